Source: an optimization exercise on an open RTL-to-GDS flow (aim: small area). Production flows keep margins and buffers that such runs may drop. RTL that was checked went through simulation tests only; none was proved equivalent to the original. The runs stand in the order in which they began. Some may have run side by side, so a run need not build on the results above it, and the first need not be the original design. Some runs may be left out. An edit can pass the tests and still lose a function that they never use. Function not checked in runs 1 and 6: the RTL went through the layout flow alone. Power and IR drop assume default switching activity.

===== design/flow/run.sh =====
#!/bin/bash
# synth_recipe.tcl (not shown) runs the flow's synth.tcl, then flattens the netlist and writes it again
# the make line also repeats each setting of config.mk as NAME=value (left out here)
make -C /OpenROAD-flow-scripts/flow DESIGN_CONFIG=/design/flow/config.mk WORK_HOME=/design/flow/orfs CLKGATE_MAP_FILE= SYNTH_SCRIPT=/design/flow/synth_recipe.tcl finish

===== design/flow/config.mk =====
export PLATFORM = sky130hd
export DESIGN_NAME = meas_point_buf
export DESIGN_NICKNAME = meas_point_buf
export VERILOG_FILES = /design/flow/design.v
export SDC_FILE = /design/flow/constraint.sdc
export NUM_CORES = 4
export LEC_CHECK = 0
export CAP_MARGIN = 20
export CORE_MARGIN = 2
export CORE_UTILIZATION = 45
export SLEW_MARGIN = 20

===== design/flow/constraint.sdc =====
create_clock -name core_clock -period 10.0 [get_ports {wb_clk_i}]
set_input_delay 2.0000 -clock core_clock [delete_from_list [all_inputs] [get_ports {wb_clk_i}]]
set_output_delay 2.0000 -clock core_clock [all_outputs]
set_load 0.01 [all_outputs]

===== design/flow/design.v =====
package meas_pkg;
    localparam int POINT_V_WIDTH   = 16;
    localparam int POINT_T_WIDTH   = 10;
    localparam int POINT_SEQ_WIDTH = 6;
    typedef struct packed {
        logic [POINT_SEQ_WIDTH-1:0] seq;
        logic [POINT_T_WIDTH-1:0]   t;
        logic [POINT_V_WIDTH-1:0]   v;
    } meas_point_t;
endpackage
module fifo_ram_sp #(
    parameter int DEPTH  = 64,
    parameter int WIDTH  = 32,
    parameter int ADDR_W = $clog2(DEPTH)
) (
    input  logic              clk,
    input  logic              we,
    input  logic [ADDR_W-1:0] waddr,
    input  logic [WIDTH-1:0]  wdata,
    input  logic [ADDR_W-1:0] raddr,
    output logic [WIDTH-1:0]  rdata
);
    logic [WIDTH-1:0] mem_r [DEPTH];
    always_ff @(posedge clk) begin
        if (we) begin
            mem_r[waddr] <= wdata;
        end else begin
            mem_r[waddr] <= mem_r[waddr];
        end
    end
    assign rdata = mem_r[raddr];
endmodule
module meas_point_buf #(
    parameter int DEPTH          = 64,
    parameter int V_WIDTH        = meas_pkg::POINT_V_WIDTH,
    parameter int T_WIDTH        = meas_pkg::POINT_T_WIDTH,
    parameter int SEQ_WIDTH      = meas_pkg::POINT_SEQ_WIDTH,
    parameter int DROP_CNT_WIDTH = 16
) (
    input  logic                      wb_clk_i,
    input  logic                      wb_rst_i,
    input  logic                      point_rdy_i,
    input  logic [V_WIDTH-1:0]        point_v_i,
    input  logic [T_WIDTH-1:0]        point_t_i,
    input  logic                      en_i,
    input  logic                      clr_i,
    input  logic                      pop_i,
    output logic [31:0]               rd_data_o,
    output logic                      rd_valid_o,
    output logic [$clog2(DEPTH):0]    level_o,
    output logic                      full_o,
    output logic                      ovf_o,
    output logic                      unf_o,
    output logic [DROP_CNT_WIDTH-1:0] drop_cnt_o
);
    localparam int ADDR_W = $clog2(DEPTH);
    localparam int LVL_W  = ADDR_W + 1;
    localparam logic [ADDR_W-1:0]         ADDR_ONE = ADDR_W'(1);
    localparam logic [LVL_W-1:0]          LVL_ONE  = LVL_W'(1);
    localparam logic [LVL_W-1:0]          LVL_FULL = LVL_W'(DEPTH);
    localparam logic [SEQ_WIDTH-1:0]      SEQ_ONE  = SEQ_WIDTH'(1);
    localparam logic [DROP_CNT_WIDTH-1:0] DROP_ONE = DROP_CNT_WIDTH'(1);
    localparam logic [DROP_CNT_WIDTH-1:0] DROP_MAX = {DROP_CNT_WIDTH{1'b1}};
    logic [ADDR_W-1:0]         wr_ptr_r;
    logic [ADDR_W-1:0]         rd_ptr_r;
    logic [LVL_W-1:0]          level_r;
    logic [SEQ_WIDTH-1:0]      seq_r;
    logic [DROP_CNT_WIDTH-1:0] drop_cnt_r;
    logic                      ovf_r;
    logic                      unf_r;
    logic        empty_s;
    logic        full_s;
    logic        push_ok_s;
    logic        pop_ok_s;
    logic        drop_s;
    logic        pop_empty_s;
    logic        ram_we_s;
    logic [31:0] wr_word_s;
    logic [31:0] ram_rd_s;
    always_comb begin
        empty_s     = (level_r == {LVL_W{1'b0}});
        full_s      = (level_r == LVL_FULL);
        pop_ok_s    = 1'b0;
        pop_empty_s = 1'b0;
        push_ok_s   = 1'b0;
        drop_s      = 1'b0;
        if (pop_i) begin
            pop_ok_s    = ~empty_s;
            pop_empty_s = empty_s;
        end else begin
            pop_ok_s    = 1'b0;
            pop_empty_s = 1'b0;
        end
        if (point_rdy_i && en_i) begin
            push_ok_s = ~full_s | pop_ok_s;
            drop_s    = full_s & ~pop_ok_s;
        end else begin
            push_ok_s = 1'b0;
            drop_s    = 1'b0;
        end
        ram_we_s  = push_ok_s & ~clr_i & ~wb_rst_i;
        wr_word_s = {seq_r, point_t_i, point_v_i};
    end
    fifo_ram_sp #(
        .DEPTH (DEPTH),
        .WIDTH (32)
    ) u_ram (
        .clk   (wb_clk_i),
        .we    (ram_we_s),
        .waddr (wr_ptr_r),
        .wdata (wr_word_s),
        .raddr (rd_ptr_r),
        .rdata (ram_rd_s)
    );
    always_ff @(posedge wb_clk_i) begin
        if (wb_rst_i || clr_i) begin
            wr_ptr_r   <= {ADDR_W{1'b0}};
            rd_ptr_r   <= {ADDR_W{1'b0}};
            level_r    <= {LVL_W{1'b0}};
            seq_r      <= {SEQ_WIDTH{1'b0}};
            drop_cnt_r <= {DROP_CNT_WIDTH{1'b0}};
            ovf_r      <= 1'b0;
            unf_r      <= 1'b0;
        end else begin
            if (push_ok_s) begin
                wr_ptr_r <= wr_ptr_r + ADDR_ONE;
                seq_r    <= seq_r + SEQ_ONE;
            end
            if (pop_ok_s) begin
                rd_ptr_r <= rd_ptr_r + ADDR_ONE;
            end
            case ({push_ok_s, pop_ok_s})
                2'b10:   level_r <= level_r + LVL_ONE;
                2'b01:   level_r <= level_r - LVL_ONE;
                default: level_r <= level_r;
            endcase
            if (drop_s) begin
                ovf_r <= 1'b1;
                if (drop_cnt_r != DROP_MAX) begin
                    drop_cnt_r <= drop_cnt_r + DROP_ONE;
                end
            end
            if (pop_empty_s) begin
                unf_r <= 1'b1;
            end
        end
    end
    assign rd_valid_o = ~empty_s;
    assign rd_data_o  = empty_s ? 32'h0000_0000 : ram_rd_s;
    assign level_o    = level_r;
    assign full_o     = full_s;
    assign ovf_o      = ovf_r;
    assign unf_o      = unf_r;
    assign drop_cnt_o = drop_cnt_r;
endmodule

==> summary.md, run 1 <==
| Metric | Value |
|---|---|
| Half-perimeter wire length of the detailed placement result | between 100 and 150 mm |
| Pleak | ~27 nW |
| Yosys warning total | 2 |
| Average cell area after synthesis | about 23 um^2 |
| FF+latch area | approximately 63000 um^2 |
| Number of clock sinks | 2097 |
| Die Height | roughly 430 um |
| Worst Hold Class | flip-flop to flip-flop |
| Maximum clock skew at final layout | roughly 0.038 ns |
| I/O Buffers | 90 |
| Net count reported at finish | between 3000 and 4000 |
| Smallest hold slack | 0.4806 ns |
| DR pass1 iterations | 7 |
| Number of ports placed on the die boundary | 91 |
| Setup crit end kind | output port |
| Series of cell instances along the critical path | buf_12 -> buf_12 -> mux4_2 -> mux4_2 -> mux2i_1 -> o22ai_1 -> clkdlybuf4s50_1 |
| Post-route standard cell area excluding fillers | between 90000 and 100000 um^2 |
| Worst skew pair latency | 0.84 ns |
| Critical-path maximum fanout | between 50 and 60 |
| Final sum of negative setup slack | 0 ns |
| Metal3 WL | 16.60 mm |
| Cell area after technology mapping | approximately 81000 um^2 |
| Cell area reported after detailed placement | around 85000 um^2 |
| Most area-hungry cell type in the Yosys netlist | sky130_fd_sc_hd__edfxtp_1 |
| Layout cell share with drive strength beyond 1 | a little over a quarter |
| Total global-route track usage | 23.35% |
| Filler Cells Inserted | roughly 14000 |
| Vias post-DR | about 39000 |
| Syn nets | about 3600 |
| Post-CTS repair timing setup buffer count | 0 |
| Quantity of hold-fixing buffers added after cts | 0 |
| Synth top area cells | sky130_fd_sc_hd__edfxtp_1, sky130_fd_sc_hd__mux4_2, sky130_fd_sc_hd__mux2i_1 |
| VDD IR-drop max | roughly 180 uV |
| Required time reported for the critical path endpoint | 8.00 ns |
| Final period utilization | roughly 72% |
| Pin count of the biggest net entering global routing | around 110 |
| Vias in the first global route | 38484 |
| Routability-driven placement congestion ratio | 0.7803 |
| Multi-input gate area | roughly 18000 um^2 |
| CP max stage cell | sky130_fd_sc_hd__dfxtp_4 |
| Starting utilization of the core area | a little under half |
| Run status | complete, no violations |
| Drc violations | 0 |
| Transition time of the tightest slew-check pin | 1.195 ns |
| Kind of start point of the critical path | flip-flop |
| Metal1 wirelength | 87.46 mm |
| Top_reg_cell synth | sky130_fd_sc_hd__edfxtp_1 |
| Number of logic stages on the critical path including buffering | 7 |
| Total power per unit cell area | about 190 nW/um^2 |
| Total placed cells including tap cells | roughly 6000 |
| Wire length on met2 | 101.2 mm |
| Maximum operating frequency | between 100 and 150 MHz |
| # H-tree levels | 4 |
| CP max stage delay | slightly above 0.9 ns |
| Time the final worst path needs with I/O delays and setup | 7.214 ns |
| Fraction of post-synthesis cell area in the top cell type by area | between 70% and 80% |
| Slew Limit Headroom | between 20 and 25% |
| Count of cell types in the netlist | 61 |
| Number of storage elements in the synthesis netlist | ~2100 |
| Number of violations reported at the end of detailed-routing iteration 0 | approximately 4700 |
| Final standard cell count with taps included and fillers excluded | between 6000 and 7000 |
| Width of the die | approximately 430 um |
| Total of max-cap violations | 0 |
| TritonCTS clock tree | done |
| Final setup violation count | 0 |
| Startpoint of the worst-slack reg-to-reg timing path | level_r[0] |
| Vias per Instance | 6.139 |
| EDFF count, synth | 2048 |
| Crit Reg-Reg Endpoint | u_ram.mem_r[39][9] |
| Crit path buf inv count | 3 |
| Slack of the worst reg-to-reg path | between 5 and 6 ns |
| Post-CTS clock slew at the launch and capture registers of the worst setup and hold paths | 0.06 ns |
| Crit path kind | flip-flop to output port |
| Antenna violation net count after detailed routing | 0 |
| Wire length of the first global-routing pass | 297.7 mm |
| Arrival time worst endpoint | between 5 and 6 ns |
| Commonest non-fill, non-tap cells in the layout | sky130_fd_sc_hd__edfxtp_1, sky130_fd_sc_hd__mux4_2, sky130_fd_sc_hd__clkbuf_16 |
| TritonCTS buffer count | ~210 |
| RSZ-0062 raised after global routing | false |
| Post-detailed-routing wire length | between 200 and 250 mm |
| Capture point of the worst path | rd_data_o[5] |
| Worst Hold Path Cells | 2 |
| Total congestion overflow | 0 |
| Count of mapped cells out of synthesis | approximately 3500 |
| Area added between synthesis and finish | 13.17% |
| Number of pins with negative max-slew slack in the final report | 0 |
| Routed length per placed instance | 33.58 um |
| CP top delay family | multiplexers |
| Total Die Area | 182700 um^2 |
| Portion of the post-synthesis area used by sequential elements | 77.43% |
| Area inside the core boundary | 178200 um^2 |
| CTS max path bufs | 3 |
| Number of resized instances in the post-cts repair step | 0 |
| Proportion of synthesized flip-flops having asynchronous set or reset | 0% |
| Most common cell after layout, fill and taps aside | sky130_fd_sc_hd__edfxtp_1 |
| Highest routing layer actually used | met5 |
| Antenna violations before repair | 9 |
| Row count | around 160 |
| Cell at the root of the clock tree | sky130_fd_sc_hd__clkbuf_16 |
| Final Hold Viols | 0 |
| Worst Reg-to-Reg Cells | 7 |
## metal layers
layer	global-route usage [%]	up-vias
met5	0.7672	-
met4	6.461	10
met3	4.492	311
met2	36.48	1680
met1	33.77	21127
li1	-	15434
## synth_stat cells (4+ instances only)
master and instances:
sky130_fd_sc_hd__a2111oi_0 8, sky130_fd_sc_hd__clkbuf_1 39, sky130_fd_sc_hd__nand4_1 17, sky130_fd_sc_hd__xnor2_1 9, sky130_fd_sc_hd__inv_1 9, sky130_fd_sc_hd__mux2i_1 115
sky130_fd_sc_hd__a31oi_1 7, sky130_fd_sc_hd__nand2_1 69, sky130_fd_sc_hd__a22oi_1 28, sky130_fd_sc_hd__a211oi_1 26, sky130_fd_sc_hd__nor3_1 12, sky130_fd_sc_hd__buf_4 41
sky130_fd_sc_hd__edfxtp_1 2048, sky130_fd_sc_hd__dfxtp_1 49, sky130_fd_sc_hd__ha_1 9, sky130_fd_sc_hd__o21ai_0 9, sky130_fd_sc_hd__nand2b_1 4, sky130_fd_sc_hd__o32ai_1 6
sky130_fd_sc_hd__o21ai_1 20, sky130_fd_sc_hd__nand3_1 25, sky130_fd_sc_hd__mux2_2 9, sky130_fd_sc_hd__a221oi_1 8, sky130_fd_sc_hd__o22ai_1 22, sky130_fd_sc_hd__buf_2 77
sky130_fd_sc_hd__buf_6 19, sky130_fd_sc_hd__and3_1 5, sky130_fd_sc_hd__xor2_1 23, sky130_fd_sc_hd__buf_1 13, sky130_fd_sc_hd__a21oi_1 32, sky130_fd_sc_hd__mux4_2 562
sky130_fd_sc_hd__nand3b_1 4, sky130_fd_sc_hd__nor2_1 139, sky130_fd_sc_hd__nor2b_1 30
## area by class of cell
| cell class | instances | share of cell area, % |
|---|---|---|
| Sequential cell | 2097 | 68.46 |
| Multi-Input combinational cell | 1236 | 19.23 |
| Clock buffer | 275 | 6.148 |
| Tap cell | 2355 | 3.227 |
| Timing Repair Buffer | 210 | 2.069 |
| Clock inverter | 91 | 0.8002 |
| Inverter | 12 | 0.05481 |
| Antenna cell | 5 | 0.01370 |
## how the worst min path moves through the flow
stage,start,endpoint,slack (ns)
after global placement,ovf_r,ovf_r,0.46
after detailed placement,ovf_r,ovf_r,0.47
after global routing,rd_ptr_r[1],flip-flop,0.51
after CTS,ovf_r,ovf_r,0.49
after floorplan,rd_ptr_r[1],flip-flop,0.46
final,ovf_r,ovf_r,0.48
## cell families after synthesis
logic type / after synthesis / share of synthesized area (%)
adder cells (fa/ha/maj): 10 / 0.1644
XOR/XNOR: 32 / 0.3473
multiplexers: 686 / 17.24
AO/OA/AOI/OAI: 183 / 1.535
flip-flops: 2097 / 77.43
AND/OR/NAND/NOR: 325 / 1.867
buffers and inverters: 201 / 1.422
## registers in the layout, indices dropped and copies added, names as in the netlist, named ones only
signal	flops
ovf_r	1
seq_r	6
rd_ptr_r	6
level_r	7
u_ram.mem_r	2048
drop_cnt_r	16
unf_r	1
wr_ptr_r	6
## per-stage QoR
stage | worst slack [ns] | power (mW) | utilization, %
floorplan | 4.906 | 10.04 | -
detailed placement | 3.556 | 10.28 | 47.64
finish | 2.786 | 17.49 | 51.24
global route | 2.488 | 18.01 | 51.23
CTS | 2.662 | 17.63 | 51.20
global placement | 3.545 | 10.27 | 47.60
## worst min-delay path: stages (launching register included)
cell and delay [ns]:
sky130_fd_sc_hd__dfxtp_1 0.33, sky130_fd_sc_hd__nor2_1 0.05, sky130_fd_sc_hd__nor2_1 0.07
## power breakdown
| group | internal (mW) | leakage, nW | switching [mW] |
|---|---|---|---|
| clock | 4.19 | 3.10 | 3.21 |
| sequential | 9.62 | 18.9 | 0.0104 |
| combinational | 0.166 | 5.16 | 0.292 |
==> run 2, diff against run 1 <==
==> design/flow/design.v (replaced) <==
package meas_pkg;
    localparam int POINT_V_WIDTH   = 16;
    localparam int POINT_T_WIDTH   = 10;
    localparam int POINT_SEQ_WIDTH = 6;
    typedef struct packed {
        logic [POINT_SEQ_WIDTH-1:0] seq;
        logic [POINT_T_WIDTH-1:0]   t;
        logic [POINT_V_WIDTH-1:0]   v;
    } meas_point_t;
endpackage
module onehot_aoi #(
    parameter int N = 3
) (
    input  logic [N-1:0] sel,
    input  logic [N-1:0] d,
    output logic         y_n
);
    assign y_n = ~|(sel & d);
endmodule
module onehot_mux #(
    parameter int N = 64
) (
    input  logic [N-1:0] sel,
    input  logic [N-1:0] d,
    output logic         y
);
    localparam int G = 3;
    localparam int NG = N / G;
    localparam int NR = N - NG * G;
    logic [NG:0] grp_n;
    for (genvar g = 0; g < NG; g++) begin : g_grp
        onehot_aoi #(.N(G)) u_aoi (
            .sel (sel[g*G +: G]),
            .d   (d[g*G +: G]),
            .y_n (grp_n[g])
        );
    end
    if (NR > 0) begin : g_rest
        onehot_aoi #(.N(NR)) u_aoi (
            .sel (sel[N-1 -: NR]),
            .d   (d[N-1 -: NR]),
            .y_n (grp_n[NG])
        );
    end else begin : g_norest
        assign grp_n[NG] = 1'b1;
    end
    assign y = ~&grp_n;
endmodule
module fifo_ram_sp #(
    parameter int DEPTH  = 64,
    parameter int WIDTH  = 32,
    parameter int LVL_W  = $clog2(DEPTH) + 1
) (
    input  logic             clk,
    input  logic             we,
    input  logic [WIDTH-1:0] wdata,
    input  logic [LVL_W-1:0] level,
    output logic [WIDTH-1:0] rdata
);
    logic [WIDTH-1:0] mem_r [DEPTH];
    logic [DEPTH-1:0] sel_s;
    always_ff @(posedge clk) begin
        if (we) begin
            mem_r[0] <= wdata;
            for (int k = 1; k < DEPTH; k++) begin
                mem_r[k] <= mem_r[k-1];
            end
        end
    end
    always_comb begin
        for (int k = 0; k < DEPTH; k++) begin
            sel_s[k] = (level == LVL_W'(k + 1));
        end
    end
    for (genvar b = 0; b < WIDTH; b++) begin : g_col
        logic [DEPTH-1:0] col_s;
        for (genvar k = 0; k < DEPTH; k++) begin : g_row
            assign col_s[k] = mem_r[k][b];
        end
        onehot_mux #(.N(DEPTH)) u_mux (
            .sel (sel_s),
            .d   (col_s),
            .y   (rdata[b])
        );
    end
endmodule
module meas_point_buf #(
    parameter int DEPTH          = 64,
    parameter int V_WIDTH        = meas_pkg::POINT_V_WIDTH,
    parameter int T_WIDTH        = meas_pkg::POINT_T_WIDTH,
    parameter int SEQ_WIDTH      = meas_pkg::POINT_SEQ_WIDTH,
    parameter int DROP_CNT_WIDTH = 16
) (
    input  logic                      wb_clk_i,
    input  logic                      wb_rst_i,
    input  logic                      point_rdy_i,
    input  logic [V_WIDTH-1:0]        point_v_i,
    input  logic [T_WIDTH-1:0]        point_t_i,
    input  logic                      en_i,
    input  logic                      clr_i,
    input  logic                      pop_i,
    output logic [31:0]               rd_data_o,
    output logic                      rd_valid_o,
    output logic [$clog2(DEPTH):0]    level_o,
    output logic                      full_o,
    output logic                      ovf_o,
    output logic                      unf_o,
    output logic [DROP_CNT_WIDTH-1:0] drop_cnt_o
);
    localparam int ADDR_W = $clog2(DEPTH);
    localparam int LVL_W  = ADDR_W + 1;
    localparam int DATA_W = T_WIDTH + V_WIDTH;
    localparam logic [DROP_CNT_WIDTH-1:0] DROP_MAX = {DROP_CNT_WIDTH{1'b1}};
    logic [LVL_W-1:0]          level_r;
    logic [SEQ_WIDTH-1:0]      seq_r;
    logic [DROP_CNT_WIDTH-1:0] drop_cnt_r;
    logic                      ovf_r;
    logic                      unf_r;
    logic              empty_s;
    logic              full_s;
    logic              push_req_s;
    logic              push_ok_s;
    logic              pop_ok_s;
    logic              drop_s;
    logic [DATA_W-1:0] head_s;
    logic [SEQ_WIDTH-1:0] head_seq_s;
    assign empty_s    = (level_r == '0);
    assign full_s     = level_r[LVL_W-1];
    assign push_req_s = point_rdy_i & en_i;
    assign pop_ok_s   = pop_i & ~empty_s;
    assign push_ok_s  = push_req_s & (~full_s | pop_i);
    assign drop_s     = push_req_s & full_s & ~pop_i;
    fifo_ram_sp #(
        .DEPTH (DEPTH),
        .WIDTH (DATA_W)
    ) u_ram (
        .clk   (wb_clk_i),
        .we    (push_ok_s),
        .wdata ({point_t_i, point_v_i}),
        .level (level_r),
        .rdata (head_s)
    );
    always_ff @(posedge wb_clk_i) begin
        if (wb_rst_i || clr_i) begin
            level_r    <= '0;
            seq_r      <= '0;
            drop_cnt_r <= '0;
            ovf_r      <= 1'b0;
            unf_r      <= 1'b0;
        end else begin
            if (push_ok_s) begin
                seq_r <= seq_r + 1'b1;
            end
            if (push_ok_s != pop_ok_s) begin
                level_r <= pop_ok_s ? level_r - 1'b1 : level_r + 1'b1;
            end
            if (drop_s) begin
                ovf_r <= 1'b1;
                if (drop_cnt_r != DROP_MAX) begin
                    drop_cnt_r <= drop_cnt_r + 1'b1;
                end
            end
            if (pop_i && empty_s) begin
                unf_r <= 1'b1;
            end
        end
    end
    assign head_seq_s = empty_s ? '0 : seq_r - level_r[SEQ_WIDTH-1:0];
    assign rd_valid_o = ~empty_s;
    assign rd_data_o  = {head_seq_s, head_s};
    assign level_o    = level_r;
    assign full_o     = full_s;
    assign ovf_o      = ovf_r;
    assign unf_o      = unf_r;
    assign drop_cnt_o = drop_cnt_r;
endmodule
--- a/design/flow/config.mk
+++ b/design/flow/config.mk
@@ -9,3 +9,4 @@
 export CORE_MARGIN = 2
 export CORE_UTILIZATION = 45
 export SLEW_MARGIN = 20
+export SYNTH_HIERARCHICAL = 1
==> summary.md, run 2 <==
| Metric | Value |
|---|---|
| Cell at the root of the clock tree | sky130_fd_sc_hd__clkbuf_16 |
| Final Hold Viols | 0 |
| Largest register FFs | 1664 |
| Count of cell types in the netlist | 56 |
| Final Core Density | about 52% |
| Layout cell share with drive strength beyond 1 | about an eighth |
| Int Power | ~11 mW |
| Number of violations reported at the end of detailed-routing iteration 0 | just over 8000 |
| Required time reported for the critical path endpoint | around 8.0 ns |
| Wire length of the first global-routing pass | between 200 and 250 mm |
| Average cell area after synthesis | approximately 22 um^2 |
| Switching power as a share of total power | about a fifth |
| Area inside the core boundary | ~130000 um^2 |
| Post-detailed-routing wire length | between 150 and 200 mm |
| Pleak | 21.24 nW |
| TritonCTS clock tree | done |
| Proportion of synthesized flip-flops having asynchronous set or reset | 0% |
| Width of the die | 366.5 um |
| Quantity of hold-fixing buffers added after cts | 0 |
| DR pass1 iterations | 10 |
| Basic-gate share of the synthesized area counting and, or, nand and nor cells | slightly below 4% |
| Worst Hold Class | flip-flop to flip-flop |
| Startpoint of the worst-slack reg-to-reg timing path | level_r[3] |
| Maximum operating frequency | about 140 MHz |
| Final period utilization | between 70% and 80% |
| Number of storage elements in the synthesis netlist | ~1700 |
| Final setup violation count | 0 |
| Total power per unit cell area | roughly 210 nW/um^2 |
| Final sum of negative setup slack | 0 ns |
| Multi-input gate area | 8598 um^2 |
| Most area-hungry cell type in the Yosys netlist | sky130_fd_sc_hd__edfxtp_1 |
| Number of ports placed on the die boundary | 91 |
| Slew Limit Headroom | roughly 25% |
| Fraction of post-synthesis cell area in the top cell type by area | around 84% |
| Post-CTS repair timing setup buffer count | 0 |
| Area added between synthesis and finish | 15.37% |
| Reg with most FFs | u_ram.mem_r |
| Largest registers | u_ram.mem_r: 1664 flops, drop_cnt_r: 16 flops, level_r: 7 flops |
| Number of pins with negative max-slew slack in the final report | 0 |
| Leading cell type by number of instances after synthesis | sky130_fd_sc_hd__edfxtp_1 |
| Relative contribution of combinational cells to total power | under 10% |
| Area fraction in compound gates after synthesis | under 10% |
| Ranking of synthesized cells by instance count | sky130_fd_sc_hd__edfxtp_1, sky130_fd_sc_hd__a222oi_1, sky130_fd_sc_hd__nand4_1, sky130_fd_sc_hd__nor2_1, sky130_fd_sc_hd__nand2_1 |
| Most common cell after layout, fill and taps aside | sky130_fd_sc_hd__edfxtp_1 |
| Run status | complete, no violations |
| Reg power frac | 57.3% |
| # H-tree levels | 4 |
| Post-CTS clock slew at the launch and capture registers of the worst setup and hold paths | about 0.06 ns |
| Transition time of the tightest slew-check pin | roughly 1.1 ns |
| Vias post-DR | between 30000 and 40000 |
| Total Die Area | about 130000 um^2 |
| Antenna violation net count after detailed routing | 0 |
| Part of the total power dissipated in the clock network | ~41% |
| I/O Buffers | 90 |
| RSZ-0062 raised after global routing | false |
| Xor and xnor fraction of the mapped netlist area | less than 1% |
| TritonCTS buffer count | 166 |
| Hold path startpoint | u_ram.mem_r[40][1] |
| Time the final worst path needs with I/O delays and setup | approximately 7.3 ns |
| Share of cell area taken by muxes after synthesis | less than 1% |
| Total of max-cap violations | 0 |
| Total power consumption of the routed design | between 10 and 15 mW |
| Main combinational cell family by area after synthesis | compound AO/OA/AOI/OAI gates |
| Vias in the first global route | roughly 33000 |
| Commonest non-fill, non-tap cells in the layout | sky130_fd_sc_hd__edfxtp_1, sky130_fd_sc_hd__a222oi_1, sky130_fd_sc_hd__clkbuf_16 |
| Drc violations | 0 |
| Starting utilization of the core area | 45.15% |
| Antenna violations before repair | 2 |
| Number of clock sinks | approximately 1700 |
| Switching power total | 2.976 mW |
| Pin count of the biggest net entering global routing | between 200 and 250 |
| Routability-driven placement congestion ratio | 0.8508 |
| Die Height | between 300 and 400 um |
| Worst skew pair latency | 0.79 ns |
| Net count reported at finish | roughly 3100 |
| VDD IR-drop max | around 160 uV |
| Synth top area cells | sky130_fd_sc_hd__edfxtp_1, sky130_fd_sc_hd__a222oi_1, sky130_fd_sc_hd__nand4_1 |
| Crit path kind | flip-flop to output port |
| Arrival time worst endpoint | around 5.3 ns |
| Syn nets | 2789 |
| EDFF count, synth | ~1700 |
| Count of mapped cells out of synthesis | about 2700 |
| Number of resized instances in the post-cts repair step | 0 |
| Total global-route track usage | 24.33% |
| CTS max path bufs | 3 |
| FF+latch area | 50590 um^2 |
| Half-perimeter wire length of the detailed placement result | 96.96 mm |
| Critical-path maximum fanout | 26 |
| Kind of start point of the critical path | flip-flop |
| Portion of the post-synthesis area used by sequential elements | between 80% and 90% |
| Total congestion overflow | 0 |
| Top_reg_cell synth | sky130_fd_sc_hd__edfxtp_1 |
| Adder-Cell Fraction of Synth Area | 0.2031% |
| Critical Path Start | level_r[6] |
| Cell area after technology mapping | between 50000 and 60000 um^2 |
| Maximum clock skew at final layout | roughly 0.029 ns |
| Yosys warning total | 9 |
| Row count | about 130 |
| Routed length per placed instance | roughly 34 um |
| Vias per Instance | 6.841 |
| Setup crit end kind | output port |
| Filler Cells Inserted | around 10000 |
-- run 2: cell types whose count changed in the layout (fill, tap and decap cells not counted), sizes merged, moves of 26 or more --
cell	change
clkdlybuf4s50	+26
a22oi	-28
a222oi	+546
nor4	+27
edfxtp	-384
nor2b	-27
clkbuf	-63
nor2	-39
nand4	+121
mux2i	-113
buf	-51
and4	+26
mux4	-562
-- run 2: path summary, 6_finish.rpt --
check | end | slack [ns] | cells past startpoint
hold reg to reg | u_ram.mem_r[41][1] | 0.44 | 0
hold / removal | u_ram.mem_r[41][1] | 0.44 | 0
setup reg to reg | level_r[6] | 6.64 | 9
setup / recovery | rd_data_o[21] | 2.67 | 8
-- run 2: stage by stage --
| stage | setup WS [ns] | cells | instance area [um^2] | hold WS [ns] |
|---|---|---|---|---|
| 2_1_floorplan | -17.86 | 2748 | 59150 | 0.4252 |
| 3_3_place_gp | 3.541 | 4663 | 63100 | 0.4287 |
| 3_5_place_dp | 3.580 | 4664 | 63120 | 0.4312 |
| 4_1_cts | 2.705 | 4960 | 68160 | 0.4259 |
| 5_1_grt | 2.565 | 4963 | 68220 | 0.4355 |
| 6_report | 2.668 | 4964 | 68230 | 0.4415 |
-- run 2: area by class of cell --
type                            count  area share, %
Sequential cell                  1695          74.15
Tap cell                         1755          3.219
Timing Repair Buffer              186          2.589
Multi-Input combinational cell   1021          12.60
Inverter                           10        0.05502
Antenna cell                        1       0.003668
Clock buffer                      211          6.523
Clock inverter                     85         0.8583
-- run 2: worst max-delay path: stages (launching register included) --
cell	delay, ns
sky130_fd_sc_hd__dfxtp_1	0.68
sky130_fd_sc_hd__or3_1	0.88
sky130_fd_sc_hd__nor2_4	0.04
sky130_fd_sc_hd__buf_4	0.33
sky130_fd_sc_hd__a222oi_1	0.74
sky130_fd_sc_hd__nand4_1	0.43
sky130_fd_sc_hd__nor4_1	0.65
sky130_fd_sc_hd__nand4_1	0.21
sky130_fd_sc_hd__clkdlybuf4s50_1	0.54
-- run 2: logic make-up (layout without fill, tap and decap cells) --
logic type | after synthesis | in the layout
buf+inv | 32 | 492
flops | 1695 | 1695
simple gates | 402 | 402
xor+xnor | 25 | 25
other cells | 0 | 1
mux | 3 | 3
compound gates | 582 | 582
fa+ha+maj | 9 | 9
-- run 2: power groups by stage --
stage	combinational [mW]	clock (mW)	sequential [mW]
after floorplan	0.140	0	8.60
after global placement	0.233	0	8.39
after detailed placement	0.244	0	8.41
after CTS	0.243	6.01	8.27
after global routing	0.263	6.28	8.29
final	0.245	5.92	8.27
-- run 2: layer usage --
metal / global-route usage (%) / vias up / part of all wire [%]
li1: - / 13483 / -
met1: 33.38 / 17542 / 38
met2: 36.40 / 2594 / 45
met3: 6.922 / 342 / 13
met4: 10.72 / 0 / 4.5
met5: 0.03561 / - / 0
==> run 3, diff against run 2 <==
--- a/design/flow/config.mk
+++ b/design/flow/config.mk
@@ -8,5 +8,8 @@
 export CAP_MARGIN = 20
 export CORE_MARGIN = 2
 export CORE_UTILIZATION = 45
+export CTS_CLUSTER_DIAMETER = 150
+export CTS_CLUSTER_SIZE = 25
+export GPL_TIMING_DRIVEN = 0
 export SLEW_MARGIN = 20
 export SYNTH_HIERARCHICAL = 1
==> summary.md, run 3 <==
| Metric | Value |
|---|---|
| Number of clock sinks | ~1700 |
| EDFF count, synth | 1664 |
| Final setup violation count | 0 |
| Average cell area after synthesis | between 20 and 25 um^2 |
| Ranking of synthesized cells by instance count | sky130_fd_sc_hd__edfxtp_1, sky130_fd_sc_hd__a222oi_1, sky130_fd_sc_hd__nand4_1, sky130_fd_sc_hd__nor2_1, sky130_fd_sc_hd__nand2_1 |
| Number of storage elements in the synthesis netlist | between 1500 and 2000 |
| Half-perimeter wire length of the detailed placement result | about 120 mm |
| Maximum operating frequency | roughly 130 MHz |
| Synth top area cells | sky130_fd_sc_hd__edfxtp_1, sky130_fd_sc_hd__a222oi_1, sky130_fd_sc_hd__nand4_1 |
| Routability-driven placement congestion ratio | 0.7983 |
| Total power per unit cell area | about 180 nW/um^2 |
| Pleak | ~21 nW |
| Metal3 WL | 20.40 mm |
| Proportion of synthesized flip-flops having asynchronous set or reset | 0% |
| Width of the die | about 370 um |
| Post-CTS clock slew at the launch and capture registers of the worst setup and hold paths | about 0.10 ns |
| Cell at the root of the clock tree | sky130_fd_sc_hd__clkbuf_16 |
| # H-tree levels | 3 |
| Run status | complete, no violations |
| Number of pins with negative max-slew slack in the final report | 0 |
| Maximum clock skew at final layout | about 0.027 ns |
| Final sum of negative setup slack | 0 ns |
| Vias per Instance | 6.952 |
| Required time reported for the critical path endpoint | around 8 ns |
| Area added between synthesis and finish | 16.21% |
| CTS max path bufs | 3 |
| Reg with most FFs | u_ram.mem_r |
| I/O Buffers | 89 |
| TritonCTS clock tree | done |
| Final Core Density | a little over half |
| Most common cell after layout, fill and taps aside | sky130_fd_sc_hd__edfxtp_1 |
| Number of violations reported at the end of detailed-routing iteration 0 | 7604 |
| DR pass1 iterations | 10 |
| Crit path kind | flip-flop to output port |
| Top_reg_cell synth | sky130_fd_sc_hd__edfxtp_1 |
| Drc violations | 0 |
| Final period utilization | 78.68% |
| Series of cell instances along the critical path | or3b_1 -> clkbuf_1 -> buf_2 -> nor2_4 -> buf_12 -> a222oi_1 -> nand4_1 -> nor4_1 -> nand4_1 -> clkdlybuf4s50_1 |
| Metal1 wirelength | approximately 61 mm |
| Cell repeated most along the worst path | sky130_fd_sc_hd__nand4_1 |
| CP max stage delay | 0.81 ns |
| Fraction of post-synthesis cell area in the top cell type by area | 84.50% |
| Total Die Area | 134300 um^2 |
| Wire length of the first global-routing pass | 236.9 mm |
| Syn nets | 2789 |
| Slew Limit Headroom | roughly 37% |
| Slack of the worst reg-to-reg path | between 5 and 6 ns |
| RSZ-0062 raised after global routing | false |
| Worst Hold Class | flip-flop to flip-flop |
| Number of ports placed on the die boundary | slightly above 90 |
| Total congestion overflow | 0 |
| Vias in the first global route | approximately 33000 |
| Area inside the core boundary | between 100000 and 150000 um^2 |
| Antenna violation net count after detailed routing | 0 |
| Quantity of hold-fixing buffers added after cts | 0 |
| Time the final worst path needs with I/O delays and setup | approximately 7.9 ns |
| Wire length on met2 | 78.02 mm |
| Row count | about 130 |
| Net count reported at finish | ~3100 |
| Routed length per placed instance | roughly 35 um |
| Commonest non-fill, non-tap cells in the layout | sky130_fd_sc_hd__edfxtp_1, sky130_fd_sc_hd__a222oi_1, sky130_fd_sc_hd__nand4_1 |
| Post-CTS repair timing setup buffer count | 0 |
| ANT cells | 0 |
| Highest routing layer actually used | met4 |
| Starting utilization of the core area | approximately 45% |
| Most area-hungry cell type in the Yosys netlist | sky130_fd_sc_hd__edfxtp_1 |
| Transition time of the tightest slew-check pin | approximately 0.94 ns |
| Die Height | between 300 and 400 um |
| Antenna violations before repair | 5 |
| Leading cell type by number of instances after synthesis | sky130_fd_sc_hd__edfxtp_1 |
| Filler Cells Inserted | 9941 |
| Pin count of the biggest net entering global routing | 34 |
| VDD IR-drop max | ~140 uV |
| FF+latch area | slightly above 50000 um^2 |
| Post-detailed-routing wire length | 168.1 mm |
| Largest registers | u_ram.mem_r: 1664 flops, drop_cnt_r: 16 flops, level_r: 7 flops |
| Worst skew pair latency | 0.73 ns |
| Arrival time worst endpoint | approximately 6 ns |
| Vias post-DR | 33724 |
| Yosys warning total | 9 |
| Kind of start point of the critical path | flip-flop |
| Critical-path maximum fanout | 16 |
| Count of mapped cells out of synthesis | approximately 2700 |
| Cell area after technology mapping | between 50000 and 60000 um^2 |
| CP max stage cell | sky130_fd_sc_hd__dfxtp_1 |
| Total global-route track usage | roughly a quarter |
| Count of cell types in the netlist | 56 |
| Largest register FFs | 1664 |
| Layout cell share with drive strength beyond 1 | 10.92% |
| Multi-input gate area | between 8000 and 9000 um^2 |
| Setup crit end kind | output port |
| Final Hold Viols | 0 |
| Number of resized instances in the post-cts repair step | 0 |
| Portion of the post-synthesis area used by sequential elements | 85.55% |
| TritonCTS buffer count | 77 |
| Total of max-cap violations | 0 |
[run 3: logic make-up (layout without fill, tap and decap cells)]
family	after synthesis	count (layout)	share of synthesized area (%)
compound gates	582	582	9.663
fa+ha+maj	9	9	0.2031
mux	3	3	0.05290
flops	1695	1695	85.55
xor+xnor	25	25	0.3703
simple gates	402	402	3.910
buf+inv	32	380	0.2539
[run 3: critical path: cells and delay by family (launching register included)]
kind            cells  cell delay (ns)
buf+inv             4             2.04
flops               1             0.81
simple gates        5             1.79
compound gates      1             0.50
[run 3: final cells by class]
class,count,share of cell area (%)
flip-flops and latches,1695,73.61
plain buffers,22,0.1675
clock buffers,88,2.926
inverters,10,0.05462
multi-input cells,1021,12.94
clock inverters,5,0.08375
well taps,1755,3.195
repair buffers,255,7.020
[run 3: stage by stage]
step / instance area (um^2) / hold slack [ns] / total power [mW] / worst slack (ns) / instances
after CTS: 68720 / 0.4309 / 12.18 / 1.875 / 4851
final: 68720 / 0.4414 / 12.10 / 2.132 / 4851
after floorplan: 59150 / 0.4252 / 8.741 / -17.86 / 2748
after detailed placement: 66650 / 0.4319 / 8.712 / 2.701 / 4758
after global routing: 68720 / 0.4478 / 12.45 / 2.058 / 4851
after global placement: 62240 / 0.4291 / 8.942 / -24.69 / 4592
[run 3: routing by layer]
layer  vias up  track usage (%)
met4         0            10.75
met3       399            4.927
met1     17417            33.34
li1      13377                -
met2      2531            38.04
met5         -                0
[run 3: final timing paths]
| check | from | endpoint | cells past startpoint |
|---|---|---|---|
| min | u_ram.mem_r[60][9] | u_ram.mem_r[61][9] | 0 |
| max reg2reg | level_r[6] | u_ram.mem_r[0][22] | 15 |
| min reg2reg | u_ram.mem_r[60][9] | u_ram.mem_r[61][9] | 0 |
| max | level_r[6] | rd_data_o[4] | 10 |
[run 3: power breakdown]
part	internal [mW]	switching [mW]
combinational	0.113	0.200
sequential	8.09	0.154
clock	1.44	2.10
total	9.65	2.45
==> run 4, diff against run 3 <==
--- a/design/flow/design.v
+++ b/design/flow/design.v
@@ -68,9 +68,10 @@
         end
     end
     always_comb begin
-        for (int k = 0; k < DEPTH; k++) begin
-            sel_s[k] = (level == LVL_W'(k + 1));
+        for (int k = 0; k < DEPTH - 1; k++) begin
+            sel_s[k] = (level[LVL_W-2:0] == (LVL_W-1)'(k + 1));
         end
+        sel_s[DEPTH-1] = level[LVL_W-1];
     end
     for (genvar b = 0; b < WIDTH; b++) begin : g_col
         logic [DEPTH-1:0] col_s;
@@ -152,13 +153,13 @@
                 seq_r <= seq_r + 1'b1;
             end
             if (push_ok_s != pop_ok_s) begin
-                level_r <= pop_ok_s ? level_r - 1'b1 : level_r + 1'b1;
+                level_r <= level_r + {{(LVL_W-1){pop_ok_s}}, 1'b1};
             end
             if (drop_s) begin
                 ovf_r <= 1'b1;
-                if (drop_cnt_r != DROP_MAX) begin
-                    drop_cnt_r <= drop_cnt_r + 1'b1;
-                end
+            end
+            if (drop_s && drop_cnt_r != DROP_MAX) begin
+                drop_cnt_r <= drop_cnt_r + 1'b1;
             end
             if (pop_i && empty_s) begin
                 unf_r <= 1'b1;
--- a/design/flow/config.mk
+++ b/design/flow/config.mk
@@ -10,6 +10,5 @@
 export CORE_UTILIZATION = 45
 export CTS_CLUSTER_DIAMETER = 150
 export CTS_CLUSTER_SIZE = 25
-export GPL_TIMING_DRIVEN = 0
 export SLEW_MARGIN = 20
 export SYNTH_HIERARCHICAL = 1
==> summary.md, run 4 <==
| Metric | Value |
|---|---|
| Drc violations | 0 |
| Reg with most FFs | u_ram.mem_r |
| Top_reg_cell synth | sky130_fd_sc_hd__edfxtp_1 |
| Half-perimeter wire length of the detailed placement result | 89.89 mm |
| VDD IR-drop max | around 140 uV |
| Wire length of the first global-routing pass | 226.2 mm |
| Worst Reg-to-Reg Cells | 5 |
| Row count | ~130 |
| Maximum clock skew at final layout | around 0.048 ns |
| Routed length per placed instance | about 34 um |
| Part of the total power dissipated in the clock network | 29.7% |
| Relative contribution of combinational cells to total power | around 1.9% |
| Number of pins with negative max-slew slack in the final report | 0 |
| Most common cell after layout, fill and taps aside | sky130_fd_sc_hd__edfxtp_1 |
| Synth top area cells | sky130_fd_sc_hd__edfxtp_1, sky130_fd_sc_hd__a222oi_1, sky130_fd_sc_hd__nand4_1 |
| Switching power total | approximately 2.4 mW |
| Run status | complete, no violations |
| Width of the die | 366.1 um |
| Number of violations reported at the end of detailed-routing iteration 0 | 8292 |
| Series of cell instances along the critical path | nand2b_1 -> nor2_4 -> buf_4 -> a222oi_1 -> nand4_1 -> nor4_1 -> nand4_1 -> clkdlybuf4s50_1 |
| Maximum operating frequency | approximately 140 MHz |
| Crit path kind | flip-flop to output port |
| Worst Hold Path EP | u_ram.mem_r[6][13] |
| DR pass1 iterations | 10 |
| TritonCTS buffer count | 77 |
| Final setup violation count | 0 |
| Proportion of synthesized flip-flops having asynchronous set or reset | 0% |
| Routability-driven placement congestion ratio | 0.8036 |
| Vias per Instance | just under 7 |
| Die Height | between 300 and 400 um |
| Final Hold Viols | 0 |
| Net count reported at finish | ~3000 |
| Int Power | 9.606 mW |
| Commonest non-fill, non-tap cells in the layout | sky130_fd_sc_hd__edfxtp_1, sky130_fd_sc_hd__a222oi_1, sky130_fd_sc_hd__nand4_1 |
| Reg power frac | around 68% |
| Number of storage elements in the synthesis netlist | around 1700 |
| # H-tree levels | 3 |
| Hold path startpoint | u_ram.mem_r[5][13] |
| Cell area after technology mapping | between 50000 and 60000 um^2 |
| Layout cell share with drive strength beyond 1 | around 8.2% |
| Number of resized instances in the post-cts repair step | 0 |
| TritonCTS clock tree | done |
| Portion of the post-synthesis area used by sequential elements | approximately 86% |
| Starting utilization of the core area | between 40% and 50% |
| Total power per unit cell area | 185.0 nW/um^2 |
| Total Die Area | around 130000 um^2 |
| CTS max path bufs | 3 |
| Setup crit end kind | output port |
| Worst Hold Class | flip-flop to flip-flop |
| Critical-path maximum fanout | 26 |
| Vias in the first global route | roughly 31000 |
| EDFF count, synth | 1664 |
| Largest registers | u_ram.mem_r: 1664 flops, drop_cnt_r: 16 flops, level_r: 7 flops |
| Count of cell types in the netlist | 51 |
| Area added between synthesis and finish | 10.38% |
| Antenna violation net count after detailed routing | 0 |
| CP top delay family | simple AND/OR/NAND/NOR gates |
| Startpoint of the worst-slack reg-to-reg timing path | level_r[6] |
| Slew Limit Headroom | between 10% and 20% |
| Ranking of synthesized cells by instance count | sky130_fd_sc_hd__edfxtp_1, sky130_fd_sc_hd__a222oi_1, sky130_fd_sc_hd__nand4_1, sky130_fd_sc_hd__nor2_1, sky130_fd_sc_hd__nand2_1 |
| Count of mapped cells out of synthesis | between 2000 and 3000 |
| Area inside the core boundary | 129800 um^2 |
| CP max stage cell | sky130_fd_sc_hd__nor4_1 |
| Required time reported for the critical path endpoint | ~8.0 ns |
| Antenna violations before repair | 2 |
| Post-CTS clock slew at the launch and capture registers of the worst setup and hold paths | ~0.11 ns |
| Total congestion overflow | 0 |
| Pin count of the biggest net entering global routing | 220 |
| Pleak | just under 20 nW |
| Cell at the root of the clock tree | sky130_fd_sc_hd__clkbuf_16 |
| Quantity of hold-fixing buffers added after cts | 0 |
| Syn nets | 2766 |
| Switching power as a share of total power | 20.24% |
| Worst Hold Path Cells | 0 |
| Vias post-DR | around 33000 |
| Cell repeated most along the worst path | sky130_fd_sc_hd__nand4_1 |
| Post-detailed-routing wire length | 160.6 mm |
| Slack of the worst reg-to-reg path | 6.51 ns |
| Most area-hungry cell type in the Yosys netlist | sky130_fd_sc_hd__edfxtp_1 |
| Final sum of negative setup slack | 0 ns |
| Average cell area after synthesis | between 20 and 25 um^2 |
| Total of max-cap violations | 0 |
| RSZ-0062 raised after global routing | false |
| Post-CTS repair timing setup buffer count | 0 |
| Time the final worst path needs with I/O delays and setup | between 7 and 8 ns |
| Total global-route track usage | between 20% and 30% |
| CP max stage delay | 1.06 ns |
| Number of ports placed on the die boundary | 91 |
| Largest register FFs | between 1500 and 2000 |
| Crit path buf inv count | 2 |
| Worst Setup Slack post-DPL | 3.656 ns |
| Number of clock sinks | around 1700 |
| Yosys warning total | 9 |
| Fraction of post-synthesis cell area in the top cell type by area | a little over four fifths |
| Leading cell type by number of instances after synthesis | sky130_fd_sc_hd__edfxtp_1 |
| Final critical-path setup slack | between 2 and 3 ns |
| Kind of start point of the critical path | flip-flop |
| Crit Reg-Reg Endpoint | u_ram.mem_r[0][14] |
| I/O Buffers | 90 |
| Arrival time worst endpoint | 5.37 ns |
| Final period utilization | 73.66% |
| Transition time of the tightest slew-check pin | between 1 and 1.5 ns |
| Worst skew pair latency | just over 0.7 ns |
-- run 4: power by group through the flow --
stage	Sequential, mW	Clock (mW)	Combinational, mW
after floorplan	8.63	0	0.135
after global placement	8.38	0	0.220
after detailed placement	8.39	0	0.229
after CTS	8.23	3.64	0.228
after global routing	8.26	3.88	0.245
final	8.24	3.58	0.228
-- run 4: layer usage --
metal / wire length, um / vias to the layer above / share of wire (%) / GRT usage, %
li1: - / 13060 / - / -
met1: 61140 / 16909 / 38 / 32.10
met2: 73450 / 2397 / 46 / 35.40
met3: 18560 / 285 / 12 / 4.431
met4: 7417 / 0 / 4.6 / 10.49
met5: 0 / - / 0 / 0
-- run 4: cell families after synthesis --
family                   after synthesis  synth area share, %
buffers and inverters                 30               0.2333
adder cells (fa/ha/maj)                9               0.2036
flip-flops                          1695                85.75
AO/OA/AOI/OAI                        578                9.641
multiplexers                           5              0.08484
XOR/XNOR                              23               0.3415
AND/OR/NAND/NOR                      385                3.745
-- run 4: metrics by stage --
| stage | util [%] | hold WS (ns) | area [um^2] | cells | total power [mW] |
|---|---|---|---|---|---|
| CTS | 50.13 | 0.4357 | 65080 | 4716 | 12.10 |
| detailed placement | 48.51 | 0.4316 | 62970 | 4615 | 8.618 |
| global placement | 48.51 | 0.4284 | 62970 | 4615 | 8.599 |
| floorplan | - | 0.4252 | 59020 | 2725 | 8.763 |
| global route | 50.16 | 0.4525 | 65120 | 4717 | 12.39 |
| finish | 50.16 | 0.4269 | 65120 | 4719 | 12.04 |
-- run 4: layout make-up --
cell class / instances / area, um^2
Multi-Input combinational cell: 1000 / 8571
Clock buffer: 96 / 2062
Clock inverter: 5 / 50.05
Fill cell: 10380 / 64690
Sequential cell: 1695 / 50590
Tap cell: 1742 / 2180
Inverter: 11 / 41.29
Timing Repair Buffer: 168 / 1623
Antenna cell: 2 / 5.005
-- run 4: how the worst max path moves through the flow --
| stage | cells past startpoint | slack (ns) | end | start |
|---|---|---|---|---|
| after detailed placement | 8 | 3.66 | rd_data_o[12] | level_r[5] |
| after floorplan | 5 | -23.02 | level_r[2] | pop_i |
| final | 8 | 2.63 | rd_data_o[12] | level_r[5] |
| after global routing | 8 | 2.71 | rd_data_o[12] | level_r[5] |
| after global placement | 8 | 3.75 | rd_data_o[12] | level_r[4] |
| after CTS | 8 | 2.84 | rd_data_o[12] | level_r[5] |
==> run 5, diff against run 4 <==
==> design/flow/flow/run.sh (new file) <==
#!/bin/bash
# Standard layout, with two changes: ports are buffered with the smallest
# buffer, and CTS does not add dummy loads to balance the clock tree.
set -o pipefail
export BUFFER_PORTS_ARGS="-buffer_cell sky130_fd_sc_hd__buf_1"
export CTS_ARGS="-sink_clustering_enable -repair_clock_nets -sink_clustering_size 25 -sink_clustering_max_diameter 150 -dont_use_dummy_load"
bash standard.sh 2>&1 | tee standard_sh.log
==> design/flow/standard.sh (new file) <==
#!/bin/bash
# synth_recipe.tcl (not shown) runs the flow's synth.tcl, then flattens the netlist and writes it again
# the make line also repeats each setting of config.mk as NAME=value (left out here)
make -C /OpenROAD-flow-scripts/flow DESIGN_CONFIG=/design/flow/config.mk WORK_HOME=/design/flow/orfs CLKGATE_MAP_FILE= SYNTH_SCRIPT=/design/flow/synth_recipe.tcl "${@:-finish}"
removed: design/flow/run.sh
==> summary.md, run 5 <==
| Metric | Value |
|---|---|
| Area fraction in compound gates after synthesis | 9.641% |
| Number of resized instances in the post-cts repair step | 0 |
| Commonest non-fill, non-tap cells in the layout | sky130_fd_sc_hd__edfxtp_1, sky130_fd_sc_hd__a222oi_1, sky130_fd_sc_hd__nand4_1 |
| Arrival time worst endpoint | about 4.9 ns |
| DR pass1 iterations | 10 |
| Vias per Instance | 7.002 |
| Setup crit end kind | output port |
| Net count reported at finish | around 3000 |
| Synth top area cells | sky130_fd_sc_hd__edfxtp_1, sky130_fd_sc_hd__a222oi_1, sky130_fd_sc_hd__nand4_1 |
| Count of cell types in the netlist | 51 |
| Crit path kind | flip-flop to output port |
| VDD IR-drop max | approximately 140 uV |
| Half-perimeter wire length of the detailed placement result | 92.66 mm |
| Vias post-DR | about 33000 |
| TritonCTS buffer count | 77 |
| Share of cell area taken by muxes after synthesis | less than 1% |
| Portion of the post-synthesis area used by sequential elements | 85.75% |
| Number of storage elements in the synthesis netlist | 1695 |
| Slew Limit Headroom | 23.32% |
| Kind of start point of the critical path | flip-flop |
| I/O Buffers | 90 |
| Starting utilization of the core area | 45.45% |
| Fraction of post-synthesis cell area in the top cell type by area | between 80% and 90% |
| Total global-route track usage | between 20% and 30% |
| Final Hold Viols | 0 |
| Run status | complete, no violations |
| Total power per unit cell area | between 150 and 200 nW/um^2 |
| Crit Reg-Reg Endpoint | u_ram.mem_r[20][10] |
| Final period utilization | 68.87% |
| Number of pins with negative max-slew slack in the final report | 0 |
| Slack of the worst reg-to-reg path | around 6.2 ns |
| Ranking of synthesized cells by instance count | sky130_fd_sc_hd__edfxtp_1, sky130_fd_sc_hd__a222oi_1, sky130_fd_sc_hd__nand4_1, sky130_fd_sc_hd__nor2_1, sky130_fd_sc_hd__nand2_1 |
| Routability-driven placement congestion ratio | about 0.82 |
| CTS max path bufs | 3 |
| Number of violations reported at the end of detailed-routing iteration 0 | roughly 8300 |
| Row count | about 130 |
| Post-CTS clock slew at the launch and capture registers of the worst setup and hold paths | ~0.10 ns |
| Number of ports placed on the die boundary | just over 90 |
| Final standard cell count with taps included and fillers excluded | ~4700 |
| TritonCTS clock tree | done |
| Syn nets | ~2800 |
| Antenna violations before repair | 3 |
| Average cell area after synthesis | between 20 and 25 um^2 |
| Yosys warning total | 9 |
| Worst Hold Class | flip-flop to flip-flop |
| Area inside the core boundary | ~130000 um^2 |
| Cell area after technology mapping | 59000 um^2 |
| Filler Cells Inserted | approximately 10000 |
| Proportion of synthesized flip-flops having asynchronous set or reset | 0% |
| Area added between synthesis and finish | 9.183% |
| Top_reg_cell synth | sky130_fd_sc_hd__edfxtp_1 |
| EDFF count, synth | around 1700 |
| Routed length per placed instance | ~35 um |
| Die Height | 366.1 um |
| RSZ-0062 raised after global routing | false |
| Final setup violation count | 0 |
| Reg with most FFs | u_ram.mem_r |
| Adder-Cell Fraction of Synth Area | less than 1% |
| Worst Reg-to-Reg Cells | 5 |
| Final sum of negative setup slack | 0 ns |
| Post-detailed-routing wire length | ~160 mm |
| Critical-path maximum fanout | 18 |
| Maximum clock skew at final layout | between 0.06 and 0.07 ns |
| Quantity of hold-fixing buffers added after cts | 0 |
| Total Die Area | roughly 130000 um^2 |
| Width of the die | 366.1 um |
| Main combinational cell family by area after synthesis | compound AO/OA/AOI/OAI gates |
| Number of clock sinks | roughly 1700 |
| Critical Path Start | level_r[5] |
| Largest register FFs | 1664 |
| Worst skew pair latency | 0.71 ns |
| Xor and xnor fraction of the mapped netlist area | less than 1% |
| Capture point of the worst path | rd_data_o[17] |
| Largest registers | u_ram.mem_r: 1664 flops, drop_cnt_r: 16 flops, level_r: 7 flops |
| Startpoint of the worst-slack reg-to-reg timing path | level_r[6] |
| Time the final worst path needs with I/O delays and setup | about 7 ns |
| Required time reported for the critical path endpoint | 8.00 ns |
| Most area-hungry cell type in the Yosys netlist | sky130_fd_sc_hd__edfxtp_1 |
| Total of max-cap violations | 0 |
| Cell at the root of the clock tree | sky130_fd_sc_hd__clkbuf_16 |
| Drc violations | 0 |
| Layout cell share with drive strength beyond 1 | slightly above 8% |
| Count of mapped cells out of synthesis | 2725 |
| Antenna violation net count after detailed routing | 0 |
| Total congestion overflow | 0 |
| Leading cell type by number of instances after synthesis | sky130_fd_sc_hd__edfxtp_1 |
| Wire length of the first global-routing pass | between 200 and 250 mm |
| Transition time of the tightest slew-check pin | roughly 1.2 ns |
| Pleak | 19.44 nW |
| # H-tree levels | 3 |
| Most common cell after layout, fill and taps aside | sky130_fd_sc_hd__edfxtp_1 |
| Post-CTS repair timing setup buffer count | 0 |
| Total placed cells including tap cells | approximately 4600 |
| Basic-gate share of the synthesized area counting and, or, nand and nor cells | approximately 3.7% |
| Vias in the first global route | roughly 32000 |
| Pin count of the biggest net entering global routing | between 200 and 250 |
| Maximum operating frequency | about 150 MHz |
[run 5: cell counts after synthesis]
No cell type changed its count.
[run 5: cell families (layout without fill, tap and decap cells)]
logic type,Yosys count,in the layout
AND/OR/NAND/NOR,385,385
multiplexers,5,5
other,0,1
AO/OA/AOI/OAI,578,578
adder cells (fa/ha/maj),9,9
flip-flops,1695,1695
buffers and inverters,30,264
XOR/XNOR,23,23
[run 5: per-stage QoR]
stage	hold WS (ns)	setup WS [ns]	cell area [um^2]	util [%]	total power, mW
2_1_floorplan	0.4252	-23.02	59020	-	8.763
3_5_place_dp	0.4316	3.896	62420	48.08	8.603
3_3_place_gp	0.4296	3.854	62420	48.08	8.579
4_1_cts	0.4251	3.095	64350	49.57	11.97
5_1_grt	0.4409	3.021	64410	49.62	12.24
6_report	0.4225	3.113	64410	49.62	11.90
[run 5: worst min path at each step]
stage,slack (ns),depth (start not counted),startpoint,to
after floorplan,0.43,0,u_ram.mem_r[9][0],u_ram.mem_r[10][0]
after global placement,0.43,0,u_ram.mem_r[13][10],u_ram.mem_r[14][10]
after detailed placement,0.43,0,u_ram.mem_r[49][5],u_ram.mem_r[50][5]
after CTS,0.43,0,u_ram.mem_r[5][10],u_ram.mem_r[6][10]
after global routing,0.44,0,u_ram.mem_r[10][7],u_ram.mem_r[11][7]
final,0.42,0,u_ram.mem_r[35][7],u_ram.mem_r[36][7]
[run 5: critical path, stage by stage, from the launching register on]
cell	delay, ns
sky130_fd_sc_hd__dfxtp_1	0.63
sky130_fd_sc_hd__nand2b_1	0.94
sky130_fd_sc_hd__nor2_2	0.09
sky130_fd_sc_hd__buf_4	0.35
sky130_fd_sc_hd__a222oi_1	0.63
sky130_fd_sc_hd__nand4_1	0.20
sky130_fd_sc_hd__nor4_1	0.77
sky130_fd_sc_hd__nand4_1	0.31
sky130_fd_sc_hd__buf_1	0.23
[run 5: layer usage]
metal	part of all wire, %	track usage (%)	vias to the layer above
li1	-	-	13049
met3	12	4.354	301
met2	45	36.10	2316
met1	38	33.21	17257
met4	5.1	11.43	0
met5	0	0	-
[run 5: cell type report]
cell class                      count  area [um^2]  share of cell area [%]
Multi-Input combinational cell   1000         8558                   13.29
Timing Repair Buffer              176         1115                   1.731
Inverter                           11        41.29                 0.06410
Sequential cell                  1695        50590                   78.54
Antenna cell                        1        2.502                0.003885
Clock buffer                       77         1927                   2.991
Tap cell                         1742         2180                   3.384
[run 5: where the power goes]
part / switching (mW) / total, mW / internal, mW / leakage, nW
sequential: 0.155 / 8.24 / 8.08 / 15.9
clock: 2.07 / 3.45 / 1.39 / 0.949
combinational: 0.176 / 0.213 / 0.0365 / 2.62
total: 2.40 / 11.9 / 9.51 / 19.4
==> run 6, diff against run 5 <==
--- a/design/flow/design.v
+++ b/design/flow/design.v
@@ -46,6 +46,20 @@
     end
     assign y = ~&grp_n;
 endmodule
+module level_dec #(
+    parameter int DEPTH = 64,
+    parameter int LVL_W = $clog2(DEPTH) + 1
+) (
+    input  logic [LVL_W-1:0] level,
+    output logic [DEPTH-1:0] sel
+);
+    always_comb begin
+        for (int k = 0; k < DEPTH - 1; k++) begin
+            sel[k] = (level[LVL_W-2:0] == (LVL_W-1)'(k + 1));
+        end
+        sel[DEPTH-1] = level[LVL_W-1];
+    end
+endmodule
 module fifo_ram_sp #(
     parameter int DEPTH  = 64,
     parameter int WIDTH  = 32,
@@ -58,7 +72,6 @@
     output logic [WIDTH-1:0] rdata
 );
     logic [WIDTH-1:0] mem_r [DEPTH];
-    logic [DEPTH-1:0] sel_s;
     always_ff @(posedge clk) begin
         if (we) begin
             mem_r[0] <= wdata;
@@ -67,19 +80,23 @@
             end
         end
     end
-    always_comb begin
-        for (int k = 0; k < DEPTH - 1; k++) begin
-            sel_s[k] = (level[LVL_W-2:0] == (LVL_W-1)'(k + 1));
-        end
-        sel_s[DEPTH-1] = level[LVL_W-1];
-    end
+    logic [DEPTH-1:0] sel_lo_s;
+    logic [DEPTH-1:0] sel_hi_s;
+    level_dec #(.DEPTH(DEPTH), .LVL_W(LVL_W)) u_dec_lo (
+        .level (level),
+        .sel   (sel_lo_s)
+    );
+    level_dec #(.DEPTH(DEPTH), .LVL_W(LVL_W)) u_dec_hi (
+        .level (level),
+        .sel   (sel_hi_s)
+    );
     for (genvar b = 0; b < WIDTH; b++) begin : g_col
         logic [DEPTH-1:0] col_s;
         for (genvar k = 0; k < DEPTH; k++) begin : g_row
             assign col_s[k] = mem_r[k][b];
         end
         onehot_mux #(.N(DEPTH)) u_mux (
-            .sel (sel_s),
+            .sel ((b < WIDTH / 2) ? sel_lo_s : sel_hi_s),
             .d   (col_s),
             .y   (rdata[b])
         );
==> summary.md, run 6 <==
| Metric | Value |
|---|---|
| RSZ-0062 raised after global routing | false |
| Syn nets | between 2000 and 3000 |
| CTS max path bufs | 3 |
| Post-CTS clock slew at the launch and capture registers of the worst setup and hold paths | around 0.10 ns |
| Layout cell share with drive strength beyond 1 | just over 6% |
| Slack of the worst reg-to-reg path | just over 7 ns |
| Final setup violation count | 0 |
| Vias post-DR | approximately 33000 |
| VDD IR-drop max | ~140 uV |
| Post-detailed-routing wire length | 152.5 mm |
| Crit path kind | flip-flop to output port |
| Worst skew pair latency | 0.71 ns |
| EDFF count, synth | 1664 |
| Run status | complete, no violations |
| Wire length of the first global-routing pass | about 220 mm |
| Worst Reg-to-Reg Cells | 9 |
| Number of clock sinks | about 1700 |
| Vias per Instance | just under 7 |
| Count of mapped cells out of synthesis | ~2800 |
| Largest register FFs | about 1700 |
| Antenna violations before repair | 4 |
| Total of max-cap violations | 0 |
| Drc violations | 0 |
| Capture point of the worst path | rd_data_o[8] |
| Number of pins with negative max-slew slack in the final report | 0 |
| Width of the die | 367.5 um |
| Number of ports placed on the die boundary | 91 |
| Wire length on met2 | between 60 and 70 mm |
| Synth top area cells | sky130_fd_sc_hd__edfxtp_1, sky130_fd_sc_hd__a222oi_1, sky130_fd_sc_hd__nand4_1 |
| Final Hold Viols | 0 |
| Relative contribution of combinational cells to total power | between 1.5 and 2% |
| Pin count of the biggest net entering global routing | slightly above 200 |
| Quantity of hold-fixing buffers added after cts | 0 |
| Number of storage elements in the synthesis netlist | approximately 1700 |
| Fraction of post-synthesis cell area in the top cell type by area | a little over four fifths |
| Average cell area after synthesis | ~21 um^2 |
| Most common cell after layout, fill and taps aside | sky130_fd_sc_hd__edfxtp_1 |
| Metal3 WL | 17.93 mm |
| TritonCTS buffer count | 77 |
| Largest registers | u_ram.mem_r: 1664 flops, drop_cnt_r: 16 flops, level_r: 7 flops |
| Kind of start point of the critical path | flip-flop |
| Area inside the core boundary | 131300 um^2 |
| Critical-path maximum fanout | 19 |
| Most area-hungry cell type in the Yosys netlist | sky130_fd_sc_hd__edfxtp_1 |
| TritonCTS clock tree | done |
| Half-perimeter wire length of the detailed placement result | 101.9 mm |
| Time the final worst path needs with I/O delays and setup | about 6.9 ns |
| Maximum operating frequency | about 140 MHz |
| Final critical-path setup slack | 3.101 ns |
| Die Height | 367.5 um |
| Yosys warning total | 10 |
| Antenna violation net count after detailed routing | 0 |
| Part of the total power dissipated in the clock network | ~29% |
| Worst Hold Class | flip-flop to flip-flop |
| Switching power as a share of total power | 20.05% |
| Startpoint of the worst-slack reg-to-reg timing path | level_r[3] |
| Proportion of synthesized flip-flops having asynchronous set or reset | 0% |
| Setup crit end kind | output port |
| Cell at the root of the clock tree | sky130_fd_sc_hd__clkbuf_16 |
| Metal1 wirelength | approximately 65 mm |
| Maximum clock skew at final layout | between 0.03 and 0.04 ns |
| Worst Setup Slack post-DPL | just under 4 ns |
| Row count | roughly 130 |
| Count of cell types in the netlist | between 50 and 60 |
| Ranking of synthesized cells by instance count | sky130_fd_sc_hd__edfxtp_1, sky130_fd_sc_hd__a222oi_1, sky130_fd_sc_hd__nor2_1, sky130_fd_sc_hd__nand4_1, sky130_fd_sc_hd__nand2_1 |
| Net count reported at finish | slightly above 3000 |
| Arrival time worst endpoint | 4.90 ns |
| Portion of the post-synthesis area used by sequential elements | ~85% |
| Highest routing layer actually used | met5 |
| Int Power | around 9.5 mW |
| Transition time of the tightest slew-check pin | 1.191 ns |
| Required time reported for the critical path endpoint | approximately 8 ns |
| Number of resized instances in the post-cts repair step | 0 |
| Reg with most FFs | u_ram.mem_r |
| Area added between synthesis and finish | 8.419% |
| Switching power total | between 2 and 2.5 mW |
| Routability-driven placement congestion ratio | just over 0.9 |
| Number of violations reported at the end of detailed-routing iteration 0 | roughly 8500 |
| Final period utilization | about 70% |
| Total global-route track usage | roughly 22% |
| Total Die Area | between 100000 and 150000 um^2 |
| Vias in the first global route | approximately 30000 |
| Starting utilization of the core area | 45.29% |
| Leading cell type by number of instances after synthesis | sky130_fd_sc_hd__edfxtp_1 |
| Total congestion overflow | 0 |
| Slew Limit Headroom | just over 20% |
| Routed length per placed instance | around 32 um |
| DR pass1 iterations | 14 |
| # H-tree levels | 3 |
| Crit Reg-Reg Endpoint | level_r[4] |
| Commonest non-fill, non-tap cells in the layout | sky130_fd_sc_hd__edfxtp_1, sky130_fd_sc_hd__a222oi_1, sky130_fd_sc_hd__nand4_1 |
| I/O Buffers | 90 |
| Total power per unit cell area | 184.4 nW/um^2 |
| Reg power frac | just under 70% |
| Top_reg_cell synth | sky130_fd_sc_hd__edfxtp_1 |
| Final sum of negative setup slack | 0 ns |
| Pleak | ~19 nW |
| Smallest hold slack | around 0.43 ns |
| Post-CTS repair timing setup buffer count | 0 |
| Critical Path Start | level_r[1] |
| Cell area after technology mapping | around 59000 um^2 |
## run 6: cell count changes after synthesis, sizes merged, moves of 2 or more
| cell | change |
|---|---|
| or4b | +4 |
| clkbuf | +11 |
| nand4b | +4 |
| nand2b | +2 |
| nand4bb | +6 |
| buf | +2 |
| nor2 | +63 |
## run 6: cell families after synthesis
family,Yosys count,share of synthesized area (%)
AOI/OAI and AO/OA,578,9.566
xor gates and xnor gates,23,0.3388
adders and majority gates,9,0.2020
buffers and inverters,43,0.3262
DFF,1695,85.08
muxes,5,0.08417
and+or+nand+nor,468,4.402
## run 6: per-layer routing
layer  GRT usage, %  up-vias
met2          31.60     2361
li1               -    13298
met3          3.918      171
met1          34.44    17026
met5              0        -
met4          4.847        4
## run 6: critical path: stages, from the launching register on
cell and delay, ns:
sky130_fd_sc_hd__dfxtp_1 0.54, sky130_fd_sc_hd__nand2_1 0.70, sky130_fd_sc_hd__nor2_1 0.42, sky130_fd_sc_hd__a222oi_1 0.72
sky130_fd_sc_hd__nand4_1 0.41, sky130_fd_sc_hd__nor4_1 0.82, sky130_fd_sc_hd__nand4_1 0.33, sky130_fd_sc_hd__buf_1 0.23
## run 6: through the flow
| stage | total power, mW | instances | utilization (%) | cell area [um^2] |
|---|---|---|---|---|
| 2_1_floorplan | 8.767 | 2821 | - | 59470 |
| 3_3_place_gp | 8.607 | 4692 | 47.52 | 62400 |
| 3_5_place_dp | 8.626 | 4693 | 47.56 | 62440 |
| 4_1_cts | 11.98 | 4770 | 49.03 | 64370 |
| 5_1_grt | 12.24 | 4775 | 49.10 | 64460 |
| 6_report | 11.89 | 4777 | 49.10 | 64470 |
## run 6: how the worst min path moves through the flow
stage          slack [ns]  cells past startpoint           startpoint                   to
6_report             0.43                      0  u_ram.mem_r[51][23]  u_ram.mem_r[52][23]
2_1_floorplan        0.43                      0    u_ram.mem_r[9][0]   u_ram.mem_r[10][0]
4_1_cts              0.43                      0   u_ram.mem_r[5][11]   u_ram.mem_r[6][11]
5_1_grt              0.44                      0   u_ram.mem_r[39][1]   u_ram.mem_r[40][1]
3_5_place_dp         0.43                      0  u_ram.mem_r[31][13]  u_ram.mem_r[32][13]
3_3_place_gp         0.43                      0  u_ram.mem_r[37][20]  u_ram.mem_r[38][20]
## run 6: layout make-up
class	count	area, um^2
antenna	2	5.005
clock buffer	77	1927
fill	10576	66830
inverter	11	41.29
multi-input combinational	1083	8755
sequential	1695	50590
tap	1755	2196
timing repair buffer	154	947.2
## run 6: power by group through the flow
stage               registers, mW  logic, mW  clock network [mW]
finish                       8.25      0.222                3.42
floorplan                    8.63      0.138                   0
global placement             8.39      0.214                   0
global route                 8.28      0.241                3.72
CTS                          8.25      0.222                3.51
detailed placement           8.40      0.224                   0
==> run 7, diff against run 6 <==
--- a/design/flow/design.v
+++ b/design/flow/design.v
@@ -46,20 +46,6 @@
     end
     assign y = ~&grp_n;
 endmodule
-module level_dec #(
-    parameter int DEPTH = 64,
-    parameter int LVL_W = $clog2(DEPTH) + 1
-) (
-    input  logic [LVL_W-1:0] level,
-    output logic [DEPTH-1:0] sel
-);
-    always_comb begin
-        for (int k = 0; k < DEPTH - 1; k++) begin
-            sel[k] = (level[LVL_W-2:0] == (LVL_W-1)'(k + 1));
-        end
-        sel[DEPTH-1] = level[LVL_W-1];
-    end
-endmodule
 module fifo_ram_sp #(
     parameter int DEPTH  = 64,
     parameter int WIDTH  = 32,
@@ -72,6 +58,7 @@
     output logic [WIDTH-1:0] rdata
 );
     logic [WIDTH-1:0] mem_r [DEPTH];
+    logic [DEPTH-1:0] sel_s;
     always_ff @(posedge clk) begin
         if (we) begin
             mem_r[0] <= wdata;
@@ -80,23 +67,19 @@
             end
         end
     end
-    logic [DEPTH-1:0] sel_lo_s;
-    logic [DEPTH-1:0] sel_hi_s;
-    level_dec #(.DEPTH(DEPTH), .LVL_W(LVL_W)) u_dec_lo (
-        .level (level),
-        .sel   (sel_lo_s)
-    );
-    level_dec #(.DEPTH(DEPTH), .LVL_W(LVL_W)) u_dec_hi (
-        .level (level),
-        .sel   (sel_hi_s)
-    );
+    always_comb begin
+        for (int k = 0; k < DEPTH - 1; k++) begin
+            sel_s[k] = (level[LVL_W-2:0] == (LVL_W-1)'(k + 1));
+        end
+        sel_s[DEPTH-1] = level[LVL_W-1];
+    end
     for (genvar b = 0; b < WIDTH; b++) begin : g_col
         logic [DEPTH-1:0] col_s;
         for (genvar k = 0; k < DEPTH; k++) begin : g_row
             assign col_s[k] = mem_r[k][b];
         end
         onehot_mux #(.N(DEPTH)) u_mux (
-            .sel ((b < WIDTH / 2) ? sel_lo_s : sel_hi_s),
+            .sel (sel_s),
             .d   (col_s),
             .y   (rdata[b])
         );
@@ -128,7 +111,6 @@
     localparam int ADDR_W = $clog2(DEPTH);
     localparam int LVL_W  = ADDR_W + 1;
     localparam int DATA_W = T_WIDTH + V_WIDTH;
-    localparam logic [DROP_CNT_WIDTH-1:0] DROP_MAX = {DROP_CNT_WIDTH{1'b1}};
     logic [LVL_W-1:0]          level_r;
     logic [SEQ_WIDTH-1:0]      seq_r;
     logic [DROP_CNT_WIDTH-1:0] drop_cnt_r;
@@ -175,8 +157,8 @@
             if (drop_s) begin
                 ovf_r <= 1'b1;
             end
-            if (drop_s && drop_cnt_r != DROP_MAX) begin
-                drop_cnt_r <= drop_cnt_r + 1'b1;
+            if (drop_s) begin
+                drop_cnt_r <= drop_cnt_r + {{(DROP_CNT_WIDTH-1){1'b0}}, ~&drop_cnt_r};
             end
             if (pop_i && empty_s) begin
                 unf_r <= 1'b1;
==> design/flow/flow/run.sh (replaced) <==
#!/bin/bash
# Standard layout, with two changes: ports are buffered with the smallest
# buffer, and CTS uses clkbuf_8 clusters of up to 16 sinks without dummy
# balancing loads.
set -o pipefail
export BUFFER_PORTS_ARGS="-buffer_cell sky130_fd_sc_hd__buf_1"
export CTS_ARGS="-sink_clustering_enable -repair_clock_nets -dont_use_dummy_load -root_buf sky130_fd_sc_hd__clkbuf_8 -tree_buf sky130_fd_sc_hd__clkbuf_8 -sink_clustering_buffer sky130_fd_sc_hd__clkbuf_8 -sink_clustering_size 16 -sink_clustering_max_diameter 60"
bash standard.sh 2>&1 | tee standard_sh.log
--- a/design/flow/config.mk
+++ b/design/flow/config.mk
@@ -8,7 +8,5 @@
 export CAP_MARGIN = 20
 export CORE_MARGIN = 2
 export CORE_UTILIZATION = 45
-export CTS_CLUSTER_DIAMETER = 150
-export CTS_CLUSTER_SIZE = 25
 export SLEW_MARGIN = 20
 export SYNTH_HIERARCHICAL = 1
==> summary.md, run 7 <==
| Metric | Value |
|---|---|
| Portion of the post-synthesis area used by sequential elements | between 80% and 90% |
| Filler Cells Inserted | between 10000 and 15000 |
| Total placed cells including tap cells | between 4000 and 5000 |
| Drc violations | 0 |
| Layout cell share with drive strength beyond 1 | around a tenth |
| Number of pins with negative max-slew slack in the final report | 0 |
| VDD IR-drop max | 146.0 uV |
| Routed length per placed instance | around 35 um |
| Post-route standard cell area excluding fillers | about 64000 um^2 |
| Number of clock sinks | roughly 1700 |
| Maximum clock skew at final layout | 0.09621 ns |
| Crit path kind | flip-flop to output port |
| Most common cell after layout, fill and taps aside | sky130_fd_sc_hd__edfxtp_1 |
| Final period utilization | between 70% and 80% |
| Count of mapped cells out of synthesis | about 2700 |
| TritonCTS clock tree | done |
| DR pass1 iterations | 9 |
| Kind of start point of the critical path | flip-flop |
| Time the final worst path needs with I/O delays and setup | around 7.3 ns |
| Run status | complete, no violations |
| Wire length of the first global-routing pass | ~230 mm |
| Row count | 132 |
| Antenna violation net count after detailed routing | 0 |
| Setup crit end kind | output port |
| Post-CTS clock slew at the launch and capture registers of the worst setup and hold paths | approximately 0.11 ns |
| Number of resized instances in the post-cts repair step | 0 |
| Number of storage elements in the synthesis netlist | 1695 |
| Width of the die | roughly 370 um |
| Transition time of the tightest slew-check pin | approximately 1.2 ns |
| Number of violations reported at the end of detailed-routing iteration 0 | 8698 |
| Commonest non-fill, non-tap cells in the layout | sky130_fd_sc_hd__edfxtp_1, sky130_fd_sc_hd__a222oi_1, sky130_fd_sc_hd__nand4_1 |
| CTS max path bufs | 3 |
| Proportion of synthesized flip-flops having asynchronous set or reset | 0% |
| # H-tree levels | 4 |
| Antenna violations before repair | 8 |
| Most area-hungry cell type in the Yosys netlist | sky130_fd_sc_hd__edfxtp_1 |
| Worst Setup Slack post-DPL | 3.842 ns |
| Cell area reported after detailed placement | roughly 63000 um^2 |
| Vias in the first global route | roughly 32000 |
| Half-perimeter wire length of the detailed placement result | approximately 96 mm |
| Number of ports placed on the die boundary | 91 |
| Yosys warning total | 9 |
| Synth top area cells | sky130_fd_sc_hd__edfxtp_1, sky130_fd_sc_hd__a222oi_1, sky130_fd_sc_hd__nand4_1 |
| Cell at the root of the clock tree | sky130_fd_sc_hd__clkbuf_8 |
| Area added between synthesis and finish | 9.177% |
| Average cell area after synthesis | between 20 and 25 um^2 |
| Slew Limit Headroom | between 10% and 20% |
| Worst skew pair latency | about 0.86 ns |
| Count of cell types in the netlist | 44 |
| Arrival time worst endpoint | between 5 and 6 ns |
| Post-CTS repair timing setup buffer count | 0 |
| Top_reg_cell synth | sky130_fd_sc_hd__edfxtp_1 |
| Pleak | 19.50 nW |
| Largest register FFs | 1664 |
| Total global-route track usage | between 20% and 30% |
| I/O Buffers | 90 |
| Total of max-cap violations | 0 |
| Syn nets | 2767 |
| Maximum operating frequency | 136.5 MHz |
| Routability-driven placement congestion ratio | roughly 0.83 |
| Ranking of synthesized cells by instance count | sky130_fd_sc_hd__edfxtp_1, sky130_fd_sc_hd__a222oi_1, sky130_fd_sc_hd__nand4_1, sky130_fd_sc_hd__nor2_1, sky130_fd_sc_hd__nand2_1 |
| Net count reported at finish | a little over 3000 |
| Leading cell type by number of instances after synthesis | sky130_fd_sc_hd__edfxtp_1 |
| Post-detailed-routing wire length | about 160 mm |
| Final critical-path setup slack | 2.675 ns |
| Vias per Instance | 6.965 |
| Quantity of hold-fixing buffers added after cts | 0 |
| Worst Hold Class | flip-flop to flip-flop |
| Pin count of the biggest net entering global routing | between 200 and 250 |
| Total congestion overflow | 0 |
| Vias post-DR | ~33000 |
| Reg with most FFs | u_ram.mem_r |
| Final standard cell count with taps included and fillers excluded | between 4000 and 5000 |
| Area inside the core boundary | ~130000 um^2 |
| EDFF count, synth | roughly 1700 |
| Cell area after technology mapping | 58970 um^2 |
| Final setup violation count | 0 |
| Die Height | about 370 um |
| Total Die Area | 133900 um^2 |
| Required time reported for the critical path endpoint | 8.00 ns |
| Critical-path maximum fanout | 26 |
| TritonCTS buffer count | 132 |
| Final Hold Viols | 0 |
| Final sum of negative setup slack | 0 ns |
| Starting utilization of the core area | between 40 and 50% |
| Total power per unit cell area | approximately 180 nW/um^2 |
| Largest registers | u_ram.mem_r: 1664 flops, drop_cnt_r: 16 flops, level_r: 7 flops |
| Fraction of post-synthesis cell area in the top cell type by area | between 80% and 90% |
| RSZ-0062 raised after global routing | false |
| Smallest hold slack | ~0.36 ns |
==> run 7: cell types whose count changed after synthesis, moves of 6 or more <==
cell,previous run,this run
sky130_fd_sc_hd__nor2_1,160,98
sky130_fd_sc_hd__clkbuf_1,24,18
sky130_fd_sc_hd__xor2_1,7,16
sky130_fd_sc_hd__nand3_1,5,11
sky130_fd_sc_hd__xnor2_1,16,9
sky130_fd_sc_hd__nand4bb_1,12,6
==> run 7: cell type report <==
| type | count | area [um^2] | area share (%) |
|---|---|---|---|
| well taps | 1742 | 2180 | 3.386 |
| diodes | 4 | 10.01 | 0.01555 |
| inverters | 11 | 41.29 | 0.06414 |
| flip-flops and latches | 1695 | 50590 | 78.59 |
| repair buffers | 194 | 1230 | 1.911 |
| clock buffers | 132 | 1817 | 2.822 |
| multi-input cells | 995 | 8508 | 13.22 |
==> run 7: cells by family (layout without fill, tap and decap cells) <==
logic type               Yosys count  in the layout  share of synthesized area [%]
AND/OR/NAND/NOR                  381            381                          3.694
other                              0              4                              0
AO/OA/AOI/OAI                    574            574                          9.583
buffers and inverters             35            337                         0.2482
XOR/XNOR                          25             25                         0.3713
adder cells (fa/ha/maj)           10             10                         0.2249
multiplexers                       5              5                        0.08488
flip-flops                      1695           1695                          85.79
==> run 7: metal layers <==
layer  wire, um  track usage [%]  vias up
li1           -                -    13152
met1      63900            34.22    17110
met2      72700            35.17     2650
met3      21020            5.566      330
met4       7334            10.06        0
met5          0                0        -
==> run 7: per-stage QoR <==
step	util (%)	total power [mW]
floorplan	-	8.785
global placement	48.16	8.597
detailed placement	48.16	8.619
CTS	49.55	11.84
global route	49.59	12.11
finish	49.59	11.75
==> run 7: final timing paths <==
check        slack, ns  depth (start not counted)                 end          startpoint
max               2.67                          8       rd_data_o[15]          level_r[1]
min               0.36                          0  u_ram.mem_r[62][6]  u_ram.mem_r[61][6]
max reg2reg       6.45                          9          level_r[6]          level_r[3]
min reg2reg       0.36                          0  u_ram.mem_r[62][6]  u_ram.mem_r[61][6]
==> run 7: critical path: stages (launching register included) <==
cell and delay (ns):
sky130_fd_sc_hd__dfxtp_1 1.13, sky130_fd_sc_hd__nand4b_1 0.44, sky130_fd_sc_hd__nor2_4 0.05, sky130_fd_sc_hd__buf_4 0.35, sky130_fd_sc_hd__a222oi_1 0.50, sky130_fd_sc_hd__nand4_1 0.30
sky130_fd_sc_hd__nor4_1 0.95, sky130_fd_sc_hd__nand4_1 0.43, sky130_fd_sc_hd__buf_1 0.25
==> run 7: report_power, final <==
group	total, mW	switching (mW)	internal, mW
Combinational	0.213	0.178	0.0351
Sequential	8.25	0.158	8.10
Clock	3.28	2.10	1.19

==> port drivers added, routing unchanged <==
The flow's constraints put no driver on any port. The routed layouts listed below were extracted and timed again, unchanged, in two steps. Step 1: set_driving_cell puts a clkbuf_16 on wb_clk_i and a buf_2 on each other input, an assumption about the parent block. Step 2 moves the port delays by t, midway between the first and last clock arrival at a register: inputs arrive t later, outputs are due t later. That takes back most of the time a late clock gives input paths. Three values: ideal, step 1, step 2; two values: the first two.
run	t, ns	slack for setup (ns)	worst slew at a driven data input, ns	cell pins on the clock port's net
run 1	0.910	2.786 / 2.699 / 3.466	0.23	1
run 2	0.854	2.668 / 2.593 / 3.447	0.11	1
run 3	0.792	2.132 / 2.057 / 2.848	0.11	1
run 4	0.754	2.634 / 2.567 / 3.321	0.07	1
run 5	0.751	3.113 / 3.044 / 3.795	0.07	1
run 6	0.758	3.101 / 3.030 / 3.788	0.08	1
run 7	0.891	2.675 / 2.599 / 3.490	0.06	1
After both steps setup and hold are still met in every run listed.
